Source: an optimization exercise on an open RTL-to-GDS flow (aim: small area and a short achievable clock period). Production flows keep margins and buffers that such runs may drop.
Where RTL was checked, it was by simulation tests only, not by an equivalence proof against the original.
Order is by start time. A run may have started before the one above it ended, and the first run may already hold edits.
The series may have gaps, and a smaller design here may also do less where the tests do not look.
For runs 2 to 4 and 11, only the layout was checked, not whether the RTL still works.
Power is estimated from default activity; no workload was simulated.

File: design/flow/run.sh
#!/bin/bash
# synth_recipe.tcl (not shown) runs the flow's synth.tcl, then flattens the netlist and writes it again
# the make line also repeats each setting of config.mk as NAME=value (left out here)
make -C /OpenROAD-flow-scripts/flow DESIGN_CONFIG=/design/flow/config.mk WORK_HOME=/design/flow/orfs CLKGATE_MAP_FILE= SYNTH_SCRIPT=/design/flow/synth_recipe.tcl finish
File: design/flow/config.mk
export PLATFORM = sky130hd
export DESIGN_NAME = axis_prog_intra_cycle_delay
export DESIGN_NICKNAME = axis_prog_intra_cycle_delay
export VERILOG_FILES = /design/flow/design.v
export SDC_FILE = /design/flow/constraint.sdc
export NUM_CORES = 4
export LEC_CHECK = 0
export CAP_MARGIN = 20
export CORE_MARGIN = 2
export CORE_UTILIZATION = 40
export SLEW_MARGIN = 20
File: design/flow/constraint.sdc
create_clock -name core_clock -period 6.0 [get_ports {clk}]
set_input_delay 1.2000 -clock core_clock [delete_from_list [all_inputs] [get_ports {clk}]]
set_output_delay 1.2000 -clock core_clock [all_outputs]
set_load 0.01 [all_outputs]
File: design/flow/design.v
module axis_delay_lane #(
  parameter int SPC          = 16,
  parameter int SAMPLE_WIDTH = 16,
  parameter int LANE         = 0,
  parameter int RW           = 4
) (
  input  logic [SPC*SAMPLE_WIDTH-1:0]      cur_word,
  input  logic [SPC*SAMPLE_WIDTH-1:0]      prev_word,
  input  logic [RW-1:0]                    r,
  output logic [SAMPLE_WIDTH-1:0]          sample
);
  logic [RW-1:0] cur_idx, prev_idx;
  always_comb begin
    cur_idx  = RW'(LANE - int'(r));
    prev_idx = RW'(SPC + LANE - int'(r));
    sample   = (LANE >= int'(r)) ? cur_word[int'(cur_idx)*SAMPLE_WIDTH +: SAMPLE_WIDTH]
                                 : prev_word[int'(prev_idx)*SAMPLE_WIDTH +: SAMPLE_WIDTH];
  end
endmodule
module axis_prog_intra_cycle_delay #(
  parameter  int DATA_WIDTH      = 256,
  parameter  int SAMPLE_WIDTH    = 16,
  parameter  int MAX_CYCLE_DELAY = 8,
  parameter  int RESET_DELAY     = 10,
  localparam int SPC             = DATA_WIDTH / SAMPLE_WIDTH,
  localparam int DW              = $clog2((MAX_CYCLE_DELAY + 1) * SPC)
) (
  input  logic                  clk,
  input  logic                  rst_n,
  input  logic [DATA_WIDTH-1:0] s_axis_tdata,
  input  logic                  s_axis_tvalid,
  input  logic                  s_axis_tlast,
  output logic [DATA_WIDTH-1:0] m_axis_tdata,
  output logic                  m_axis_tvalid,
  output logic                  m_axis_tlast,
  input  logic [DW-1:0]         cfg_delay,
  input  logic                  cfg_valid,
  output logic                  cfg_pending,
  output logic                  cfg_clamped,
  output logic [DW-1:0]         cur_delay
);
  localparam int STAGES = MAX_CYCLE_DELAY + 1;
  localparam int QW     = $clog2(STAGES + 1);
  localparam int RW     = (SPC > 1) ? $clog2(SPC) : 1;
  localparam int MAX_D  = MAX_CYCLE_DELAY * SPC + SPC - 1;
  typedef logic [DATA_WIDTH-1:0] word_t;
  typedef enum logic {CFG_IDLE, CFG_PENDING} cfg_state_t;
  logic [(STAGES+1)*DATA_WIDTH-1:0] hist;
  logic [STAGES:0] vld_pipe, last_pipe;
  word_t           in_word, cur_word, prev_word, spliced;
  logic [QW-1:0]   q, q1;
  logic [RW-1:0]   r;
  assign in_word   = s_axis_tvalid ? s_axis_tdata : '0;
  assign q         = QW'(int'(cur_delay) / SPC);
  assign q1        = QW'(int'(q) + 1);
  assign r         = RW'(int'(cur_delay) % SPC);
  assign cur_word  = hist[int'(q)*DATA_WIDTH +: DATA_WIDTH];
  assign prev_word = hist[int'(q1)*DATA_WIDTH +: DATA_WIDTH];
  always_ff @(posedge clk or negedge rst_n) begin
    if (!rst_n) begin
      hist      <= '0;
      vld_pipe  <= '0;
      last_pipe <= '0;
    end else begin
      hist      <= {hist[STAGES*DATA_WIDTH-1:0], in_word};
      vld_pipe  <= {vld_pipe[STAGES-1:0], s_axis_tvalid};
      last_pipe <= {last_pipe[STAGES-1:0], s_axis_tvalid & s_axis_tlast};
    end
  end
  for (genvar i = 0; i < SPC; i++) begin : g_lane
    axis_delay_lane #(
      .SPC(SPC), .SAMPLE_WIDTH(SAMPLE_WIDTH), .LANE(i), .RW(RW)
    ) u_lane (
      .cur_word(cur_word), .prev_word(prev_word), .r(r), .sample(spliced[i*SAMPLE_WIDTH +: SAMPLE_WIDTH])
    );
  end
  always_ff @(posedge clk or negedge rst_n) begin
    if (!rst_n) begin
      m_axis_tdata  <= '0;
      m_axis_tvalid <= 1'b0;
      m_axis_tlast  <= 1'b0;
    end else begin
      m_axis_tdata  <= spliced;
      m_axis_tvalid <= vld_pipe[q] | ((r != '0) & vld_pipe[q1]);
      m_axis_tlast  <= (r == '0) ? last_pipe[q] : last_pipe[q1];
    end
  end
  cfg_state_t    state;
  logic [DW-1:0] pend_delay, req_delay, load_val;
  logic          req_over, pipe_empty, do_load;
  assign req_over   = int'(cfg_delay) > MAX_D;
  assign req_delay  = req_over ? DW'(MAX_D) : cfg_delay;
  assign pipe_empty = ~|vld_pipe & ~s_axis_tvalid;
  assign do_load    = pipe_empty & (cfg_valid | (state == CFG_PENDING));
  assign load_val   = cfg_valid ? req_delay : pend_delay;
  always_ff @(posedge clk or negedge rst_n) begin
    if (!rst_n) begin
      state       <= CFG_IDLE;
      cfg_pending <= 1'b0;
      cfg_clamped <= 1'b0;
      cur_delay   <= DW'(RESET_DELAY);
      pend_delay  <= '0;
    end else begin
      cfg_clamped <= cfg_valid & req_over;
      if (cfg_valid) pend_delay <= req_delay;
      if (do_load)   cur_delay  <= load_val;
      case (state)
        CFG_IDLE: if (cfg_valid && !pipe_empty) begin
          state       <= CFG_PENDING;
          cfg_pending <= 1'b1;
        end
        CFG_PENDING: if (pipe_empty) begin
          state       <= CFG_IDLE;
          cfg_pending <= 1'b0;
        end
        default: state <= CFG_IDLE;
      endcase
    end
  end
endmodule
==> results by group, run 1 <==
Global route
  – Initial antenna violation count: 214
  – Wire length of the first global-routing pass: 1386000 µm
  – Largest net degree at the start of global routing: between 150 and 200
  – Total GRT Usage: 0.5003
  – Number of global-route vias before repair: about 140k
  – Remaining global-route overflow: 0

Final layout
  – Seq. cell area: about 72000 µm²
  – Share of layout cells above drive strength 1: 0.2283
  – Area growth from synthesis to layout: 19.32%
  – Multi-input gate area: 85130 µm²
  – Design Area, Final: slightly below 200000 µm²
  – Nets: 16060
  – Fin util: 0.4787
  – Non-filler instance count after layout: around 22000
  – Fill cells: 36720

Synthesis
  – Synthesized instance count: 14840
  – Sequential area share after synthesis: 0.4395
  – Avg Cell Area, Syn: ~11 µm²
  – Cell accounting for the most synthesized area: dfrtp_1
  – Post-synth EDFFs: 0
  – Async SR Flop Fraction: 1.000
  – Syn. warnings: 17
  – Synthesized area: between 150000 and 200000 µm²
  – Top_reg_cell synth: dfrtp_1
  – Top-area cell type share of the netlist area: 0.4392
  – Most numerous cell in the Yosys netlist: dfrtp_1
  – Yosys cell types: around 110
  – Synth Net Count: 15130
  – Synth top cells by count: dfrtp_1 (2855), mux2i_1 (1387), nor2_1 (1212)
  – Yosys reg bits: 2857
  – Largest cells by area after synthesis: dfrtp_1 (44%), mux4_2 (12%), mux2i_1 (8.5%)

CTS
  – Post-CTS setup buffers: 0
  – TritonCTS clock tree: done
  – Worst-Skew Late Latency: ~1.1 ns
  – CTS clk-pin slew, worst paths: 0.07 ns
  – Hold_buf cts: 0
  – # clock sinks: 2857
  – Clk buf depth: 4
  – CTS Buf Count: 317
  – H-tree lvl count: 5
  – PostCTS Resize Cnt: 0
  – Root Buffer: clkbuf_16

Die
  – Ports: between 500 and 600
  – DIE HEIGHT: 641.7 µm
  – Die width: 641.7 µm
  – Die ar.: 411800 µm²
  – Rows: 234
  – Initial core utilization: 0.4012
  – Core Footprint: between 400000 and 500000 µm²

Timing
  – Final setup fails: 0
  – Final min period: 5.747 ns
  – Period utilisation layout: 0.9578
  – Max Slew Vio Count: 0
  – Worst Skew: 0.1133 ns
  – Fmax: 174.0 MHz
  – Worst slew pin tran: 1.356 ns
  – Setup TNS Final: 0 ns
  – Slew HR: 0.08796
  – RSZ-0062 raised after global routing: no
  – Hold Fails Final Rpt: 0

Placed design
  – Placer Congestion: 1.115
  – DPL Wire Length: 807600 µm
  – Port Buf Inserts: 536
  – Placed inst area: 182800 µm²
  – Post-Place Cells: 20880

Worst setup path
  – Nature of the critical path startpoint: register
  – Critical Path Fanout Max: 48
  – CP Capture Type: register
  – Crit Path Category: register to register
  – Critical Path RT: a little under 7 ns
  – Data arrival, critical path: 6.58 ns

Route
  – Drt pass-1 iters: 7
  – Vias/cell: 7.097
  – WL/cell: between 40 and 50 µm
  – Via count: about 150k
  – Antenna viol nets, final: 0
  – Routed WL: approximately 1100000 µm
  – Iteration-0 DRC Markers: 25300
  – Drc violations: 0

Outcome
  – Status: no timing/DRC/antenna violations

Power
  – Leak Pwr: 79.22 nW
  – Peak supply drop: 0.2667 mV
  – Power per cell area: 399.2 nW/µm²

Hold path
  – HP Class: input pin to asynchronous set/reset pin

Job
  – Max Cap Violations: 0
## flip-flops by register name, summed over array words and instances, names as in the netlist
register,cells
hist,2560
m_axis_tdata,256
last_pipe,10
vld_pipe,10
cur_delay,8
pend_delay,8
cfg_clamped,1
cfg_pending,1
m_axis_tlast,1
m_axis_tvalid,1
state,1
## final timing paths
| check | startpoint | to | slack [ns] | cells past startpoint |
|---|---|---|---|---|
| setup / recovery | cur_delay[4] | m_axis_tdata[49] | 0.25 | 10 |
| hold / removal | rst_n | hist[1251] | 0.31 | 1 |
| setup reg to reg | cur_delay[4] | m_axis_tdata[49] | 0.25 | 10 |
| hold reg to reg | hist[2164] | hist[2420] | 0.35 | 0 |
| max in group asynchronous | rst_n | vld_pipe[1] | 3.92 | 2 |
| min in group core_clock | hist[2164] | hist[2420] | 0.35 | 0 |
## metal layers
metal  vias to the layer above  part of all wire  GRT usage
met1                     79850              0.39     0.6586
met2                     11560              0.39     0.6568
met4                       102             0.090     0.3636
met5                         -           0.00070   0.001156
met3                      2689              0.13     0.2029
li1                      58950                 -          -
## placed cells by master (no fill, tap or decap), drive strengths merged, types with 82 or more instances in the layout
cell	netlist	final
a22o	117	117
o22ai	274	274
a211oi	361	361
mux2i	1396	1396
mux2	423	423
clkbuf	894	464
a211o	82	82
dfrtp	2855	2855
o21ai	1014	1014
a31oi	129	129
and2	297	297
a21oi	1072	1072
a221oi	89	89
nand2	953	953
nand3	149	149
o211ai	260	260
a22oi	267	267
a221o	117	117
clkdlybuf4s50	0	534
nor2	1213	1213
mux4	858	858
diode	0	127
a21o	94	94
nor3	157	157
buf	553	1526
## metrics by stage
stage / worst slack, ns / power (W) / hold slack [ns]
after floorplan: 1.136 / 0.03506 / 0.3501
after global placement: 0.3525 / 0.05487 / 0.3622
after detailed placement: 0.5941 / 0.05478 / 0.3646
after CTS: 0.5443 / 0.07546 / 0.2788
after global routing: 0.3462 / 0.07794 / 0.2835
final: 0.2533 / 0.07748 / 0.3063
## cell type report
cell class	count	area share
Multi-Input combinational cell	10490	0.4385
Antenna cell	127	0.001637
Clock inverter	105	0.008360
Tap cell	5428	0.03499
Inverter	49	0.001044
Sequential cell	2857	0.3685
Timing Repair Buffer	2062	0.09896
Clock buffer	462	0.04798
## kinds of logic (layout without fill, tap and decap cells)
group | count (synthesis) | after routing | synth area share
muxes | 2677 | 2677 | 0.2346
AOI/OAI and AO/OA | 4657 | 4657 | 0.1922
adders and majority gates | 17 | 17 | 0.001307
other | 0 | 127 | 0
xor gates and xnor gates | 20 | 20 | 0.001077
buffers and inverters | 1497 | 2678 | 0.04599
and+or+nand+nor | 3119 | 3119 | 0.08535
DFF | 2857 | 2857 | 0.4395
## power breakdown
part	internal (W)	leakage, nW	switching, W
Clock	0.0120	5.36	0.00878
Sequential	0.0209	36.6	0.00281
Combinational	0.0104	37.2	0.0226
Total	0.0433	79.2	0.0342
## critical path: stages (launching register included)
cell and delay (ns):
dfrtp_4 0.71, buf_4 0.55, buf_12 0.38, mux4_2 0.54, a22oi_1 0.64, o21ai_1 0.50, mux2i_1 0.90, o22ai_1 0.59
buf_4 0.32, a211oi_1 0.22, a211oi_1 0.07
==> run 2, diff against run 1 <==
--- a/design/flow/design.v
+++ b/design/flow/design.v
@@ -1,21 +1,2 @@
-module axis_delay_lane #(
-  parameter int SPC          = 16,
-  parameter int SAMPLE_WIDTH = 16,
-  parameter int LANE         = 0,
-  parameter int RW           = 4
-) (
-  input  logic [SPC*SAMPLE_WIDTH-1:0]      cur_word,
-  input  logic [SPC*SAMPLE_WIDTH-1:0]      prev_word,
-  input  logic [RW-1:0]                    r,
-  output logic [SAMPLE_WIDTH-1:0]          sample
-);
-  logic [RW-1:0] cur_idx, prev_idx;
-  always_comb begin
-    cur_idx  = RW'(LANE - int'(r));
-    prev_idx = RW'(SPC + LANE - int'(r));
-    sample   = (LANE >= int'(r)) ? cur_word[int'(cur_idx)*SAMPLE_WIDTH +: SAMPLE_WIDTH]
-                                 : prev_word[int'(prev_idx)*SAMPLE_WIDTH +: SAMPLE_WIDTH];
-  end
-endmodule
 module axis_prog_intra_cycle_delay #(
   parameter  int DATA_WIDTH      = 256,
@@ -41,37 +22,71 @@
 );
   localparam int STAGES = MAX_CYCLE_DELAY + 1;
-  localparam int QW     = $clog2(STAGES + 1);
-  localparam int RW     = (SPC > 1) ? $clog2(SPC) : 1;
+  localparam int RW     = $clog2(SPC);
   localparam int MAX_D  = MAX_CYCLE_DELAY * SPC + SPC - 1;
   typedef logic [DATA_WIDTH-1:0] word_t;
   typedef enum logic {CFG_IDLE, CFG_PENDING} cfg_state_t;
-  logic [(STAGES+1)*DATA_WIDTH-1:0] hist;
+  logic [RW-1:0] r;
+  logic [3:0]    q;
+  assign q     = cur_delay[DW-1:RW];
+  assign r     = cur_delay[RW-1:0];
+  function automatic word_t rot_lanes(input word_t w, input logic [RW-1:0] s);
+    word_t x, y;
+    x = w;
+    for (int b = 0; b < RW; b++) begin
+      for (int j = 0; j < SPC; j++)
+        y[j*SAMPLE_WIDTH +: SAMPLE_WIDTH] = x[((j - (1 << b)) & (SPC - 1))*SAMPLE_WIDTH +: SAMPLE_WIDTH];
+      if (s[b]) x = y;
+    end
+    rot_lanes = x;
+  endfunction
   logic [STAGES:0] vld_pipe, last_pipe;
-  word_t           in_word, cur_word, prev_word, spliced;
-  logic [QW-1:0]   q, q1;
-  logic [RW-1:0]   r;
-  assign in_word   = s_axis_tvalid ? s_axis_tdata : '0;
-  assign q         = QW'(int'(cur_delay) / SPC);
-  assign q1        = QW'(int'(q) + 1);
-  assign r         = RW'(int'(cur_delay) % SPC);
-  assign cur_word  = hist[int'(q)*DATA_WIDTH +: DATA_WIDTH];
-  assign prev_word = hist[int'(q1)*DATA_WIDTH +: DATA_WIDTH];
   always_ff @(posedge clk or negedge rst_n) begin
     if (!rst_n) begin
-      hist      <= '0;
       vld_pipe  <= '0;
       last_pipe <= '0;
     end else begin
-      hist      <= {hist[STAGES*DATA_WIDTH-1:0], in_word};
       vld_pipe  <= {vld_pipe[STAGES-1:0], s_axis_tvalid};
       last_pipe <= {last_pipe[STAGES-1:0], s_axis_tvalid & s_axis_tlast};
     end
   end
-  for (genvar i = 0; i < SPC; i++) begin : g_lane
-    axis_delay_lane #(
-      .SPC(SPC), .SAMPLE_WIDTH(SAMPLE_WIDTH), .LANE(i), .RW(RW)
-    ) u_lane (
-      .cur_word(cur_word), .prev_word(prev_word), .r(r), .sample(spliced[i*SAMPLE_WIDTH +: SAMPLE_WIDTH])
-    );
+  word_t s0, m1, m2, m4, m2b, masked;
+  word_t a1, b1, b2, c1, c2, c3, c4, d1, d2;
+  always_ff @(posedge clk) begin
+    s0 <= rot_lanes(s_axis_tdata, r);
+    a1 <= s0;
+    b1 <= m1;  b2 <= b1;
+    c1 <= m2;  c2 <= c1;  c3 <= c2;  c4 <= c3;
+    d1 <= m4;  d2 <= d1;
+  end
+  logic [SPC-1:0] sel_u1, sel_u2, sel_u4, sel_u2b, sel_ext;
+  logic [MAX_CYCLE_DELAY:0] sel_q;
+  logic                     sel_rnz;
+  always_ff @(posedge clk) begin
+    for (int k = 0; k < SPC; k++) begin
+      logic [3:0] age;
+      age = q + 4'(RW'(k) < r);
+      sel_u1[k]  <= age[0];
+      sel_u2[k]  <= age[1] | age[3];
+      sel_u4[k]  <= age[2] | age[3];
+      sel_u2b[k] <= age[3];
+      sel_ext[k] <= RW'(k) < r;
+    end
+    for (int a = 0; a <= MAX_CYCLE_DELAY; a++) sel_q[a] <= q == 4'(a);
+    sel_rnz <= r != '0;
+  end
+  logic vld_cur, vld_prv, last_cur, last_prv;
+  assign vld_cur  = |(sel_q & vld_pipe[MAX_CYCLE_DELAY:0]);
+  assign vld_prv  = |(sel_q & vld_pipe[STAGES:1]);
+  assign last_cur = |(sel_q & last_pipe[MAX_CYCLE_DELAY:0]);
+  assign last_prv = |(sel_q & last_pipe[STAGES:1]);
+  for (genvar k = 0; k < SPC; k++) begin : g_lane
+    localparam int L = k * SAMPLE_WIDTH;
+    logic v;
+    assign v = sel_ext[k] ? vld_prv : vld_cur;
+    assign m1 [L +: SAMPLE_WIDTH] = sel_u1[k]  ? a1[L +: SAMPLE_WIDTH] : s0[L +: SAMPLE_WIDTH];
+    assign m2 [L +: SAMPLE_WIDTH] = sel_u2[k]  ? b2[L +: SAMPLE_WIDTH] : m1[L +: SAMPLE_WIDTH];
+    assign m4 [L +: SAMPLE_WIDTH] = sel_u4[k]  ? c4[L +: SAMPLE_WIDTH] : m2[L +: SAMPLE_WIDTH];
+    assign m2b[L +: SAMPLE_WIDTH] = sel_u2b[k] ? d2[L +: SAMPLE_WIDTH] : m4[L +: SAMPLE_WIDTH];
+    assign masked[L +: SAMPLE_WIDTH] = m2b[L +: SAMPLE_WIDTH] & {SAMPLE_WIDTH{v}};
   end
   always_ff @(posedge clk or negedge rst_n) begin
@@ -81,7 +96,7 @@
       m_axis_tlast  <= 1'b0;
     end else begin
-      m_axis_tdata  <= spliced;
-      m_axis_tvalid <= vld_pipe[q] | ((r != '0) & vld_pipe[q1]);
-      m_axis_tlast  <= (r == '0) ? last_pipe[q] : last_pipe[q1];
+      m_axis_tdata  <= masked;
+      m_axis_tvalid <= vld_cur | (sel_rnz & vld_prv);
+      m_axis_tlast  <= sel_rnz ? last_prv : last_cur;
     end
   end
==> results by group, run 2 <==
Route
  – Iteration-0 DRC Markers: roughly 3400
  – Drc violations: 0
  – WL/cell: ~25 µm
  – Vias/cell: 4.893
  – Drt pass-1 iters: 8
  – Antenna viol nets, final: 0
  – Via count: 48090
  – Routed WL: 241400 µm

Placed design
  – Placed inst area: ~95000 µm²
  – Placer Congestion: 0.8825
  – Port Buf Inserts: about 540
  – Place WS: 2.534 ns
  – DPL Wire Length: 175600 µm

Power
  – Combinational Power Share: 0.170
  – Clk network pwr share: 0.314
  – Power per cell area: 565.5 nW/µm²
  – Peak supply drop: 0.2975 mV
  – Cell Int Power: 0.04393 W
  – Leak Pwr: 44.63 nW
  – Switch share: 0.2625
  – P_sw: 0.01564 W
  – Seq pwr share: 0.515

CTS
  – PostCTS Resize Cnt: 0
  – CTS Buf Count: 306
  – Root Buffer: clkbuf_16
  – Hold_buf cts: 0
  – TritonCTS clock tree: done
  – # clock sinks: between 2000 and 3000
  – H-tree lvl count: 5
  – Post-CTS setup buffers: 0
  – Clk buf depth: 4
  – CTS clk-pin slew, worst paths: 0.07 ns
  – Worst-Skew Late Latency: ~0.93 ns

Timing
  – Final setup fails: 0
  – Fmax: 245.6 MHz
  – Worst setup margin: around 1.9 ns
  – Period utilisation layout: 0.6785
  – Setup TNS Final: 0 ns
  – Hold WS: roughly 0.29 ns
  – Worst Skew: 0.05947 ns
  – Final min period: 4.071 ns
  – RSZ-0062 raised after global routing: no
  – Hold Fails Final Rpt: 0
  – Worst slew pin tran: 1.159 ns
  – Max Slew Vio Count: 0
  – Slew HR: 0.2051

Worst setup path
  – CP max stage delay: 0.82 ns
  – Crit-path cells: buf_4 > clkdlybuf4s50_1
  – Nature of the critical path startpoint: register
  – Buf/Inv on CP: 2
  – Slowest cell on the critical path: dfstp_4
  – Critical Path RT: 4.80 ns
  – Crit Path Category: register to primary output
  – Data arrival, critical path: 2.87 ns
  – Critical Path Fanout Max: 22
  – CP Capture Type: primary output
  – CP delay by family, top: buffers and inverters

Synthesis
  – Top-area cell type share of the netlist area: 0.6052
  – Sequential area share after synthesis: 0.6901
  – Synthesized instance count: approximately 6200
  – Cell accounting for the most synthesized area: dfxtp_1
  – Async SR Flop Fraction: 0.1008
  – Syn. warnings: 1
  – Largest cells by area after synthesis: dfxtp_1 (61%), dfrtp_1 (8.4%), mux2_2 (7.6%)
  – Compound-gate portion of the synthesized area: 0.07885
  – Yosys reg bits: 2945
  – Most numerous cell in the Yosys netlist: dfxtp_1
  – Synth top cells by count: dfxtp_1 (2648), mux2_2 (590), a22oi_1 (522)
  – Adder-Cell Fraction of Synth Area: 0.004286
  – XOR/XNOR Fraction of Synth Area: 0.003000
  – Simple-Gate Fraction of Synth Area: 0.03693
  – Yosys cell types: 49
  – Multiplexer share of the synthesized area: 0.1635
  – Post-synth EDFFs: 0
  – Synth Net Count: 6475
  – Largest family of logic cells by synthesized area: multiplexers
  – Synthesized area: 87590 µm²
  – Avg Cell Area, Syn: 14.18 µm²
  – Top_reg_cell synth: dfxtp_1

Job
  – Max Cap Violations: 0

Global route
  – Largest net degree at the start of global routing: 145
  – Total GRT Usage: 0.2136
  – Wire length of the first global-routing pass: 346800 µm
  – Number of global-route vias before repair: 48480
  – Remaining global-route overflow: 0
  – Initial antenna violation count: 63

Final layout
  – Nets: 7009
  – Commonest non-fill, non-tap cell in the layout: dfxtp_1
  – Commonest non-fill, non-tap cells in the layout: dfxtp_1 (2634), mux2_2 (590), clkdlybuf4s50_1 (535)
  – Fill cells: 18820
  – Share of layout cells above drive strength 1: 0.1894
  – Area growth from synthesis to layout: 20.25%
  – Design Area, Final: 105300 µm²

Die
  – Core Footprint: 217400 µm²
  – Die width: between 400 and 500 µm
  – Ports: 537
  – Initial core utilization: 0.4029
  – DIE HEIGHT: 471.9 µm
  – Rows: approximately 170
  – Die ar.: roughly 220000 µm²

Hold path
  – HP Class: input pin to asynchronous set/reset pin

Outcome
  – Status: no timing/DRC/antenna violations
[run 2: cell types whose count changed in the layout (fill, tap and decap cells not counted), moves of 290 or more]
cell and change:
mux4_2 -840, mux2i_1 -851, nand2_1 -616, o21ai_0 -932
dfxtp_1 +2634, a21oi_1 -1038, buf_4 -1297, and2_1 -290
dfrtp_1 -2559, a211oi_1 -356, nor2_1 -1128
[run 2: per-stage QoR]
stage               total power [W]    util  instances
floorplan                   0.03571       -       6176
global placement            0.04108  0.4378       9256
detailed placement          0.04133  0.4379       9256
CTS                         0.06028  0.4841       9790
global route                0.06234  0.4843       9807
finish                      0.05957  0.4845       9827
[run 2: worst paths after layout]
kind	from	end	slack [ns]	cells after the start
setup / recovery	cur_delay[3]	cur_delay[3]	1.93	2
hold / removal	rst_n	m_axis_tdata[142]	0.29	1
setup reg to reg	cur_delay[0]	s0[134]	2.58	7
hold reg to reg	b1[160]	b2[160]	0.29	0
max in group asynchronous	rst_n	cur_delay[5]	4.42	2
min in group core_clock	b1[160]	b2[160]	0.29	0
[run 2: power by group through the flow]
stage	combinational [W]	clock (W)	sequential, W
after floorplan	0.00603	0	0.0297
after global placement	0.0102	0	0.0309
after detailed placement	0.0102	0	0.0312
after CTS	0.0103	0.0191	0.0309
after global routing	0.0108	0.0200	0.0315
final	0.0101	0.0187	0.0307
[run 2: worst reg2reg max path: cells and delay by family, from the launching register on]
family	cells	cell delay [ns]
AOI/OAI and AO/OA	1	0.22
DFF	1	0.50
and+or+nand+nor	2	0.41
muxes	1	0.30
buffers and inverters	3	1.71
[run 2: cells by family (layout without fill, tap and decap cells)]
logic type,count (synthesis),count (layout)
compound gates,846,846
simple gates,659,659
buf+inv,399,1159
xor+xnor,30,30
flops,2945,2945
fa+ha+maj,30,30
mux,1267,1267
other cells,0,37
[run 2: per-layer routing]
metal / global-route usage / vias up / share of wire
met2: 0.3476 / 1374 / 0.47
met4: 0.08510 / 34 / 0.042
met3: 0.04275 / 441 / 0.051
met1: 0.2783 / 23620 / 0.44
met5: 0 / - / 0.00085
li1: - / 22620 / -
[run 2: area by class of cell]
type | instances | area [µm²] | area share
antenna | 37 | 92.59 | 0.0008791
clock buffer | 419 | 8753 | 0.08311
clock inverter | 115 | 1276 | 0.01212
inverter | 42 | 157.7 | 0.001497
multi-input combinational | 2832 | 25140 | 0.2387
sequential | 2945 | 60480 | 0.5742
tap | 2854 | 3571 | 0.03390
timing repair buffer | 583 | 5861 | 0.05564
==> run 3, diff against run 2 <==
==> design/flow/design.v (replaced) <==
module axis_prog_intra_cycle_delay #(
  parameter  int DATA_WIDTH      = 256,
  parameter  int SAMPLE_WIDTH    = 16,
  parameter  int MAX_CYCLE_DELAY = 8,
  parameter  int RESET_DELAY     = 10,
  localparam int SPC             = DATA_WIDTH / SAMPLE_WIDTH,
  localparam int DW              = $clog2((MAX_CYCLE_DELAY + 1) * SPC)
) (
  input  logic                  clk,
  input  logic                  rst_n,
  input  logic [DATA_WIDTH-1:0] s_axis_tdata,
  input  logic                  s_axis_tvalid,
  input  logic                  s_axis_tlast,
  output logic [DATA_WIDTH-1:0] m_axis_tdata,
  output logic                  m_axis_tvalid,
  output logic                  m_axis_tlast,
  input  logic [DW-1:0]         cfg_delay,
  input  logic                  cfg_valid,
  output logic                  cfg_pending,
  output logic                  cfg_clamped,
  output logic [DW-1:0]         cur_delay
);
  localparam int STAGES = MAX_CYCLE_DELAY + 1;
  localparam int RW     = $clog2(SPC);
  localparam int MAX_D  = MAX_CYCLE_DELAY * SPC + SPC - 1;
  localparam int SW     = SAMPLE_WIDTH;
  typedef logic [DATA_WIDTH-1:0] word_t;
  typedef enum logic {CFG_IDLE, CFG_PENDING} cfg_state_t;
  logic [STAGES:0] vld_pipe, last_pipe;    
  cfg_state_t    state;
  logic [DW-1:0] pend_delay, req_delay, load_val;
  logic          req_over, pipe_empty, do_load;
  assign req_over   = int'(cfg_delay) > MAX_D;
  assign req_delay  = req_over ? DW'(MAX_D) : cfg_delay;
  assign pipe_empty = ~|vld_pipe & ~s_axis_tvalid;
  assign do_load    = pipe_empty & (cfg_valid | (state == CFG_PENDING));
  assign load_val   = cfg_valid ? req_delay : pend_delay;
  logic [DW-1:0] delay_n;
  logic [3:0]    rot_lo, rot_hi;
  always_ff @(posedge clk or negedge rst_n) begin
    if (!rst_n) begin
      state       <= CFG_IDLE;
      cfg_pending <= 1'b0;
      cfg_clamped <= 1'b0;
      cur_delay   <= DW'(RESET_DELAY);
      delay_n     <= ~DW'(RESET_DELAY);
      rot_lo      <= 4'b1 << (RESET_DELAY % 4);
      rot_hi      <= 4'b1 << ((RESET_DELAY / 4) % 4);
      pend_delay  <= '0;
    end else begin
      cfg_clamped <= cfg_valid & req_over;
      if (cfg_valid) pend_delay <= req_delay;
      if (do_load) begin
        cur_delay <= load_val;
        delay_n   <= ~load_val;
        rot_lo    <= 4'b1 << load_val[1:0];
        rot_hi    <= 4'b1 << load_val[3:2];
      end
      case (state)
        CFG_IDLE: if (cfg_valid && !pipe_empty) begin
          state       <= CFG_PENDING;
          cfg_pending <= 1'b1;
        end
        CFG_PENDING: if (pipe_empty) begin
          state       <= CFG_IDLE;
          cfg_pending <= 1'b0;
        end
        default: state <= CFG_IDLE;
      endcase
    end
  end
  logic [3:0]    q;
  logic [RW-1:0] r;
  assign q = ~delay_n[DW-1:RW];
  assign r = ~delay_n[RW-1:0];
  logic [SPC-1:0] u1, u2, u4, u8, n1, n2, n4, n8, ext;
  logic [MAX_CYCLE_DELAY:0] sel_q;
  logic                     sel_rnz;
  always_ff @(posedge clk) begin
    for (int k = 0; k < SPC; k++) begin
      logic [3:0] age;
      age    = q + 4'(RW'(k) < r);
      u1[k] <= age[0];           n1[k] <= ~age[0];
      u2[k] <= age[1] | age[3];  n2[k] <= ~(age[1] | age[3]);
      u4[k] <= age[2] | age[3];  n4[k] <= ~(age[2] | age[3]);
      u8[k] <= age[3];           n8[k] <= ~age[3];
      ext[k] <= RW'(k) < r;
    end
    for (int a = 0; a <= MAX_CYCLE_DELAY; a++) sel_q[a] <= q == 4'(a);
    sel_rnz <= r != '0;
  end
  logic vld_cur, vld_prv, last_cur, last_prv;
  assign vld_cur  = |(sel_q & vld_pipe[MAX_CYCLE_DELAY:0]);
  assign vld_prv  = |(sel_q & vld_pipe[STAGES:1]);
  assign last_cur = |(sel_q & last_pipe[MAX_CYCLE_DELAY:0]);
  assign last_prv = |(sel_q & last_pipe[STAGES:1]);
  always_ff @(posedge clk or negedge rst_n) begin
    if (!rst_n) begin
      vld_pipe  <= '0;
      last_pipe <= '0;
    end else begin
      vld_pipe  <= {vld_pipe[STAGES-1:0], s_axis_tvalid};
      last_pipe <= {last_pipe[STAGES-1:0], s_axis_tvalid & s_axis_tlast};
    end
  end
  word_t rot1, rot2;
  for (genvar j = 0; j < SPC; j++) begin : g_rot
    always_comb begin
      rot1[j*SW +: SW] = '0;
      for (int s = 0; s < 4; s++)
        rot1[j*SW +: SW] = rot1[j*SW +: SW]
          | (s_axis_tdata[((j - s) & (SPC - 1))*SW +: SW] & {SW{rot_lo[s]}});
    end
  end
  for (genvar j = 0; j < SPC; j++) begin : g_rot2
    always_comb begin
      rot2[j*SW +: SW] = '0;
      for (int s = 0; s < 4; s++)
        rot2[j*SW +: SW] = rot2[j*SW +: SW]
          | (rot1[((j - 4*s) & (SPC - 1))*SW +: SW] & {SW{rot_hi[s]}});
    end
  end
  word_t s0, m1, m2, m4, m8, masked;
  word_t a1, b1, b2, c1, c2, c3, c4, d1, d2;
  always_ff @(posedge clk) begin
    s0 <= rot2;
    a1 <= s0;
    b1 <= m1;  b2 <= b1;
    c1 <= m2;  c2 <= c1;  c3 <= c2;  c4 <= c3;
    d1 <= m4;  d2 <= d1;
  end
  for (genvar k = 0; k < SPC; k++) begin : g_lane
    localparam int L = k * SW;
    logic v, t8, f8;
    assign v  = ext[k] ? vld_prv : vld_cur;
    assign t8 = u8[k] & v;
    assign f8 = n8[k] & v;
    assign m1[L +: SW] = (a1[L +: SW] & {SW{u1[k]}}) | (s0[L +: SW] & {SW{n1[k]}});
    assign m2[L +: SW] = (b2[L +: SW] & {SW{u2[k]}}) | (m1[L +: SW] & {SW{n2[k]}});
    assign m4[L +: SW] = (c4[L +: SW] & {SW{u4[k]}}) | (m2[L +: SW] & {SW{n4[k]}});
    assign masked[L +: SW] = (d2[L +: SW] & {SW{t8}}) | (m4[L +: SW] & {SW{f8}});
  end
  always_ff @(posedge clk or negedge rst_n) begin
    if (!rst_n) begin
      m_axis_tdata  <= '0;
      m_axis_tvalid <= 1'b0;
      m_axis_tlast  <= 1'b0;
    end else begin
      m_axis_tdata  <= masked;
      m_axis_tvalid <= vld_cur | (sel_rnz & vld_prv);
      m_axis_tlast  <= sel_rnz ? last_prv : last_cur;
    end
  end
endmodule
--- a/design/flow/config.mk
+++ b/design/flow/config.mk
@@ -9,3 +9,4 @@
 export CORE_MARGIN = 2
 export CORE_UTILIZATION = 40
+export SETUP_SLACK_MARGIN = 3.4
 export SLEW_MARGIN = 20
==> results by group, run 3 <==
Global route
  – Initial antenna violation count: 91
  – Remaining global-route overflow: 0
  – Largest net degree at the start of global routing: 121
  – Number of global-route vias before repair: about 54000
  – Total GRT Usage: 0.2342
  – Wire length of the first global-routing pass: around 380000 µm

Synthesis
  – Yosys cell types: 47
  – Yosys reg bits: 3025
  – Top-area cell type share of the netlist area: 0.6233
  – Syn. warnings: 1
  – Top_reg_cell synth: dfxtp_1
  – Largest cells by area after synthesis: dfxtp_1 (62%), a22oi_1 (11%), dfrtp_1 (8.8%)
  – Synth Net Count: 7235
  – Synth top cells by count: dfxtp_1 (2712), a22oi_1 (1244), a22o_1 (788)
  – Most numerous cell in the Yosys netlist: dfxtp_1
  – Post-synth EDFFs: 0
  – Async SR Flop Fraction: 0.1035
  – Cell accounting for the most synthesized area: dfxtp_1
  – Avg Cell Area, Syn: 12.56 µm²
  – Synthesized instance count: slightly below 7000
  – Sequential area share after synthesis: 0.7133
  – Synthesized area: 87100 µm²

Worst setup path
  – Critical Path RT: 4.80 ns
  – CP Capture Type: primary output
  – Crit Path Category: register to primary output
  – Nature of the critical path startpoint: register
  – Critical Path Fanout Max: 2
  – Slowest cell on the critical path: dfstp_2
  – Data arrival, critical path: 1.57 ns
  – CP max stage delay: 0.56 ns
  – Buf/Inv on CP: 1
  – CP delay by family, top: flip-flops
  – Crit-path cells: buf_6

Outcome
  – Status: no timing/DRC/antenna violations

Route
  – Vias/cell: 5.449
  – WL/cell: 25.66 µm
  – Routed WL: 268900 µm
  – Via count: approximately 57000
  – Drc violations: 0
  – Iteration-0 DRC Markers: between 5000 and 6000
  – Drt pass-1 iters: 20
  – Antenna viol nets, final: 0

Power
  – Peak supply drop: 0.2852 mV
  – Seq pwr share: 0.512
  – Combinational Power Share: 0.080
  – Power per cell area: 447.4 nW/µm²
  – Leak Pwr: 44.35 nW
  – P_sw: 0.01175 W
  – Final Total Pwr: about 0.047 W
  – Clk network pwr share: 0.408
  – Cell Int Power: roughly 0.035 W
  – Switch share: 0.2516

Final layout
  – Fill cells: around 19000
  – Seq. cell area: ~62000 µm²
  – Nets: 7642
  – Commonest non-fill, non-tap cell in the layout: dfxtp_1
  – Area growth from synthesis to layout: 19.84%
  – Commonest non-fill, non-tap cells in the layout: dfxtp_1 (2708), a22oi_1 (1244), a22o_1 (788)
  – Share of layout cells above drive strength 1: 0.1206
  – Multi-input gate area: ~23000 µm²

Die
  – Die ar.: 221500 µm²
  – DIE HEIGHT: approximately 470 µm
  – Initial core utilization: 0.4019
  – Core Footprint: 216700 µm²
  – Die width: 470.6 µm
  – Ports: 537
  – Rows: ~170

Timing
  – Hold Fails Final Rpt: 0
  – Worst slew pin tran: between 1 and 1.5 ns
  – Fmax: 361.3 MHz
  – Period utilisation layout: 0.4613
  – Max Slew Vio Count: 0
  – Slew HR: 0.2451
  – Worst Skew: 0.07221 ns
  – Setup TNS Final: 0 ns
  – Final min period: 2.768 ns
  – RSZ-0062 raised after global routing: yes
  – Final setup fails: 0

CTS
  – TritonCTS clock tree: done
  – CTS clk-pin slew, worst paths: ~0.070 ns
  – Worst-Skew Late Latency: 0.95 ns
  – Clk buf depth: 4
  – Hold_buf cts: 0
  – Root Buffer: clkbuf_16
  – H-tree lvl count: 5
  – CTS Buf Count: between 300 and 400
  – # clock sinks: 3025

Placed design
  – Placer Congestion: ~0.92
  – Port Buf Inserts: 536
  – DPL Wire Length: between 150000 and 200000 µm

Job
  – Max Cap Violations: 0

Hold path
  – HP Class: input pin to asynchronous set/reset pin
[run 3: cell types whose count changed in the layout (fill, tap and decap cells not counted), sizes merged, moves of 241 or more]
cell	previous run	this run
a22o	2	788
mux2i	527	1
nand2	315	774
mux2	740	4
clkdlybuf4s50	535	267
a22oi	522	1244
buf	48	352
nand2b	257	16
[run 3: power by group through the flow]
stage	Combinational [W]	Sequential [W]	Clock (W)
final	0.00373	0.0239	0.0190
after global routing	0.00400	0.0242	0.0202
after CTS	0.00367	0.0239	0.0194
after detailed placement	0.00369	0.0243	0
after global placement	0.00364	0.0243	0
after floorplan	0.00264	0.0232	0
[run 3: cell families after synthesis]
family,Yosys count,synth area share
buf+inv,601,0.02647
compound gates,2137,0.1986
fa+ha+maj,30,0.004309
xor+xnor,30,0.003017
mux,5,0.0006320
simple gates,1108,0.05365
flops,3025,0.7133
[run 3: area by class of cell]
class | instances | area share
Sequential cell | 3025 | 0.5957
Multi-Input combinational cell | 3310 | 0.2176
Clock buffer | 424 | 0.08586
Timing Repair Buffer | 620 | 0.05134
Tap cell | 2854 | 0.03421
Clock inverter | 113 | 0.01111
Inverter | 76 | 0.002733
Antenna cell | 59 | 0.001414
[run 3: what timing repair did]
item,4_1_cts,5_1_grt
endpoints found under the setup margin,388,315
pin swaps,1,0
setup buffers,2,7
gates resized for setup,1150,41
[run 3: worst paths after layout]
kind	from	to	slack (ns)	depth (start not counted)
setup / recovery	cur_delay[3]	cur_delay[3]	3.23	1
hold reg to reg	b1[232]	b2[232]	0.28	0
max in group asynchronous	rst_n	m_axis_tdata[119]	4.26	2
hold / removal	rst_n	m_axis_tlast	0.25	1
min in group core_clock	b1[232]	b2[232]	0.28	0
setup reg to reg	vld_pipe[1]	m_axis_tdata[195]	3.39	5
[run 3: layer usage]
metal / routed length, µm / vias up / GRT usage
met5: 292 / - / 0
li1: - / 26070 / -
met1: 113900 / 28160 / 0.3048
met4: 15860 / 44 / 0.1341
met2: 121400 / 2260 / 0.3590
met3: 17510 / 571 / 0.05185
[run 3: stage by stage]
| step | area [µm²] | cells | hold slack [ns] | setup slack, ns | util |
|---|---|---|---|---|---|
| final | 104400 | 10480 | 0.2501 | 3.232 | 0.4816 |
| after CTS | 103900 | 10410 | 0.2744 | 3.158 | 0.4794 |
| after floorplan | 87100 | 6936 | 0.3096 | 3.714 | - |
| after global placement | 94740 | 9873 | 0.3096 | 2.637 | 0.4371 |
| after detailed placement | 94750 | 9874 | 0.3121 | 2.603 | 0.4372 |
| after global routing | 104300 | 10460 | 0.2791 | 3.194 | 0.4814 |
==> run 4, diff against run 3 <==
--- a/design/flow/design.v
+++ b/design/flow/design.v
@@ -36,6 +36,12 @@
   assign do_load    = pipe_empty & (cfg_valid | (state == CFG_PENDING));
   assign load_val   = cfg_valid ? req_delay : pend_delay;
-  logic [DW-1:0] delay_n;
-  logic [3:0]    rot_lo, rot_hi;
+  localparam logic [DW-1:0] CD_RST = DW'(RESET_DELAY);
+  localparam logic [3:0]    LO_RST = 4'b1 << (RESET_DELAY % 4);
+  localparam logic [3:0]    HI_RST = 4'b1 << ((RESET_DELAY / 4) % 4);
+  logic [DW-1:0] delay_n, cd_x;
+  logic [3:0]    rot_lo, rot_hi, lo_x, hi_x;
+  assign cur_delay = cd_x ^ CD_RST;
+  assign rot_lo    = lo_x ^ LO_RST;
+  assign rot_hi    = hi_x ^ HI_RST;
   always_ff @(posedge clk or negedge rst_n) begin
     if (!rst_n) begin
@@ -43,8 +49,8 @@
       cfg_pending <= 1'b0;
       cfg_clamped <= 1'b0;
-      cur_delay   <= DW'(RESET_DELAY);
-      delay_n     <= ~DW'(RESET_DELAY);
-      rot_lo      <= 4'b1 << (RESET_DELAY % 4);
-      rot_hi      <= 4'b1 << ((RESET_DELAY / 4) % 4);
+      cd_x        <= '0;
+      delay_n     <= ~CD_RST;
+      lo_x        <= '0;
+      hi_x        <= '0;
       pend_delay  <= '0;
     end else begin
@@ -52,8 +58,8 @@
       if (cfg_valid) pend_delay <= req_delay;
       if (do_load) begin
-        cur_delay <= load_val;
+        cd_x      <= load_val ^ CD_RST;
         delay_n   <= ~load_val;
-        rot_lo    <= 4'b1 << load_val[1:0];
-        rot_hi    <= 4'b1 << load_val[3:2];
+        lo_x      <= (4'b1 << load_val[1:0]) ^ LO_RST;
+        hi_x      <= (4'b1 << load_val[3:2]) ^ HI_RST;
       end
       case (state)
@@ -75,5 +81,4 @@
   assign r = ~delay_n[RW-1:0];
   logic [SPC-1:0] u1, u2, u4, u8, n1, n2, n4, n8, ext;
-  logic [MAX_CYCLE_DELAY:0] sel_q;
   logic                     sel_rnz;
   always_ff @(posedge clk) begin
@@ -87,12 +92,27 @@
       ext[k] <= RW'(k) < r;
     end
-    for (int a = 0; a <= MAX_CYCLE_DELAY; a++) sel_q[a] <= q == 4'(a);
     sel_rnz <= r != '0;
   end
+  logic [MAX_CYCLE_DELAY:0] q_dec;
+  logic [STAGES:0]          vld_next, last_next;
   logic vld_cur, vld_prv, last_cur, last_prv;
-  assign vld_cur  = |(sel_q & vld_pipe[MAX_CYCLE_DELAY:0]);
-  assign vld_prv  = |(sel_q & vld_pipe[STAGES:1]);
-  assign last_cur = |(sel_q & last_pipe[MAX_CYCLE_DELAY:0]);
-  assign last_prv = |(sel_q & last_pipe[STAGES:1]);
+  for (genvar a = 0; a <= MAX_CYCLE_DELAY; a++) begin : g_qdec
+    assign q_dec[a] = q == 4'(a);
+  end
+  assign vld_next  = {vld_pipe[STAGES-1:0], s_axis_tvalid};
+  assign last_next = {last_pipe[STAGES-1:0], s_axis_tvalid & s_axis_tlast};
+  always_ff @(posedge clk or negedge rst_n) begin
+    if (!rst_n) begin
+      vld_cur  <= 1'b0;
+      vld_prv  <= 1'b0;
+      last_cur <= 1'b0;
+      last_prv <= 1'b0;
+    end else begin
+      vld_cur  <= |(q_dec & vld_next[MAX_CYCLE_DELAY:0]);
+      vld_prv  <= |(q_dec & vld_next[STAGES:1]);
+      last_cur <= |(q_dec & last_next[MAX_CYCLE_DELAY:0]);
+      last_prv <= |(q_dec & last_next[STAGES:1]);
+    end
+  end
   always_ff @(posedge clk or negedge rst_n) begin
     if (!rst_n) begin
@@ -100,6 +120,6 @@
       last_pipe <= '0;
     end else begin
-      vld_pipe  <= {vld_pipe[STAGES-1:0], s_axis_tvalid};
-      last_pipe <= {last_pipe[STAGES-1:0], s_axis_tvalid & s_axis_tlast};
+      vld_pipe  <= vld_next;
+      last_pipe <= last_next;
     end
   end
--- a/design/flow/config.mk
+++ b/design/flow/config.mk
@@ -9,4 +9,6 @@
 export CORE_MARGIN = 2
 export CORE_UTILIZATION = 40
-export SETUP_SLACK_MARGIN = 3.4
+export CTS_CLUSTER_DIAMETER = 70
+export CTS_CLUSTER_SIZE = 25
+export SETUP_SLACK_MARGIN = 3.6
 export SLEW_MARGIN = 20
==> results by group, run 4 <==
Outcome
  – Status: no timing/DRC/antenna violations

CTS
  – Hold_buf cts: 0
  – CTS clk-pin slew, worst paths: roughly 0.09 ns
  – Clk buf depth: 3
  – H-tree lvl count: 4
  – CTS Buf Count: 155
  – TritonCTS clock tree: done
  – Root Buffer: clkbuf_16
  – Worst-Skew Late Latency: 0.84 ns
  – # clock sinks: approximately 3000

Timing
  – Worst Skew: 0.04404 ns
  – Fmax: 345.8 MHz
  – Final min period: 2.892 ns
  – Max Slew Vio Count: 0
  – Worst slew pin tran: 1.079 ns
  – RSZ-0062 raised after global routing: yes
  – Hold WS: 0.3096 ns
  – Setup TNS Final: 0 ns
  – Period utilisation layout: 0.4820
  – Hold Fails Final Rpt: 0
  – Slew HR: 0.2789
  – Final setup fails: 0

Route
  – Via count: roughly 52000
  – Iteration-0 DRC Markers: slightly above 5000
  – Vias/cell: 5.616
  – Drc violations: 0
  – Drt pass-1 iters: 8
  – Antenna viol nets, final: 0
  – WL/cell: roughly 28 µm
  – Routed WL: 260900 µm

Synthesis
  – Post-synth EDFFs: 0
  – Synth top cells by count: dfxtp_1 (2703), a22o_1 (1270), dfrtp_1 (308)
  – Synthesized area: 84580 µm²
  – Synth Net Count: 6278
  – Avg Cell Area, Syn: 14.15 µm²
  – Yosys reg bits: a little over 3000
  – Largest cells by area after synthesis: dfxtp_1 (64%), a22o_1 (13%), dfrtp_1 (9.1%)
  – Synthesized instance count: 5979
  – Most numerous cell in the Yosys netlist: dfxtp_1
  – Async SR Flop Fraction: 0.1041
  – Top-area cell type share of the netlist area: 0.6398
  – Top_reg_cell synth: dfxtp_1
  – Yosys cell types: 51
  – Syn. warnings: 1
  – Cell accounting for the most synthesized area: dfxtp_1
  – Sequential area share after synthesis: 0.7328

Worst setup path
  – RR Startpoint: lo_x[1]
  – Setup slack, reg-to-reg: around 3.6 ns
  – Reg-to-Reg End: s0[91]
  – Nature of the critical path startpoint: register
  – FF-to-FF path depth: 4
  – Crit Path Category: register to primary output
  – Critical Path RT: ~4.8 ns
  – Critical Path Fanout Max: 2
  – Data arrival, critical path: 1.69 ns
  – CP Capture Type: primary output

Placed design
  – DPL Wire Length: 181600 µm
  – Post-Place Cells: a little under 9000
  – Placer Congestion: 0.8889
  – Port Buf Inserts: 536

Global route
  – Remaining global-route overflow: 0
  – GR Layer Usage met1: 0.3037
  – GR Util met2: 0.3604
  – M3 GR Usage: 0.04875
  – Largest net degree at the start of global routing: 161
  – Total GRT Usage: 0.2328
  – Wire length of the first global-routing pass: between 300000 and 400000 µm
  – Top Usage Layer GRT: met2
  – Initial antenna violation count: 80
  – Number of global-route vias before repair: 49520

Power
  – Seq pwr share: 0.614
  – Power per cell area: between 400 and 500 nW/µm²
  – Clk network pwr share: 0.295
  – P_sw: ~0.011 W
  – Leak Pwr: 38.73 nW
  – Combinational Power Share: 0.091
  – Peak supply drop: around 0.3 mV
  – Cell Int Power: between 0.02 and 0.03 W
  – Final Total Pwr: between 0.03 and 0.04 W
  – Switch share: 0.2650

Die
  – Core Footprint: between 200000 and 250000 µm²
  – Die width: 463.8 µm
  – Ports: 537
  – Die ar.: 215100 µm²
  – Rows: 168
  – DIE HEIGHT: 463.8 µm
  – Initial core utilization: 0.4032

Final layout
  – Fill cells: 18590
  – Commonest non-fill, non-tap cell in the layout: dfxtp_1
  – Fin util: 0.4629
  – Non-filler instance count after layout: around 9200
  – Share of layout cells above drive strength 1: 0.1078
  – Multi-input gate area: 20650 µm²
  – Nets: 6544
  – Seq. cell area: 62020 µm²
  – Area growth from synthesis to layout: 14.81%
  – Commonest non-fill, non-tap cells in the layout: dfxtp_1 (2703), a22o_1 (1270), dfrtp_1 (289)

Job
  – Max Cap Violations: 0

Hold path
  – HP Class: input pin to asynchronous set/reset pin
-- run 4: cell count changes after synthesis, sizes merged, moves of 25 or more --
cell	previous run	this run
a22oi	1244	234
nand2	774	67
a22o	788	1270
o221ai	0	223
nand3	214	19
clkbuf	464	298
buf	61	212
a221o	15	155
a221oi	32	121
o22ai	4	36
mux2i	1	27
inv	76	51
nor2b	6	31
-- run 4: stage by stage --
stage               cell area [µm²]  worst slack [ns]
finish                        97100             3.108
global route                  97070             3.068
CTS                           96310             3.062
detailed placement            91810             2.616
global placement              91790             2.632
floorplan                     84580             3.722
-- run 4: repair_timing --
item | CTS | global route
gates resized for setup | 1244 | 97
cloned | 5 | 2
setup buffers | 17 | 6
setup endpoints to repair | 475 | 403
pin swaps | 1 | 5
-- run 4: worst max path at each step --
stage,slack [ns],start,end
floorplan,3.72,s_axis_tvalid,hi_x[3]
global route,3.07,cd_x[1],cur_delay[1]
detailed placement,2.62,cfg_valid,cd_x[0]
global placement,2.63,cfg_valid,cd_x[2]
CTS,3.06,cd_x[1],cur_delay[1]
finish,3.11,cd_x[1],cur_delay[1]
-- run 4: per-layer routing --
metal / vias up / share of wire / wire [µm]
li1: 22960 / - / -
met3: 563 / 0.067 / 17350
met1: 25840 / 0.42 / 110700
met4: 44 / 0.062 / 16170
met2: 2156 / 0.45 / 116400
met5: - / 0.0011 / 276
-- run 4: final cells by class --
type,count,area share
Clock inverter,44,0.006636
Clock buffer,197,0.04284
Tap cell,2805,0.03614
Sequential cell,3017,0.6387
Multi-Input combinational cell,2402,0.2126
Timing Repair Buffer,617,0.05914
Timing Repair inverter,1,0.00009020
Inverter,51,0.002641
Antenna cell,46,0.001185
-- run 4: cells by family after synthesis --
logic type / count (synthesis) / share of synthesized area
xor gates and xnor gates: 30 / 0.003107
adders and majority gates: 30 / 0.004438
DFF: 3017 / 0.7328
muxes: 32 / 0.003994
AOI/OAI and AO/OA: 2091 / 0.2141
and+or+nand+nor: 218 / 0.01323
buffers and inverters: 561 / 0.02833
-- run 4: power groups by stage --
stage                     clock network [W]  registers, W  logic (W)
after floorplan                           0        0.0234    0.00279
after global placement                    0        0.0247    0.00333
after detailed placement                  0        0.0248    0.00338
after CTS                            0.0119        0.0244    0.00349
after global routing                 0.0127        0.0246    0.00383
final                                0.0117        0.0244    0.00361
-- run 4: critical path, cell delays in order (launching register included) --
cell and delay, ns:
dfrtp_1 0.39, buf_12 0.14, clkinvlp_4 0.16, buf_6 0.16
==> run 5, diff against run 4 <==
--- a/design/flow/design.v
+++ b/design/flow/design.v
@@ -26,7 +26,6 @@
   localparam int SW     = SAMPLE_WIDTH;
   typedef logic [DATA_WIDTH-1:0] word_t;
-  typedef enum logic {CFG_IDLE, CFG_PENDING} cfg_state_t;
   logic [STAGES:0] vld_pipe, last_pipe;    
-  cfg_state_t    state;
+  logic          idle, pend_next;
   logic [DW-1:0] pend_delay, req_delay, load_val;
   logic          req_over, pipe_empty, do_load;
@@ -34,5 +33,6 @@
   assign req_delay  = req_over ? DW'(MAX_D) : cfg_delay;
   assign pipe_empty = ~|vld_pipe & ~s_axis_tvalid;
-  assign do_load    = pipe_empty & (cfg_valid | (state == CFG_PENDING));
+  assign do_load    = pipe_empty & (cfg_valid | ~idle);
+  assign pend_next  = idle ? (cfg_valid & ~pipe_empty) : ~pipe_empty;
   assign load_val   = cfg_valid ? req_delay : pend_delay;
   localparam logic [DW-1:0] CD_RST = DW'(RESET_DELAY);
@@ -46,5 +46,5 @@
   always_ff @(posedge clk or negedge rst_n) begin
     if (!rst_n) begin
-      state       <= CFG_IDLE;
+      idle        <= 1'b1;
       cfg_pending <= 1'b0;
       cfg_clamped <= 1'b0;
@@ -55,23 +55,14 @@
       pend_delay  <= '0;
     end else begin
+      idle        <= ~pend_next;
+      cfg_pending <= pend_next;
       cfg_clamped <= cfg_valid & req_over;
+      cd_x        <= (do_load ? load_val : ~delay_n) ^ CD_RST;
       if (cfg_valid) pend_delay <= req_delay;
       if (do_load) begin
-        cd_x      <= load_val ^ CD_RST;
         delay_n   <= ~load_val;
         lo_x      <= (4'b1 << load_val[1:0]) ^ LO_RST;
         hi_x      <= (4'b1 << load_val[3:2]) ^ HI_RST;
       end
-      case (state)
-        CFG_IDLE: if (cfg_valid && !pipe_empty) begin
-          state       <= CFG_PENDING;
-          cfg_pending <= 1'b1;
-        end
-        CFG_PENDING: if (pipe_empty) begin
-          state       <= CFG_IDLE;
-          cfg_pending <= 1'b0;
-        end
-        default: state <= CFG_IDLE;
-      endcase
     end
   end
--- a/design/flow/config.mk
+++ b/design/flow/config.mk
@@ -11,4 +11,4 @@
 export CTS_CLUSTER_DIAMETER = 70
 export CTS_CLUSTER_SIZE = 25
-export SETUP_SLACK_MARGIN = 3.6
+export SETUP_SLACK_MARGIN = 3.5
 export SLEW_MARGIN = 20
==> results by group, run 5 <==
CTS
  – # clock sinks: 3019
  – TritonCTS clock tree: done
  – Clk buf depth: 3
  – H-tree lvl count: 4
  – Worst-Skew Late Latency: between 0.8 and 0.9 ns
  – Root Buffer: clkbuf_16
  – CTS Buf Count: around 160
  – CTS clk-pin slew, worst paths: 0.09 ns
  – Hold_buf cts: 0

Die
  – Die width: 463.5 µm
  – Die ar.: 214800 µm²
  – DIE HEIGHT: about 460 µm
  – Ports: 537
  – Rows: 168
  – Core Footprint: 209800 µm²
  – Initial core utilization: 0.4025

Timing
  – Slew HR: 0.3267
  – Max Slew Vio Count: 0
  – Hold Fails Final Rpt: 0
  – Final min period: 2.688 ns
  – RSZ-0062 raised after global routing: yes
  – Setup TNS Final: 0 ns
  – Fmax: 372.0 MHz
  – Period utilisation layout: 0.4480
  – Worst Skew: 0.03945 ns
  – Final setup fails: 0
  – Worst slew pin tran: 1.008 ns

Placed design
  – Post-Place Cells: around 8900
  – DPL Wire Length: 185900 µm
  – Port Buf Inserts: around 540
  – Placed inst area: 91850 µm²
  – Placer Congestion: 0.9155

Synthesis
  – Yosys cell types: 52
  – Synthesized instance count: ~6000
  – Most numerous cell in the Yosys netlist: dfxtp_1
  – Post-synth EDFFs: 0
  – Top_reg_cell synth: dfxtp_1
  – Yosys reg bits: approximately 3000
  – Synth top cells by count: dfxtp_1 (2703), a22o_1 (1280), clkbuf_1 (326)
  – Syn. warnings: 1
  – Synthesized area: between 80000 and 90000 µm²
  – Largest cells by area after synthesis: dfxtp_1 (64%), a22o_1 (13%), dfrtp_1 (9.2%)
  – Avg Cell Area, Syn: 14.14 µm²
  – Sequential area share after synthesis: 0.7345
  – Top-area cell type share of the netlist area: 0.6408
  – Cell accounting for the most synthesized area: dfxtp_1
  – Async SR Flop Fraction: 0.1047
  – Synth Net Count: 6271

Final layout
  – Fill cells: roughly 19000
  – Share of layout cells above drive strength 1: 0.1061
  – Commonest non-fill, non-tap cells in the layout: dfxtp_1 (2703), a22o_1 (1280), dfrtp_1 (278)
  – Area growth from synthesis to layout: 14.49%
  – Non-filler instance count after layout: 9192
  – Design Area, Final: 96680 µm²
  – Nets: 6529
  – Commonest non-fill, non-tap cell in the layout: dfxtp_1

Global route
  – Initial antenna violation count: 88
  – Number of global-route vias before repair: 49640
  – Remaining global-route overflow: 0
  – Wire length of the first global-routing pass: between 300000 and 400000 µm
  – M3 GR Usage: 0.04307
  – Top Usage Layer GRT: met2
  – Largest net degree at the start of global routing: between 100 and 150
  – GR Util met2: 0.3760
  – GR Layer Usage met1: 0.2970
  – Total GRT Usage: 0.2349

Worst setup path
  – Data arrival, critical path: 1.49 ns
  – CP delay by family, top: flip-flops
  – CP Capture Type: primary output
  – Critical Path RT: ~4.8 ns
  – Slowest cell on the critical path: dfrtp_2
  – CP max stage delay: 0.50 ns
  – Nature of the critical path startpoint: register
  – Buf/Inv on CP: 1
  – Crit-path cells: buf_6
  – Critical Path Fanout Max: 1
  – Crit Path Category: register to primary output

Route
  – Routed WL: 261400 µm
  – Vias/cell: around 5.6
  – Iteration-0 DRC Markers: about 4500
  – Antenna viol nets, final: 0
  – Via count: 51180
  – Drt pass-1 iters: 6
  – WL/cell: 28.43 µm
  – Drc violations: 0

Outcome
  – Status: no timing/DRC/antenna violations

Power
  – Final Total Pwr: 0.04107 W
  – Peak supply drop: 0.3336 mV
  – Leak Pwr: 38.62 nW
  – Power per cell area: 424.8 nW/µm²

Hold path
  – HP Class: input pin to asynchronous set/reset pin

Job
  – Max Cap Violations: 0
run 5: power breakdown:
group | leakage, nW | internal (W) | switching, W
Clock | 2.37 | 0.00528 | 0.00657
Sequential | 26.3 | 0.0231 | 0.00211
Combinational | 9.98 | 0.00169 | 0.00229
run 5: worst paths after layout:
kind                                  startpoint                 to  slack, ns  cells past startpoint
max in group asynchronous                  rst_n   m_axis_tdata[69]       4.57                      2
worst min register to register            c3[11]             c4[11]       0.30                      0
worst min-delay path                       rst_n  m_axis_tdata[221]       0.29                      1
worst max register to register           hi_x[1]            s0[170]       3.46                      4
min in group core_clock                   c3[11]             c4[11]       0.30                      0
worst max-delay path            m_axis_tdata[53]   m_axis_tdata[53]       3.31                      1
run 5: cell families after synthesis:
kind of cell	count (synthesis)	synth area share
DFF	3019	0.7345
xor gates and xnor gates	30	0.003112
muxes	26	0.003274
AOI/OAI and AO/OA	2100	0.2152
buffers and inverters	572	0.02781
adders and majority gates	30	0.004445
and+or+nand+nor	195	0.01168
run 5: final cells by class:
cell class                 instances  area [µm²]  area share
sequential                      3019       62090      0.6422
multi-input combinational       2381       20360      0.2106
timing repair buffer             612        5414     0.05600
clock buffer                     206        4248     0.04394
tap                             2805        3510     0.03630
clock inverter                    46       641.9    0.006639
inverter                          61       261.5    0.002705
antenna                           62       155.1    0.001605
run 5: layer usage:
layer	up-vias	routed length, µm
met4	22	16610
met2	1921	120400
met1	25720	109300
li1	22970	-
met5	-	147
met3	544	14840
run 5: what timing repair did:
action | in CTS | in global routing
setup buffers | 8 | 1
setup endpoints to repair | 409 | 325
pin swaps | 0 | 0
gates cloned | 0 | 1
gates resized for setup | 1206 | 74
run 5: per-stage QoR:
| stage | utilization | setup slack (ns) | hold WS [ns] |
|---|---|---|---|
| floorplan | - | 3.646 | 0.3096 |
| global placement | 0.4378 | 2.566 | 0.3095 |
| detailed placement | 0.4378 | 2.553 | 0.3121 |
| CTS | 0.4579 | 3.176 | 0.2427 |
| global route | 0.4606 | 3.259 | 0.2718 |
| finish | 0.4609 | 3.312 | 0.2882 |
==> run 6, diff against run 5 <==
==> design/flow/flow/run.sh (new file) <==
#!/bin/bash
set -euo pipefail
export BUFFER_PORTS_ARGS="-buffer_cell sky130_fd_sc_hd__buf_1"
export CTS_ARGS="-sink_clustering_enable -repair_clock_nets -sink_clustering_size 25 -sink_clustering_max_diameter 70 -dont_use_dummy_load"
bash standard.sh > standard.log 2>&1
==> design/flow/standard.sh (new file) <==
#!/bin/bash
# synth_recipe.tcl (not shown) runs the flow's synth.tcl, then flattens the netlist and writes it again
# the make line also repeats each setting of config.mk as NAME=value (left out here)
make -C /OpenROAD-flow-scripts/flow DESIGN_CONFIG=/design/flow/config.mk WORK_HOME=/design/flow/orfs CLKGATE_MAP_FILE= SYNTH_SCRIPT=/design/flow/synth_recipe.tcl "${@:-finish}"
--- a/design/flow/config.mk
+++ b/design/flow/config.mk
@@ -8,5 +8,5 @@
 export CAP_MARGIN = 20
 export CORE_MARGIN = 2
-export CORE_UTILIZATION = 40
+export CORE_UTILIZATION = 55
 export CTS_CLUSTER_DIAMETER = 70
 export CTS_CLUSTER_SIZE = 25
removed: design/flow/run.sh
==> results by group, run 6 <==
Outcome
  – Status: no timing/DRC/antenna violations

Synthesis
  – Cell accounting for the most synthesized area: dfxtp_1
  – Synthesized area: 84450 µm²
  – Sequential area share after synthesis: 0.7345
  – Async SR Flop Fraction: 0.1047
  – Post-synth EDFFs: 0
  – Largest cells by area after synthesis: dfxtp_1 (64%), a22o_1 (13%), dfrtp_1 (9.2%)
  – Top_reg_cell synth: dfxtp_1
  – Most numerous cell in the Yosys netlist: dfxtp_1
  – Synth top cells by count: dfxtp_1 (2703), a22o_1 (1280), clkbuf_1 (326)
  – Yosys cell types: 52
  – Synthesized instance count: 5972
  – Syn. warnings: 1
  – Avg Cell Area, Syn: 14.14 µm²
  – Yosys reg bits: 3019
  – Top-area cell type share of the netlist area: 0.6408
  – Synth Net Count: 6271

CTS
  – Root Buffer: clkbuf_16
  – Worst-Skew Late Latency: 0.81 ns
  – TritonCTS clock tree: done
  – H-tree lvl count: 4
  – CTS Buf Count: 149
  – # clock sinks: 3019
  – CTS clk-pin slew, worst paths: about 0.090 ns
  – Clk buf depth: 3

Worst setup path
  – Data arrival, critical path: about 1.5 ns
  – Critical Path RT: 4.80 ns
  – FF-to-FF path depth: 4
  – Nature of the critical path startpoint: register
  – Critical Path Source: m_axis_tdata[39]
  – CP max stage delay: 0.50 ns
  – Slowest cell on the critical path: dfrtp_2
  – Stages on the worst setup path: 1
  – Crit-path cells: buf_6
  – Buf/Inv on CP: 1
  – CP delay by family, top: flip-flops
  – RR Startpoint: lo_x[0]
  – Crit Path Category: register to primary output
  – Critical Path Fanout Max: 1
  – Setup slack, reg-to-reg: between 3 and 4 ns
  – CP Capture Type: primary output

Global route
  – Number of global-route vias before repair: 47740
  – Initial antenna violation count: 64
  – Wire length of the first global-routing pass: ~330000 µm
  – Largest net degree at the start of global routing: about 160
  – Total GRT Usage: 0.2889
  – Remaining global-route overflow: 0

Placed design
  – Port Buf Inserts: 536
  – Post-Place Cells: approximately 8100
  – Placer Congestion: 0.9045
  – DPL Wire Length: around 160000 µm

Timing
  – Hold Fails Final Rpt: 0
  – Worst Skew: around 0.068 ns
  – Final min period: between 2 and 3 ns
  – Max Slew Vio Count: 0
  – RSZ-0062 raised after global routing: yes
  – Fmax: 376.7 MHz
  – Slew HR: 0.3007
  – Final setup fails: 0
  – Setup TNS Final: 0 ns
  – Worst slew pin tran: around 1.0 ns
  – Period utilisation layout: 0.4425

Die
  – Initial core utilization: 0.5546
  – Die ar.: 156700 µm²
  – Die width: 395.8 µm
  – Core Footprint: ~150000 µm²
  – DIE HEIGHT: 395.8 µm
  – Ports: 537
  – Rows: 143

Hold path
  – HP Start: b1[250]
  – Cell depth of the worst hold path: 0
  – HP Class: register to register

Route
  – Vias/cell: 6.165
  – Antenna viol nets, final: 0
  – Drc violations: 0
  – Iteration-0 DRC Markers: 4867
  – WL/cell: 28.08 µm
  – Via count: 51010
  – Routed WL: approximately 230000 µm
  – Drt pass-1 iters: 8

Power
  – Power per cell area: 426.3 nW/µm²
  – Leak Pwr: 36.93 nW
  – Peak supply drop: 0.3496 mV

Final layout
  – Commonest non-fill, non-tap cell in the layout: dfxtp_1
  – Commonest non-fill, non-tap cells in the layout: dfxtp_1 (2703), a22o_1 (1280), buf_1 (296)
  – Area growth from synthesis to layout: 8.998%
  – Share of layout cells above drive strength 1: 0.08462
  – Nets: 6517
  – Non-filler instance count after layout: 8274

Job
  – Max Cap Violations: 0
## run 6: changes by cell type in the layout (fill, tap and decap cells not counted), moves of 17 or more
cell	change
a221oi_1	+17
a221oi_2	-17
buf_1	+296
buf_2	-159
buf_6	-75
clkbuf_1	-40
clkbuf_2	+198
clkdlybuf4s50_1	-266
diode_2	-34
## run 6: worst paths after layout
check | end
worst max-delay path | m_axis_tdata[39]
worst min-delay path | b2[250]
worst max register to register | s0[230]
worst min register to register | b2[250]
max in group asynchronous | lo_x[0]
min in group asynchronous | m_axis_tdata[222]
## run 6: cell families after synthesis
kind of cell	share of synthesized area
buffers and inverters	0.02781
adder cells (fa/ha/maj)	0.004445
flip-flops	0.7345
AND/OR/NAND/NOR	0.01168
multiplexers	0.003274
XOR/XNOR	0.003112
AO/OA/AOI/OAI	0.2152
## run 6: metrics by stage
stage / hold slack (ns) / util / worst slack, ns / power, W / area (µm²)
2_1_floorplan: 0.3096 / - / 3.646 / 0.02725 / 84450
3_3_place_gp: 0.3095 / 0.5752 / 2.853 / 0.02915 / 87580
3_5_place_dp: 0.3121 / 0.5752 / 2.874 / 0.02929 / 87580
4_1_cts: 0.2758 / 0.6013 / 3.313 / 0.03939 / 91560
5_1_grt: 0.2707 / 0.6043 / 3.326 / 0.04076 / 92000
6_report: 0.2738 / 0.6045 / 3.345 / 0.03924 / 92040
## run 6: cell type report
cell class                      count  area (µm²)
Inverter                           61       267.8
Multi-Input combinational cell   2381       20200
Timing Repair Buffer              606        3168
Tap cell                         2030        2540
Clock buffer                      149        3729
Antenna cell                       28       70.07
Fill cell                       12050       60220
Sequential cell                  3019       62070
## run 6: power breakdown
group	internal, W	switching, W
sequential	0.0231	0.00206
clock	0.00444	0.00585
combinational	0.00153	0.00223
## run 6: per-layer routing
layer  vias up  global-route usage  wire (µm)
li1      22770                   -          -
met2      2203              0.4194      98740
met3       434             0.07069      20310
met5         -                   0        290
met1     25550              0.4206     104500
met4        46              0.1021       8527
## run 6: worst reg2reg max path: stages, from the launching register on
cell and delay, ns:
dfrtp_4 0.65, buf_12 0.27, a22o_1 0.64, a221oi_1 0.56, o221ai_1 0.28
## run 6: what timing repair did
item / 4_1_cts / 5_1_grt
setup buffers: 0 / 2
setup endpoints to repair: 319 / 380
hold buffers: 0 / 0
gates resized for setup: 79 / 227
pin swaps: 0 / 0
==> run 7, diff against run 6 <==
--- a/design/flow/config.mk
+++ b/design/flow/config.mk
@@ -8,5 +8,5 @@
 export CAP_MARGIN = 20
 export CORE_MARGIN = 2
-export CORE_UTILIZATION = 55
+export CORE_UTILIZATION = 40
 export CTS_CLUSTER_DIAMETER = 70
 export CTS_CLUSTER_SIZE = 25
==> results by group, run 7 <==
Final layout
  – Fill cells: 19020
  – Seq. cell area: 62070 µm²
  – Area growth from synthesis to layout: 10.73%
  – Share of layout cells above drive strength 1: 0.08843
  – Commonest non-fill, non-tap cell in the layout: dfxtp_1
  – Nets: 6532
  – Commonest non-fill, non-tap cells in the layout: dfxtp_1 (2703), a22o_1 (1280), dfrtp_1 (295)
  – Fin util: 0.4457
  – Multi-input gate area: 20220 µm²

Placed design
  – Port Buf Inserts: approximately 540
  – DPL Wire Length: approximately 180000 µm
  – Placer Congestion: 0.9301

Synthesis
  – Largest cells by area after synthesis: dfxtp_1 (64%), a22o_1 (13%), dfrtp_1 (9.2%)
  – Sequential area share after synthesis: 0.7345
  – Avg Cell Area, Syn: around 14 µm²
  – Post-synth EDFFs: 0
  – Simple-Gate Fraction of Synth Area: 0.01168
  – Multiplexer share of the synthesized area: 0.003274
  – Async SR Flop Fraction: 0.1047
  – Synth Net Count: 6271
  – Synthesized instance count: 5972
  – Compound-gate portion of the synthesized area: 0.2152
  – Cell accounting for the most synthesized area: dfxtp_1
  – Adder-Cell Fraction of Synth Area: 0.004445
  – Syn. warnings: 1
  – Most numerous cell in the Yosys netlist: dfxtp_1
  – Synth top cells by count: dfxtp_1 (2703), a22o_1 (1280), clkbuf_1 (326)
  – Yosys cell types: 52
  – Top-area cell type share of the netlist area: 0.6408
  – XOR/XNOR Fraction of Synth Area: 0.003111
  – Largest family of logic cells by synthesized area: compound AO/OA/AOI/OAI gates
  – Synthesized area: approximately 84000 µm²
  – Top_reg_cell synth: dfxtp_1
  – Yosys reg bits: 3019

Hold path
  – HP Class: register to register

Worst setup path
  – CP delay by family, top: flip-flops
  – Crit Path Category: register to primary output
  – Critical Path Fanout Max: 1
  – Data arrival, critical path: between 1 and 1.5 ns
  – Buf/Inv on CP: 1
  – Crit-path cells: buf_2
  – CP max stage delay: 0.45 ns
  – Nature of the critical path startpoint: register
  – Critical Path RT: 4.80 ns
  – CP Capture Type: primary output
  – Slowest cell on the critical path: dfrtp_1

CTS
  – CTS Buf Count: 158
  – Clk buf depth: 3
  – TritonCTS clock tree: done
  – # clock sinks: 3019
  – H-tree lvl count: 4
  – Root Buffer: clkbuf_16
  – CTS clk-pin slew, worst paths: 0.09 ns
  – Worst-Skew Late Latency: roughly 0.84 ns

Power
  – Power per cell area: 425.2 nW/µm²
  – Peak supply drop: 0.3129 mV
  – Leak Pwr: 37.13 nW

Die
  – Rows: 168
  – DIE HEIGHT: 463.5 µm
  – Die width: 463.5 µm
  – Ports: 537
  – Die ar.: 214800 µm²
  – Initial core utilization: 0.4025
  – Core Footprint: approximately 210000 µm²

Global route
  – Wire length of the first global-routing pass: ~360000 µm
  – Number of global-route vias before repair: about 49000
  – Total GRT Usage: 0.2316
  – Largest net degree at the start of global routing: approximately 120
  – Remaining global-route overflow: 0
  – Initial antenna violation count: 112

Timing
  – Hold Fails Final Rpt: 0
  – Max Slew Vio Count: 0
  – Final setup fails: 0
  – Fmax: ~380 MHz
  – Final min period: about 2.7 ns
  – Setup TNS Final: 0 ns
  – Slew HR: 0.2244
  – Worst Skew: 0.09205 ns
  – Worst slew pin tran: 1.145 ns
  – RSZ-0062 raised after global routing: yes
  – Period utilisation layout: 0.4437
  – Hold WS: 0.2622 ns

Route
  – Via count: 51330
  – Iteration-0 DRC Markers: 4610
  – WL/cell: 28.21 µm
  – Antenna viol nets, final: 0
  – Drt pass-1 iters: 7
  – Vias/cell: 5.636
  – Drc violations: 0
  – Routed WL: 256900 µm

Outcome
  – Status: no timing/DRC/antenna violations

Job
  – Max Cap Violations: 0
run 7: stage by stage:
step	cell area [µm²]	power [W]	worst slack (ns)	cells
4_1_cts	92840	0.03995	3.269	9030
2_1_floorplan	84450	0.02725	3.646	5972
6_report	93500	0.03976	3.338	9107
3_3_place_gp	88490	0.02921	2.904	8869
3_5_place_dp	88500	0.02936	2.896	8869
5_1_grt	93450	0.04131	3.280	9087
run 7: cell families after synthesis:
family	after synthesis
compound gates	2100
xor+xnor	30
fa+ha+maj	30
buf+inv	572
flops	3019
mux	26
simple gates	195
run 7: repair_timing:
item | in CTS | in global routing
setup endpoints to repair | 437 | 314
setup buffers | 3 | 6
resized for setup | 112 | 230
cloned | 0 | 0
hold buffers | 0 | 0
run 7: layer usage:
| layer | routed length (µm) | vias up | share of wire | track usage |
|---|---|---|---|---|
| li1 | - | 22840 | - | - |
| met1 | 106400 | 25660 | 0.41 | 0.2935 |
| met2 | 115700 | 2142 | 0.45 | 0.3595 |
| met3 | 15830 | 641 | 0.062 | 0.04632 |
| met4 | 18690 | 44 | 0.073 | 0.1520 |
| met5 | 285 | - | 0.0011 | 0 |
run 7: worst paths after layout:
| path | startpoint | endpoint | slack [ns] | depth (start not counted) |
|---|---|---|---|---|
| setup / recovery | m_axis_tdata[48] | m_axis_tdata[48] | 3.34 | 1 |
| hold / removal | c2[205] | c3[205] | 0.26 | 0 |
| setup reg to reg | lo_x[1] | s0[116] | 3.45 | 4 |
| hold reg to reg | c2[205] | c3[205] | 0.26 | 0 |
| max in group asynchronous | rst_n | m_axis_tdata[57] | 4.33 | 2 |
| min in group asynchronous | rst_n | m_axis_tdata[227] | 0.43 | 1 |
run 7: worst register-to-register path: stages (launching register included):
cell and delay (ns):
dfrtp_4 0.69, buf_12 0.28, a22o_1 0.42, a221oi_1 0.59, o221ai_1 0.40
run 7: area by class of cell:
type                       instances  area share
antenna                           71    0.001900
tap                             2805     0.03753
sequential                      3019      0.6638
timing repair buffer             612     0.03549
clock buffer                     158     0.04228
inverter                          61    0.002770
multi-input combinational       2381      0.2162
run 7: power by group:
group	switching [W]	leakage (nW)	total [W]	internal (W)
registers	0.00206	26.3	0.0252	0.0231
clock network	0.00602	1.95	0.0107	0.00469
logic	0.00232	8.88	0.00386	0.00154
==> run 8, diff against run 7 <==
--- a/design/flow/config.mk
+++ b/design/flow/config.mk
@@ -11,4 +11,4 @@
 export CTS_CLUSTER_DIAMETER = 70
 export CTS_CLUSTER_SIZE = 25
-export SETUP_SLACK_MARGIN = 3.5
+export SETUP_SLACK_MARGIN = 3.8
 export SLEW_MARGIN = 20
==> results by group, run 8 <==
Outcome
  – Status: no timing/DRC/antenna violations

Worst setup path
  – CP max stage delay: 0.50 ns
  – Buf/Inv on CP: 1
  – Data arrival, critical path: 1.51 ns
  – Critical Path Fanout Max: 1
  – Critical Path RT: 4.80 ns
  – Crit-path cells: buf_6
  – Slowest cell on the critical path: dfrtp_2
  – Crit Path Category: register to primary output
  – Nature of the critical path startpoint: register
  – CP Capture Type: primary output
  – CP delay by family, top: flip-flops

Timing
  – Period utilisation layout: 0.4520
  – RSZ-0062 raised after global routing: yes
  – Hold Fails Final Rpt: 0
  – Final setup fails: 0
  – Setup TNS Final: 0 ns
  – Final min period: 2.712 ns
  – Worst setup margin: between 3 and 4 ns
  – Slew HR: 0.3367
  – Hold WS: 0.2753 ns
  – Worst Skew: 0.1052 ns
  – Max Slew Vio Count: 0
  – Fmax: 368.8 MHz
  – Worst slew pin tran: 0.9936 ns

Final layout
  – Area growth from synthesis to layout: 12.51%
  – Commonest non-fill, non-tap cells in the layout: dfxtp_1 (2701), a22o_1 (1280), dfrtp_1 (296)
  – Nets: 6553
  – Commonest non-fill, non-tap cell in the layout: dfxtp_1
  – Share of layout cells above drive strength 1: 0.1132

Die
  – Die width: 463.5 µm
  – Core Footprint: 209800 µm²
  – Die ar.: 214800 µm²
  – DIE HEIGHT: 463.5 µm
  – Ports: 537
  – Rows: 168
  – Initial core utilization: 0.4025

CTS
  – TritonCTS clock tree: done
  – Root Buffer: clkbuf_16
  – CTS Buf Count: 158
  – Clk buf depth: 3
  – Hold_buf cts: 0
  – Worst-Skew Late Latency: 0.86 ns
  – CTS clk-pin slew, worst paths: 0.10 ns
  – # clock sinks: 3019
  – H-tree lvl count: 4

Synthesis
  – Synthesized area: 84450 µm²
  – Async SR Flop Fraction: 0.1047
  – Yosys reg bits: 3019
  – Top_reg_cell synth: dfxtp_1
  – Top-area cell type share of the netlist area: 0.6408
  – Syn. warnings: 1
  – Largest cells by area after synthesis: dfxtp_1 (64%), a22o_1 (13%), dfrtp_1 (9.2%)
  – Yosys cell types: 52
  – Synth top cells by count: dfxtp_1 (2703), a22o_1 (1280), clkbuf_1 (326)
  – Synth Net Count: approximately 6300
  – Sequential area share after synthesis: 0.7345
  – Cell accounting for the most synthesized area: dfxtp_1
  – Synthesized instance count: 5972
  – Most numerous cell in the Yosys netlist: dfxtp_1
  – Post-synth EDFFs: 0
  – Avg Cell Area, Syn: around 14 µm²

Route
  – Routed WL: 257700 µm
  – Drc violations: 0
  – Routed wl met2: 116400 µm
  – Via count: 51230
  – Drt pass-1 iters: 6
  – Vias/cell: roughly 5.6
  – Iteration-0 DRC Markers: 4657
  – Met3 Wirelength: roughly 16000 µm
  – Metal1 wirelength: around 110000 µm
  – Top routing layer used: met5
  – Antenna viol nets, final: 0
  – WL/cell: 28.23 µm

Placed design
  – Placer Congestion: a little over 0.9
  – Port Buf Inserts: 536
  – DPL Wire Length: 183900 µm
  – Place WS: 2.601 ns

Global route
  – Number of global-route vias before repair: between 40000 and 50000
  – Total GRT Usage: 0.2299
  – Wire length of the first global-routing pass: 359700 µm
  – Largest net degree at the start of global routing: 131
  – Remaining global-route overflow: 0
  – Initial antenna violation count: 103

Hold path
  – HP Class: register to register

Power
  – Power per cell area: about 420 nW/µm²
  – Leak Pwr: 37.63 nW
  – Peak supply drop: 0.3125 mV

Job
  – Max Cap Violations: 0
-- run 8: area by class of cell --
cell class	instances	area [µm²]
diodes	71	177.7
clock buffers	158	3954
fillers	18740	114800
inverters	61	274.0
multi-input cells	2381	21110
flip-flops and latches	3019	62080
well taps	2805	3510
repair buffers	633	3901
-- run 8: worst register-to-register path: stages (launching register included) --
cell,delay [ns]
dfrtp_4,0.60
buf_16,0.23
a22o_1,0.46
a221oi_1,0.49
o221ai_2,0.26
-- run 8: per-layer routing --
| layer | track usage | vias up |
|---|---|---|
| met5 | 0 | - |
| met4 | 0.1516 | 42 |
| met3 | 0.04575 | 643 |
| met2 | 0.3569 | 2034 |
| met1 | 0.2914 | 25610 |
| li1 | - | 22900 |
-- run 8: worst paths after layout --
check                            startpoint                end  slack (ns)  cells after the start
setup / recovery           m_axis_tdata[64]   m_axis_tdata[64]        3.29                      1
hold / removal                        b1[8]              b2[8]        0.28                      0
setup reg to reg                    lo_x[1]            s0[246]        3.73                      4
hold reg to reg                       b1[8]              b2[8]        0.28                      0
max in group asynchronous             rst_n  m_axis_tdata[201]        4.24                      2
min in group asynchronous             rst_n  m_axis_tdata[187]        0.40                      1
-- run 8: where the power goes --
group | switching, W | total [W] | internal, W
clock network | 0.00602 | 0.0107 | 0.00469
registers | 0.00201 | 0.0251 | 0.0231
logic | 0.00242 | 0.00408 | 0.00166
total | 0.0105 | 0.0399 | 0.0295
-- run 8: kinds of logic (layout without fill, tap and decap cells) --
kind of cell	Yosys count	after routing	synth area share
buffers and inverters	572	852	0.02781
flip-flops	3019	3019	0.7345
adder cells (fa/ha/maj)	30	30	0.004445
XOR/XNOR	30	30	0.003112
other	0	71	0
multiplexers	26	26	0.003274
AO/OA/AOI/OAI	2100	2100	0.2152
AND/OR/NAND/NOR	195	195	0.01168
-- run 8: stage by stage --
| stage | utilization | cell area (µm²) | power [W] | instances |
|---|---|---|---|---|
| 6_report | 0.4529 | 95010 | 0.03992 | 9128 |
| 5_1_grt | 0.4526 | 94950 | 0.04146 | 9104 |
| 4_1_cts | 0.4468 | 93740 | 0.04002 | 9041 |
| 3_5_place_dp | 0.4222 | 88570 | 0.02933 | 8867 |
| 3_3_place_gp | 0.4220 | 88530 | 0.02915 | 8866 |
| 2_1_floorplan | - | 84550 | 0.02725 | 5972 |
-- run 8: what timing repair did --
action | CTS | global route
pin swaps | 0 | 6
setup buffers | 15 | 12
gates cloned | 1 | 4
setup endpoints to repair | 634 | 455
gates resized for setup | 261 | 300
==> run 9, diff against run 8 <==
==> design/flow/flow/run.sh (replaced) <==
#!/bin/bash
# The standard layout (standard.sh: the standard flow's own ORFS flow and synthesis, unchanged), with:
# - the smallest buffer for the port buffers (timing repair still upsizes those on critical
#   paths) and clock tree synthesis without dummy loads, with config.mk's sink clustering;
# - after placement, each output port's flip-flop moved next to its port buffer (then
#   legalized), since the paths from those flip-flops to the ports set the achieved period.
set -euo pipefail
export BUFFER_PORTS_ARGS="-buffer_cell sky130_fd_sc_hd__buf_1"
export CTS_ARGS="-sink_clustering_enable -repair_clock_nets -sink_clustering_size 25 -sink_clustering_max_diameter 70 -dont_use_dummy_load"
bash standard.sh place > standard_place.log 2>&1
PULL_DB="$PWD/orfs/results/${FLOW_PLATFORM}/axis_prog_intra_cycle_delay/base/3_place.odb" \
  openroad -no_init -exit flow/pull_outputs.tcl > pull_outputs.log 2>&1
bash standard.sh > standard_finish.log 2>&1
==> design/flow/flow/pull_outputs.tcl (new file) <==
# Move each output port's driving flip-flop (and an inverter between it and the port buffer,
# if there is one) next to that port's buffer, then legalize. Reads and writes the ODB
# named by the PULL_DB environment variable.
read_db $::env(PULL_DB)
set block [ord::get_db_block]

proc driver_of {inst} {
  foreach it [$inst getITerms] {
    if {![$it isInputSignal]} continue
    set n [$it getNet]
    if {$n eq "NULL"} continue
    foreach it2 [$n getITerms] {
      if {[$it2 isOutputSignal]} { return [$it2 getInst] }
    }
  }
  return ""
}

proc single_input {inst} {
  set n 0
  foreach it [$inst getITerms] { if {[$it isInputSignal]} { incr n } }
  return [expr {$n == 1}]
}

set moved 0
foreach bt [$block getBTerms] {
  if {[$bt getIoType] ne "OUTPUT"} continue
  set net [$bt getNet]
  if {$net eq "NULL"} continue
  set buf ""
  foreach it [$net getITerms] { if {[$it isOutputSignal]} { set buf [$it getInst] } }
  if {$buf eq ""} continue
  set chain {}
  set d [driver_of $buf]
  if {$d ne "" && ![[$d getMaster] isSequential] && [single_input $d]} {
    lappend chain $d
    set d [driver_of $d]
  }
  if {$d eq "" || ![[$d getMaster] isSequential]} continue
  lappend chain $d
  set bb [$buf getBBox]
  foreach inst $chain {
    set fb [$inst getBBox]
    set dist [expr {abs([$bb xMin]-[$fb xMin]) + abs([$bb yMin]-[$fb yMin])}]
    if {$dist < 3000} continue
    $inst setLocation [$bb xMin] [$bb yMin]
    incr moved
  }
}
puts "pull_outputs: moved $moved instances"
detailed_placement
check_placement -verbose
write_db $::env(PULL_DB)
--- a/design/flow/config.mk
+++ b/design/flow/config.mk
@@ -11,4 +11,4 @@
 export CTS_CLUSTER_DIAMETER = 70
 export CTS_CLUSTER_SIZE = 25
-export SETUP_SLACK_MARGIN = 3.8
+export SETUP_SLACK_MARGIN = 3.5
 export SLEW_MARGIN = 20
==> results by group, run 9 <==
Job
  – Max Cap Violations: 0

Timing
  – Worst slew pin tran: 1.089 ns
  – Slew HR: 0.2626
  – Period utilisation layout: 0.4304
  – Setup TNS Final: 0 ns
  – Fmax: 387.2 MHz
  – Worst setup margin: 3.418 ns
  – Hold Fails Final Rpt: 0
  – Final setup fails: 0
  – Final min period: 2.582 ns
  – RSZ-0062 raised after global routing: yes
  – Hold WS: 0.2858 ns
  – Worst Skew: just over 0.1 ns
  – Max Slew Vio Count: 0

Route
  – Drc violations: 0
  – WL/cell: 28.70 µm
  – Drt pass-1 iters: 6
  – Antenna viol nets, final: 0
  – Vias/cell: 5.659
  – Routed WL: ~260000 µm
  – Via count: 51540
  – Iteration-0 DRC Markers: 4685

Synthesis
  – Yosys reg bits: approximately 3000
  – Yosys cell types: 52
  – Top_reg_cell synth: dfxtp_1
  – Synthesized instance count: ~6000
  – Syn. warnings: 1
  – Synth Net Count: approximately 6300
  – Synthesized area: about 84000 µm²
  – Sequential area share after synthesis: 0.7345
  – Post-synth EDFFs: 0
  – Synth top cells by count: dfxtp_1 (2703), a22o_1 (1280), clkbuf_1 (326)
  – Async SR Flop Fraction: 0.1047
  – Most numerous cell in the Yosys netlist: dfxtp_1
  – Top-area cell type share of the netlist area: 0.6408
  – Cell accounting for the most synthesized area: dfxtp_1
  – Avg Cell Area, Syn: 14.14 µm²
  – Largest cells by area after synthesis: dfxtp_1 (64%), a22o_1 (13%), dfrtp_1 (9.2%)

Worst setup path
  – Critical Path RT: around 4.8 ns
  – RR Startpoint: lo_x[1]
  – Reg-to-Reg End: s0[116]
  – CP Capture Type: primary output
  – Crit Path Category: register to primary output
  – Data arrival, critical path: 1.38 ns
  – Nature of the critical path startpoint: register
  – FF-to-FF path depth: 4
  – Setup slack, reg-to-reg: 3.43 ns
  – Critical Path Fanout Max: 1

Placed design
  – Port Buf Inserts: 536
  – Place WS: 2.896 ns
  – DPL Wire Length: between 150000 and 200000 µm
  – Placer Congestion: 0.9301

CTS
  – H-tree lvl count: 4
  – Root Buffer: clkbuf_16
  – Worst-Skew Late Latency: approximately 0.85 ns
  – CTS clk-pin slew, worst paths: 0.09 ns
  – CTS Buf Count: 166
  – TritonCTS clock tree: done
  – Hold_buf cts: 0
  – Clk buf depth: 3
  – # clock sinks: just over 3000

Die
  – Core Footprint: 209800 µm²
  – Die width: 463.5 µm
  – DIE HEIGHT: approximately 460 µm
  – Die ar.: 214800 µm²
  – Rows: roughly 170
  – Initial core utilization: 0.4025
  – Ports: around 540

Global route
  – Initial antenna violation count: 110
  – Total GRT Usage: 0.2355
  – Wire length of the first global-routing pass: 368400 µm
  – Remaining global-route overflow: 0
  – Number of global-route vias before repair: around 50000
  – Largest net degree at the start of global routing: 122

Power
  – Power per cell area: roughly 430 nW/µm²
  – Leak Pwr: 37.26 nW
  – Peak supply drop: about 0.30 mV
  – Final Total Pwr: ~0.04 W

Final layout
  – Fill cells: 18910
  – Nets: about 6500
  – Commonest non-fill, non-tap cell in the layout: dfxtp_1
  – Area growth from synthesis to layout: 10.97%
  – Share of layout cells above drive strength 1: 0.09119
  – Fin util: 0.4467
  – Commonest non-fill, non-tap cells in the layout: dfxtp_1 (2703), a22o_1 (1280), dfrtp_1 (298)

Hold path
  – Cell depth of the worst hold path: 0
  – Worst Hold End: d2[40]
  – HP Class: register to register
  – HP Start: d1[40]

Outcome
  – Status: no timing/DRC/antenna violations
-- run 9: cell counts after synthesis --
No cell type changed its count.
-- run 9: critical path: stages, from the launching register on --
cell and delay, ns:
dfrtp_1 0.39, inv_2 0.06, buf_6 0.10
-- run 9: logic make-up (layout without fill, tap and decap cells) --
group	Yosys count	in the layout	share of synthesized area
buffers and inverters	572	840	0.02781
multiplexers	26	26	0.003274
other	0	62	0
adder cells (fa/ha/maj)	30	30	0.004445
AO/OA/AOI/OAI	2100	2100	0.2152
AND/OR/NAND/NOR	195	195	0.01168
XOR/XNOR	30	30	0.003112
flip-flops	3019	3019	0.7345
-- run 9: report_power, final --
group	internal (W)	switching [W]	leakage [nW]	total [W]
logic	0.00155	0.00234	8.90	0.00389
registers	0.0231	0.00205	26.3	0.0252
clock network	0.00491	0.00608	2.05	0.0110
-- run 9: routing by layer --
metal,vias up,GRT usage,share of wire
met5,-,0,0.00093
met4,38,0.1456,0.068
met3,622,0.04554,0.058
met2,2033,0.3678,0.45
met1,25990,0.3011,0.42
li1,22850,-,-
-- run 9: worst max path at each step --
stage | startpoint | endpoint | slack [ns]
after global placement | cfg_delay[4] | hi_x[2] | 2.90
after CTS | cd_x[1] | cur_delay[1] | 3.33
after global routing | cd_x[1] | cur_delay[1] | 3.32
after detailed placement | cfg_delay[5] | lo_x[2] | 2.90
after floorplan | s_axis_tvalid | cd_x[1] | 3.65
final | cd_x[1] | cur_delay[1] | 3.42
-- run 9: final cells by class --
| cell class | count | area (µm²) | share of cell area |
|---|---|---|---|
| sequential | 3019 | 62060 | 0.6623 |
| multi-input combinational | 2381 | 20250 | 0.2161 |
| clock buffer | 166 | 4154 | 0.04433 |
| tap | 2805 | 3510 | 0.03745 |
| timing repair buffer | 613 | 3319 | 0.03542 |
| inverter | 61 | 259.0 | 0.002764 |
| antenna | 62 | 155.1 | 0.001656 |
-- run 9: what timing repair did --
action / in CTS / in global routing
gates cloned: 0 / 0
resized for setup: 105 / 253
endpoints found under the setup margin: 427 / 291
setup buffers: 3 / 7
-- run 9: metrics by stage --
step	std cells	area, µm²
after floorplan	5972	84450
after global placement	8869	88490
after detailed placement	8869	88500
after CTS	9038	93060
after global routing	9092	93670
final	9107	93710
==> run 10, diff against run 9 <==
--- a/design/flow/config.mk
+++ b/design/flow/config.mk
@@ -8,5 +8,5 @@
 export CAP_MARGIN = 20
 export CORE_MARGIN = 2
-export CORE_UTILIZATION = 40
+export CORE_UTILIZATION = 55
 export CTS_CLUSTER_DIAMETER = 70
 export CTS_CLUSTER_SIZE = 25
==> results by group, run 10 <==
Outcome
  – Status: no timing/DRC/antenna violations

Die
  – DIE HEIGHT: 395.8 µm
  – Die width: 395.8 µm
  – Ports: ~540
  – Rows: roughly 140
  – Core Footprint: 152300 µm²
  – Initial core utilization: 0.5546
  – Die ar.: between 150000 and 200000 µm²

Final layout
  – Commonest non-fill, non-tap cell in the layout: dfxtp_1
  – Multi-input gate area: a little over 20000 µm²
  – Fill cells: between 10000 and 15000
  – Nets: 6517
  – Fin util: 0.6036
  – Seq. cell area: 62060 µm²
  – Share of layout cells above drive strength 1: 0.08028
  – Area growth from synthesis to layout: 8.831%
  – Commonest non-fill, non-tap cells in the layout: dfxtp_1 (2703), a22o_1 (1280), buf_1 (312)

CTS
  – Hold_buf cts: 0
  – Worst-Skew Late Latency: 0.80 ns
  – # clock sinks: 3019
  – CTS clk-pin slew, worst paths: around 0.090 ns
  – Root Buffer: clkbuf_16
  – Clk buf depth: 3
  – H-tree lvl count: 4
  – TritonCTS clock tree: done
  – CTS Buf Count: between 100 and 150

Placed design
  – Port Buf Inserts: 536
  – Placer Congestion: 0.9045
  – Place WS: 2.874 ns
  – DPL Wire Length: 163300 µm

Timing
  – Worst slew pin tran: ~1.0 ns
  – Fmax: 393.7 MHz
  – Setup TNS Final: 0 ns
  – Worst Skew: 0.07014 ns
  – Max Slew Vio Count: 0
  – Hold WS: 0.2830 ns
  – Final setup fails: 0
  – RSZ-0062 raised after global routing: yes
  – Hold Fails Final Rpt: 0
  – Worst setup margin: ~3.5 ns
  – Final min period: 2.540 ns
  – Period utilisation layout: 0.4233
  – Slew HR: 0.3091

Synthesis
  – Synth Net Count: 6271
  – Yosys cell types: 52
  – Synthesized area: 84450 µm²
  – Yosys reg bits: 3019
  – Cell accounting for the most synthesized area: dfxtp_1
  – Synthesized instance count: approximately 6000
  – Most numerous cell in the Yosys netlist: dfxtp_1
  – Sequential area share after synthesis: 0.7345
  – Syn. warnings: 1
  – Async SR Flop Fraction: 0.1047
  – Largest cells by area after synthesis: dfxtp_1 (64%), a22o_1 (13%), dfrtp_1 (9.2%)
  – Avg Cell Area, Syn: 14.14 µm²
  – Post-synth EDFFs: 0
  – Top-area cell type share of the netlist area: 0.6408
  – Synth top cells by count: dfxtp_1 (2703), a22o_1 (1280), clkbuf_1 (326)
  – Top_reg_cell synth: dfxtp_1

Global route
  – Wire length of the first global-routing pass: 337600 µm
  – Largest net degree at the start of global routing: approximately 160
  – Total GRT Usage: 0.2928
  – Number of global-route vias before repair: 48040
  – Initial antenna violation count: 75
  – Remaining global-route overflow: 0

Route
  – Iteration-0 DRC Markers: 4957
  – WL/cell: 28.47 µm
  – Drc violations: 0
  – Via count: ~50000
  – Routed WL: around 240000 µm
  – Vias/cell: a little over 6
  – Drt pass-1 iters: 7
  – Antenna viol nets, final: 0

Worst setup path
  – Critical Path Fanout Max: 146
  – CP delay by family, top: compound AO/OA/AOI/OAI gates
  – Crit Path Category: register to register
  – Critical Path RT: roughly 6.5 ns
  – CP Capture Type: register
  – Data arrival, critical path: 3.07 ns
  – Buf/Inv on CP: 1
  – CP max stage delay: 0.63 ns
  – Slowest cell on the critical path: dfrtp_4
  – Nature of the critical path startpoint: register
  – Crit-path cells: buf_12 > a22o_1 > a221o_1 > a22oi_1 > o221ai_1

Power
  – Power per cell area: 426.8 nW/µm²
  – Peak supply drop: 0.2806 mV
  – Leak Pwr: 36.84 nW

Job
  – Max Cap Violations: 0

Hold path
  – HP Class: register to register
[run 10: cell count changes in the layout (fill, tap and decap cells not counted), moves of 6 or more]
cell | before | now
clkbuf_2 | 212 | 206
clkbuf_16 | 166 | 149
a221oi_2 | 32 | 23
a221oi_1 | 95 | 104
buf_6 | 40 | 15
buf_1 | 285 | 312
diode_2 | 62 | 32
[run 10: per-stage QoR]
step	total power (W)	instances	instance area, µm²
3_5_place_dp	0.02929	8095	87580
4_1_cts	0.03938	8245	91500
3_3_place_gp	0.02915	8095	87580
5_1_grt	0.04071	8257	91850
6_report	0.03923	8278	91900
2_1_floorplan	0.02725	5972	84450
[run 10: path summary, 6_finish.rpt]
kind | startpoint | to | slack (ns) | cells after the start
worst min-delay path | d1[156] | d2[156] | 0.28 | 0
max in group asynchronous | rst_n | m_axis_tdata[45] | 4.24 | 2
worst min register to register | d1[156] | d2[156] | 0.28 | 0
worst max register to register | lo_x[0] | s0[96] | 3.46 | 5
worst max-delay path | lo_x[0] | s0[96] | 3.46 | 5
min in group asynchronous | rst_n | m_axis_tdata[215] | 0.45 | 1
[run 10: cell type report]
| type | count | area share |
|---|---|---|
| inverters | 61 | 0.002913 |
| flip-flops and latches | 3019 | 0.6753 |
| multi-input cells | 2381 | 0.2195 |
| diodes | 32 | 0.0008713 |
| clock buffers | 149 | 0.04057 |
| well taps | 2030 | 0.02764 |
| repair buffers | 606 | 0.03323 |
[run 10: kinds of logic (layout without fill, tap and decap cells)]
kind of cell | after synthesis | after routing | synth area share
XOR/XNOR | 30 | 30 | 0.003112
buffers and inverters | 572 | 816 | 0.02781
AND/OR/NAND/NOR | 195 | 195 | 0.01168
flip-flops | 3019 | 3019 | 0.7345
multiplexers | 26 | 26 | 0.003274
adder cells (fa/ha/maj) | 30 | 30 | 0.004445
other | 0 | 32 | 0
AO/OA/AOI/OAI | 2100 | 2100 | 0.2152
[run 10: repair_timing]
action                                 4_1_cts  5_1_grt
setup endpoints to repair                  296      321
gates resized for setup                     43      221
endpoints found under the hold margin        0        0
setup buffers                                1        1
[run 10: worst register-to-register path, stage by stage, from the launching register on]
cell and delay (ns):
dfrtp_4 0.63, buf_12 0.26, a22o_1 0.60, a221o_1 0.35
a22oi_1 0.21, o221ai_1 0.26
[run 10: layer usage]
metal / share of wire / GRT usage
met3: 0.088 / 0.06641
met2: 0.43 / 0.4287
met1: 0.45 / 0.4306
met4: 0.033 / 0.09254
met5: 0.0013 / 0
[run 10: power breakdown]
group	internal (W)	switching, W
Sequential	0.0231	0.00206
Clock	0.00444	0.00583
Combinational	0.00153	0.00226
==> run 11, diff against run 10 <==
--- a/design/flow/design.v
+++ b/design/flow/design.v
@@ -115,26 +115,26 @@
     end
   end
-  word_t rot1, rot2;
-  for (genvar j = 0; j < SPC; j++) begin : g_rot
+  word_t rot_in, s0r;
+  for (genvar j = 0; j < SPC; j++) begin : g_rot_in
     always_comb begin
-      rot1[j*SW +: SW] = '0;
+      rot_in[j*SW +: SW] = '0;
       for (int s = 0; s < 4; s++)
-        rot1[j*SW +: SW] = rot1[j*SW +: SW]
-          | (s_axis_tdata[((j - s) & (SPC - 1))*SW +: SW] & {SW{rot_lo[s]}});
-    end
-  end
-  for (genvar j = 0; j < SPC; j++) begin : g_rot2
-    always_comb begin
-      rot2[j*SW +: SW] = '0;
-      for (int s = 0; s < 4; s++)
-        rot2[j*SW +: SW] = rot2[j*SW +: SW]
-          | (rot1[((j - 4*s) & (SPC - 1))*SW +: SW] & {SW{rot_hi[s]}});
+        rot_in[j*SW +: SW] = rot_in[j*SW +: SW]
+          | (s_axis_tdata[((j - 4*s) & (SPC - 1))*SW +: SW] & {SW{rot_hi[s]}});
     end
   end
   word_t s0, m1, m2, m4, m8, masked;
   word_t a1, b1, b2, c1, c2, c3, c4, d1, d2;
+  for (genvar j = 0; j < SPC; j++) begin : g_rot_out
+    always_comb begin
+      s0r[j*SW +: SW] = '0;
+      for (int s = 0; s < 4; s++)
+        s0r[j*SW +: SW] = s0r[j*SW +: SW]
+          | (s0[((j - s) & (SPC - 1))*SW +: SW] & {SW{rot_lo[s]}});
+    end
+  end
   always_ff @(posedge clk) begin
-    s0 <= rot2;
-    a1 <= s0;
+    s0 <= rot_in;
+    a1 <= s0r;
     b1 <= m1;  b2 <= b1;
     c1 <= m2;  c2 <= c1;  c3 <= c2;  c4 <= c3;
@@ -147,5 +147,5 @@
     assign t8 = u8[k] & v;
     assign f8 = n8[k] & v;
-    assign m1[L +: SW] = (a1[L +: SW] & {SW{u1[k]}}) | (s0[L +: SW] & {SW{n1[k]}});
+    assign m1[L +: SW] = (a1[L +: SW] & {SW{u1[k]}}) | (s0r[L +: SW] & {SW{n1[k]}});
     assign m2[L +: SW] = (b2[L +: SW] & {SW{u2[k]}}) | (m1[L +: SW] & {SW{n2[k]}});
     assign m4[L +: SW] = (c4[L +: SW] & {SW{u4[k]}}) | (m2[L +: SW] & {SW{n4[k]}});
==> results by group, run 11 <==
CTS
  – Hold_buf cts: 0
  – CTS clk-pin slew, worst paths: 0.09 ns
  – Clk buf depth: 3
  – TritonCTS clock tree: done
  – H-tree lvl count: 4
  – Worst-Skew Late Latency: approximately 0.85 ns
  – CTS Buf Count: about 160
  – Root Buffer: clkbuf_16
  – # clock sinks: 3019

Die
  – Die width: 425.2 µm
  – Rows: around 150
  – Initial core utilization: 0.5540
  – Die ar.: 180800 µm²
  – Core Footprint: 176100 µm²
  – DIE HEIGHT: 425.2 µm
  – Ports: around 540

Worst setup path
  – CP max stage delay: around 0.42 ns
  – CP delay by family, top: flip-flops
  – CP Capture Type: primary output
  – Critical Path Fanout Max: 1
  – Data arrival, critical path: 1.40 ns
  – Critical Path RT: 4.80 ns
  – Nature of the critical path startpoint: register
  – Buf/Inv on CP: 1
  – Crit Path Category: register to primary output
  – Crit-path cells: buf_6
  – Slowest cell on the critical path: dfrtp_1

Synthesis
  – Synthesized instance count: 8590
  – Avg Cell Area, Syn: around 11 µm²
  – Syn. warnings: 1
  – Yosys cell types: 53
  – Most numerous cell in the Yosys netlist: dfxtp_1
  – Largest cells by area after synthesis: dfxtp_1 (55%), dfrtp_1 (7.9%), nand2_1 (4.9%)
  – Synth top cells by count: dfxtp_1 (2703), nand2_1 (1271), a22o_1 (515)
  – Top-area cell type share of the netlist area: 0.5546
  – Yosys reg bits: 3019
  – Post-synth EDFFs: 0
  – Sequential area share after synthesis: 0.6358
  – Top_reg_cell synth: dfxtp_1
  – Synth Net Count: 8889
  – Synthesized area: 97560 µm²
  – Async SR Flop Fraction: 0.1047
  – Cell accounting for the most synthesized area: dfxtp_1

Power
  – Leak Pwr: around 46 nW
  – Final Total Pwr: 0.05241 W
  – Peak supply drop: 0.4007 mV
  – Power per cell area: approximately 490 nW/µm²

Route
  – Via count: between 60000 and 70000
  – Vias/cell: 6.026
  – WL/cell: 28.58 µm
  – Drc violations: 0
  – Iteration-0 DRC Markers: 6488
  – Routed WL: 320100 µm
  – Drt pass-1 iters: 6
  – Antenna viol nets, final: 0

Global route
  – Wire length of the first global-routing pass: 450300 µm
  – Number of global-route vias before repair: 62810
  – Largest net degree at the start of global routing: roughly 180
  – Remaining global-route overflow: 0
  – Total GRT Usage: 0.3432
  – Initial antenna violation count: 161

Outcome
  – Status: no timing/DRC/antenna violations

Job
  – Max Cap Violations: 0

Timing
  – Worst Skew: approximately 0.07 ns
  – Max Slew Vio Count: 0
  – Hold Fails Final Rpt: 0
  – Slew HR: 0.3107
  – Final setup fails: 0
  – Setup TNS Final: 0 ns
  – Worst slew pin tran: around 1.0 ns
  – Fmax: 384.2 MHz
  – RSZ-0062 raised after global routing: yes
  – Final min period: 2.603 ns
  – Period utilisation layout: 0.4338

Placed design
  – Post-Place Cells: 10910
  – Port Buf Inserts: approximately 540
  – Placer Congestion: 0.9749
  – DPL Wire Length: ~220000 µm

Final layout
  – Non-filler instance count after layout: around 11000
  – Commonest non-fill, non-tap cells in the layout: dfxtp_1 (2685), nand2_1 (1271), a22o_1 (515)
  – Area growth from synthesis to layout: 8.902%
  – Share of layout cells above drive strength 1: 0.1242
  – Fill cells: 14430
  – Commonest non-fill, non-tap cell in the layout: dfxtp_1
  – Nets: 9039

Hold path
  – HP Class: register to register
[run 11: changes by cell type after synthesis, sizes merged, moves of 241 or more]
cell and change:
o31ai +241, nand3 +251, nand2b +267, o21ai +256, a21oi +480, a22o -765
inv +242, nand2 +1200
[run 11: layout make-up]
type	count	area, µm²	share of cell area
tap	2340	2928	0.02756
sequential	3019	62090	0.5844
timing repair buffer	647	3866	0.03639
clock buffer	155	3879	0.03651
multi-input combinational	4614	32040	0.3016
antenna	122	305.3	0.002873
inverter	303	1144	0.01076
[run 11: worst register-to-register path, delay by kind of cell, from the launching register on]
| kind | cells | cell delay, ns |
|---|---|---|
| AND/OR/NAND/NOR | 1 | 0.56 |
| flip-flops | 1 | 0.71 |
| AO/OA/AOI/OAI | 1 | 0.56 |
| buffers and inverters | 1 | 0.38 |
| multiplexers | 1 | 0.20 |
[run 11: path summary, 6_finish.rpt]
path	start	end	slack, ns	cells after the start
max	m_axis_tdata[77]	m_axis_tdata[77]	3.40	1
min	b1[202]	b2[202]	0.28	0
max reg2reg	vld_cur	m_axis_tdata[60]	3.48	4
min reg2reg	b1[202]	b2[202]	0.28	0
max in group asynchronous	rst_n	m_axis_tdata[152]	4.26	2
min in group asynchronous	rst_n	m_axis_tdata[29]	0.40	1
[run 11: per-layer routing]
| layer | track usage | wire length [µm] | part of all wire | vias up |
|---|---|---|---|---|
| met5 | 0 | 349 | 0.0011 | - |
| met4 | 0.2345 | 25080 | 0.078 | 52 |
| met3 | 0.06992 | 22540 | 0.070 | 829 |
| met2 | 0.5272 | 142900 | 0.45 | 2676 |
| met1 | 0.4367 | 129200 | 0.40 | 33430 |
| li1 | - | - | - | 30510 |
[run 11: per-stage QoR]
stage	hold slack, ns	setup WS [ns]	instance area, µm²	utilization
final	0.2766	3.397	106200	0.6033
after global routing	0.2831	3.348	106200	0.6028
after CTS	0.2677	3.330	105500	0.5988
after detailed placement	0.3121	2.890	100500	0.5704
after global placement	0.3095	2.689	100400	0.5703
after floorplan	0.3096	3.600	97560	-
[run 11: report_power, final]
part	total (W)	leakage, nW	switching [W]	internal, W
Clock	0.0107	1.91	0.00606	0.00461
Combinational	0.0109	17.6	0.00651	0.00437
Sequential	0.0309	26.9	0.00375	0.0271
Total	0.0524	46.5	0.0163	0.0361
[run 11: timing repair]
action | in CTS | in global routing
gates resized for setup | 214 | 247
setup buffers | 5 | 7
gates cloned | 3 | 0
setup endpoints to repair | 639 | 322
pin swaps | 0 | 0
[run 11: cells by family after synthesis]
group	Yosys count	share of synthesized area
AND/OR/NAND/NOR	1934	0.09783
AO/OA/AOI/OAI	2591	0.2142
flip-flops	3019	0.6358
buffers and inverters	957	0.04254
XOR/XNOR	30	0.002693
multiplexers	29	0.003168
adder cells (fa/ha/maj)	30	0.003847
==> run 12, diff against run 11 <==
--- a/design/flow/design.v
+++ b/design/flow/design.v
@@ -115,26 +115,26 @@
     end
   end
-  word_t rot_in, s0r;
-  for (genvar j = 0; j < SPC; j++) begin : g_rot_in
+  word_t rot1, rot2;
+  for (genvar j = 0; j < SPC; j++) begin : g_rot
     always_comb begin
-      rot_in[j*SW +: SW] = '0;
+      rot1[j*SW +: SW] = '0;
       for (int s = 0; s < 4; s++)
-        rot_in[j*SW +: SW] = rot_in[j*SW +: SW]
-          | (s_axis_tdata[((j - 4*s) & (SPC - 1))*SW +: SW] & {SW{rot_hi[s]}});
+        rot1[j*SW +: SW] = rot1[j*SW +: SW]
+          | (s_axis_tdata[((j - s) & (SPC - 1))*SW +: SW] & {SW{rot_lo[s]}});
+    end
+  end
+  for (genvar j = 0; j < SPC; j++) begin : g_rot2
+    always_comb begin
+      rot2[j*SW +: SW] = '0;
+      for (int s = 0; s < 4; s++)
+        rot2[j*SW +: SW] = rot2[j*SW +: SW]
+          | (rot1[((j - 4*s) & (SPC - 1))*SW +: SW] & {SW{rot_hi[s]}});
     end
   end
   word_t s0, m1, m2, m4, m8, masked;
   word_t a1, b1, b2, c1, c2, c3, c4, d1, d2;
-  for (genvar j = 0; j < SPC; j++) begin : g_rot_out
-    always_comb begin
-      s0r[j*SW +: SW] = '0;
-      for (int s = 0; s < 4; s++)
-        s0r[j*SW +: SW] = s0r[j*SW +: SW]
-          | (s0[((j - s) & (SPC - 1))*SW +: SW] & {SW{rot_lo[s]}});
-    end
-  end
   always_ff @(posedge clk) begin
-    s0 <= rot_in;
-    a1 <= s0r;
+    s0 <= rot2;
+    a1 <= s0;
     b1 <= m1;  b2 <= b1;
     c1 <= m2;  c2 <= c1;  c3 <= c2;  c4 <= c3;
@@ -147,5 +147,5 @@
     assign t8 = u8[k] & v;
     assign f8 = n8[k] & v;
-    assign m1[L +: SW] = (a1[L +: SW] & {SW{u1[k]}}) | (s0r[L +: SW] & {SW{n1[k]}});
+    assign m1[L +: SW] = (a1[L +: SW] & {SW{u1[k]}}) | (s0[L +: SW] & {SW{n1[k]}});
     assign m2[L +: SW] = (b2[L +: SW] & {SW{u2[k]}}) | (m1[L +: SW] & {SW{n2[k]}});
     assign m4[L +: SW] = (c4[L +: SW] & {SW{u4[k]}}) | (m2[L +: SW] & {SW{n4[k]}});
--- a/design/flow/config.mk
+++ b/design/flow/config.mk
@@ -8,5 +8,5 @@
 export CAP_MARGIN = 20
 export CORE_MARGIN = 2
-export CORE_UTILIZATION = 55
+export CORE_UTILIZATION = 65
 export CTS_CLUSTER_DIAMETER = 70
 export CTS_CLUSTER_SIZE = 25
==> results by group, run 12 <==
Outcome
  – Status: no timing/DRC/antenna violations

CTS
  – Root Buffer: clkbuf_16
  – TritonCTS clock tree: done
  – # clock sinks: slightly above 3000
  – Clk buf depth: 3
  – Worst-Skew Late Latency: 0.81 ns
  – H-tree lvl count: 4
  – CTS clk-pin slew, worst paths: approximately 0.09 ns
  – CTS Buf Count: 145

Global route
  – Largest net degree at the start of global routing: between 150 and 200
  – Number of global-route vias before repair: 48010
  – Wire length of the first global-routing pass: 330000 µm
  – Remaining global-route overflow: 0
  – Initial antenna violation count: 98
  – Total GRT Usage: 0.3399

Placed design
  – Placer Congestion: 0.9435
  – DPL Wire Length: around 160000 µm
  – Port Buf Inserts: 536

Power
  – Power per cell area: around 430 nW/µm²
  – Leak Pwr: ~37 nW
  – Clk network pwr share: 0.259
  – Cell Int Power: 0.02897 W
  – Peak supply drop: 0.2631 mV
  – Switch share: 0.2575
  – Combinational Power Share: 0.096
  – Final Total Pwr: around 0.04 W
  – P_sw: 0.01005 W
  – Seq pwr share: 0.646

Worst setup path
  – Crit Path Category: register to register
  – Reg-to-Reg End: s0[199]
  – Data arrival, critical path: about 3.2 ns
  – Nature of the critical path startpoint: register
  – CP max stage delay: 0.64 ns
  – RR Startpoint: lo_x[1]
  – Critical Path Fanout Max: around 150
  – Setup slack, reg-to-reg: 3.43 ns
  – Crit-path cells: buf_12 > a22o_1 > a221oi_1 > o221ai_2
  – Buf/Inv on CP: 1
  – Critical Path RT: between 6 and 7 ns
  – CP delay by family, top: compound AO/OA/AOI/OAI gates
  – FF-to-FF path depth: 4
  – Slowest cell on the critical path: dfrtp_4
  – CP Capture Type: register
  – Stages on the worst setup path: 4

Synthesis
  – Post-synth EDFFs: 0
  – Synth top cells by count: dfxtp_1 (2703), a22o_1 (1280), clkbuf_1 (326)
  – Syn. warnings: 1
  – Sequential area share after synthesis: 0.7345
  – Top_reg_cell synth: dfxtp_1
  – Async SR Flop Fraction: 0.1047
  – Yosys cell types: 52
  – Largest cells by area after synthesis: dfxtp_1 (64%), a22o_1 (13%), dfrtp_1 (9.2%)
  – Yosys reg bits: 3019
  – Avg Cell Area, Syn: 14.14 µm²
  – Synthesized instance count: between 5000 and 6000
  – Synthesized area: 84450 µm²
  – Most numerous cell in the Yosys netlist: dfxtp_1
  – Cell accounting for the most synthesized area: dfxtp_1
  – Synth Net Count: 6271
  – Top-area cell type share of the netlist area: 0.6408

Route
  – Vias/cell: 6.499
  – Drc violations: 0
  – Routed WL: 232400 µm
  – Via count: between 50000 and 60000
  – Top routing layer used: met5
  – Drt pass-1 iters: 8
  – WL/cell: 29.07 µm
  – Antenna viol nets, final: 0
  – Iteration-0 DRC Markers: 6045
  – Routed wl met2: 98810 µm
  – Metal1 wirelength: 99390 µm
  – Met3 Wirelength: between 20000 and 30000 µm

Hold path
  – Worst Hold End: c4[251]
  – HP Class: register to register
  – Cell depth of the worst hold path: 0
  – HP Start: c3[251]

Timing
  – Max Slew Vio Count: 0
  – Final min period: roughly 2.6 ns
  – Slew HR: 0.3194
  – RSZ-0062 raised after global routing: yes
  – Final setup fails: 0
  – Setup TNS Final: 0 ns
  – Worst slew pin tran: 1.021 ns
  – Worst Skew: 0.06389 ns
  – Period utilisation layout: 0.4282
  – Hold Fails Final Rpt: 0
  – Fmax: 389.3 MHz

Final layout
  – Area growth from synthesis to layout: 8.448%
  – Fill cells: between 8000 and 9000
  – Nets: 6496
  – Share of layout cells above drive strength 1: 0.08523
  – Multi-input gate area: 20280 µm²
  – Commonest non-fill, non-tap cells in the layout: dfxtp_1 (2703), a22o_1 (1280), dfrtp_1 (300)
  – Commonest non-fill, non-tap cell in the layout: dfxtp_1
  – Seq. cell area: 62060 µm²

Job
  – Max Cap Violations: 0

Die
  – Rows: approximately 130
  – Die ar.: roughly 130000 µm²
  – Core Footprint: around 130000 µm²
  – Die width: 364.4 µm
  – Initial core utilization: 0.6538
  – DIE HEIGHT: about 360 µm
  – Ports: 537
==> run 12: cell types whose count changed after synthesis, sizes merged, moves of 132 or more <==
cell    delta
a21bo    -240
a21oi    -480
a221o    -132
a22o     +765
a32oi    -240
inv      -242
nand2   -1200
nand2b   -267
nand3    -251
o21ai    -256
o221ai   +236
o31ai    -241
==> run 12: metrics by stage <==
stage	utilization	instances	setup slack, ns	hold slack (ns)	instance area [µm²]
6_report	0.7091	7995	3.431	0.2954	91580
4_1_cts	0.7034	7931	3.401	0.2957	90850
5_1_grt	0.7082	7951	3.392	0.3003	91470
3_5_place_dp	0.6738	7786	2.980	0.3121	87020
2_1_floorplan	-	5972	3.646	0.3096	84450
3_3_place_gp	0.6736	7786	3.005	0.3095	87000
==> run 12: what timing repair did <==
| item | CTS | global route |
|---|---|---|
| setup endpoints to repair | 324 | 371 |
| pin swaps | 1 | 1 |
| setup buffers | 0 | 5 |
| resized for setup | 52 | 278 |
| hold buffers | 0 | 0 |
| cloned | 0 | 0 |
==> run 12: layer usage <==
| layer | up-vias | GRT usage |
|---|---|---|
| li1 | 22770 | - |
| met1 | 26000 | 0.4890 |
| met2 | 2604 | 0.4941 |
| met3 | 529 | 0.09766 |
| met4 | 54 | 0.1155 |
| met5 | - | 0 |
==> run 12: logic make-up (layout without fill, tap and decap cells) <==
logic type	Yosys count	after routing	share of synthesized area
xor+xnor	30	30	0.003112
compound gates	2100	2100	0.2152
buf+inv	572	795	0.02781
other cells	0	58	0
simple gates	195	195	0.01168
flops	3019	3019	0.7345
fa+ha+maj	30	30	0.004445
mux	26	26	0.003274
==> run 12: layout make-up <==
class                      instances  area share
antenna                           58    0.001585
clock buffer                     145     0.03962
inverter                          61    0.003006
multi-input combinational       2381      0.2214
sequential                      3019      0.6776
tap                             1742     0.02380
timing repair buffer             589     0.03295
==> run 12: worst max-delay path by stage <==
stage,slack [ns],startpoint,to
after floorplan,3.65,s_axis_tvalid,cd_x[1]
after global placement,3.00,cfg_valid,lo_x[2]
after detailed placement,2.98,cfg_valid,lo_x[1]
after CTS,3.40,m_axis_tdata[94],m_axis_tdata[94]
after global routing,3.39,cd_x[1],cur_delay[1]
final,3.43,lo_x[1],s0[199]
==> run 12: power groups by stage <==
stage | Sequential, W | Clock [W] | Combinational (W)
after floorplan | 0.0241 | 0 | 0.00313
after global placement | 0.0255 | 0 | 0.00349
after detailed placement | 0.0256 | 0 | 0.00355
after CTS | 0.0252 | 0.0102 | 0.00362
after global routing | 0.0255 | 0.0109 | 0.00398
final | 0.0252 | 0.0101 | 0.00374
==> run 12: worst reg2reg max path, delay by kind of cell, from the launching register on <==
kind,cells,cell delay [ns]
flops,1,0.64
buf+inv,1,0.29
compound gates,3,1.46
==> run 13, diff against run 12 <==
--- a/design/flow/config.mk
+++ b/design/flow/config.mk
@@ -8,7 +8,7 @@
 export CAP_MARGIN = 20
 export CORE_MARGIN = 2
-export CORE_UTILIZATION = 65
+export CORE_UTILIZATION = 55
 export CTS_CLUSTER_DIAMETER = 70
 export CTS_CLUSTER_SIZE = 25
-export SETUP_SLACK_MARGIN = 3.5
+export SETUP_SLACK_MARGIN = 3.6
 export SLEW_MARGIN = 20
==> results by group, run 13 <==
CTS
  – CTS Buf Count: roughly 150
  – Root Buffer: clkbuf_16
  – Hold_buf cts: 0
  – CTS clk-pin slew, worst paths: roughly 0.09 ns
  – H-tree lvl count: 4
  – TritonCTS clock tree: done
  – Clk buf depth: 3
  – # clock sinks: 3019
  – Worst-Skew Late Latency: 0.80 ns

Timing
  – Slew HR: 0.3325
  – Worst Skew: around 0.073 ns
  – Final min period: 2.528 ns
  – Fmax: between 300 and 400 MHz
  – RSZ-0062 raised after global routing: yes
  – Period utilisation layout: 0.4214
  – Max Slew Vio Count: 0
  – Worst slew pin tran: 0.9999 ns
  – Setup TNS Final: 0 ns
  – Final setup fails: 0
  – Hold Fails Final Rpt: 0

Synthesis
  – Sequential area share after synthesis: 0.7345
  – Avg Cell Area, Syn: 14.14 µm²
  – Largest cells by area after synthesis: dfxtp_1 (64%), a22o_1 (13%), dfrtp_1 (9.2%)
  – Cell accounting for the most synthesized area: dfxtp_1
  – Syn. warnings: 1
  – Synthesized area: about 84000 µm²
  – Most numerous cell in the Yosys netlist: dfxtp_1
  – Yosys cell types: 52
  – Synth top cells by count: dfxtp_1 (2703), a22o_1 (1280), clkbuf_1 (326)
  – Top-area cell type share of the netlist area: 0.6408
  – Post-synth EDFFs: 0
  – Synth Net Count: roughly 6300
  – Top_reg_cell synth: dfxtp_1
  – Async SR Flop Fraction: 0.1047
  – Yosys reg bits: 3019
  – Synthesized instance count: about 6000

Power
  – Leak Pwr: 37.01 nW
  – P_sw: 0.01017 W
  – Seq pwr share: 0.641
  – Clk network pwr share: 0.261
  – Combinational Power Share: 0.097
  – Cell Int Power: 0.02910 W
  – Final Total Pwr: about 0.039 W
  – Power per cell area: 426.3 nW/µm²
  – Switch share: 0.2590
  – Peak supply drop: between 0.2 and 0.3 mV

Route
  – WL/cell: 28.69 µm
  – Drt pass-1 iters: 7
  – Antenna viol nets, final: 0
  – Via count: 51420
  – Vias/cell: 6.213
  – Iteration-0 DRC Markers: 5099
  – Drc violations: 0
  – Top routing layer used: met5
  – Routed WL: 237500 µm
  – Met3 Wirelength: around 20000 µm
  – Routed wl met2: approximately 100000 µm
  – Metal1 wirelength: 107300 µm

Worst setup path
  – Nature of the critical path startpoint: register
  – Crit Path Category: register to primary output
  – Critical Path Fanout Max: 1
  – Buf/Inv on CP: 2
  – Crit-path cells: inv_1 > buf_2
  – CP delay by family, top: flip-flops
  – Slowest cell on the critical path: dfrtp_1
  – CP Capture Type: primary output
  – Data arrival, critical path: between 1 and 1.5 ns
  – CP max stage delay: 0.38 ns
  – Critical Path RT: 4.80 ns

Final layout
  – Commonest non-fill, non-tap cell in the layout: dfxtp_1
  – Fill cells: 11990
  – Area growth from synthesis to layout: 9.077%
  – Commonest non-fill, non-tap cells in the layout: dfxtp_1 (2703), a22o_1 (1280), dfrtp_1 (299)
  – Share of layout cells above drive strength 1: 0.08714
  – Nets: 6521

Die
  – Die width: between 300 and 400 µm
  – Rows: 143
  – Ports: 537
  – Die ar.: about 160000 µm²
  – DIE HEIGHT: 395.8 µm
  – Initial core utilization: 0.5546
  – Core Footprint: 152300 µm²

Placed design
  – DPL Wire Length: 163300 µm
  – Placer Congestion: 0.9045
  – Port Buf Inserts: 536

Global route
  – Wire length of the first global-routing pass: 338700 µm
  – Total GRT Usage: 0.2940
  – Largest net degree at the start of global routing: roughly 160
  – Remaining global-route overflow: 0
  – Initial antenna violation count: 73
  – Number of global-route vias before repair: 48160

Outcome
  – Status: no timing/DRC/antenna violations

Job
  – Max Cap Violations: 0

Hold path
  – HP Class: register to register
run 13: power by group through the flow:
stage                     Combinational [W]  Sequential (W)  Clock, W
after global placement              0.00361          0.0255         0
after global routing                0.00407          0.0255    0.0112
after floorplan                     0.00313          0.0241         0
final                               0.00382          0.0252    0.0103
after detailed placement            0.00366          0.0256         0
after CTS                           0.00374          0.0252    0.0105
run 13: worst paths after layout:
check | start | end | slack, ns | cells after the start
worst min-delay path | d1[156] | d2[156] | 0.28 | 0
worst max register to register | lo_x[0] | s0[117] | 3.60 | 5
worst min register to register | d1[156] | d2[156] | 0.28 | 0
worst max-delay path | cd_x[1] | cur_delay[1] | 3.47 | 2
max in group asynchronous | rst_n | m_axis_tdata[45] | 4.24 | 2
min in group asynchronous | rst_n | m_axis_tdata[215] | 0.44 | 1
run 13: through the flow:
| stage | area, µm² | setup slack [ns] | instances | hold WS (ns) | util |
|---|---|---|---|---|---|
| 6_report | 92110 | 3.472 | 8277 | 0.2830 | 0.6049 |
| 5_1_grt | 92080 | 3.391 | 8263 | 0.2851 | 0.6047 |
| 4_1_cts | 91600 | 3.413 | 8246 | 0.2874 | 0.6016 |
| 3_5_place_dp | 87580 | 2.874 | 8095 | 0.3121 | 0.5752 |
| 3_3_place_gp | 87580 | 2.853 | 8095 | 0.3095 | 0.5752 |
| 2_1_floorplan | 84450 | 3.646 | 5972 | 0.3096 | - |
run 13: repair_timing:
action,CTS,global route
cloned,1,1
endpoints found under the setup margin,423,383
setup buffers,1,3
resized for setup,56,256
run 13: metal layers:
layer / global-route usage / up-vias
li1: - / 22760
met1: 0.4320 / 25890
met2: 0.4307 / 2281
met3: 0.06757 / 440
met4: 0.09200 / 46
met5: 0 / -
run 13: layout make-up:
class                   instances  area (µm²)  share of cell area
flip-flops and latches       3019       62060              0.6738
multi-input cells            2381       20240              0.2198
clock buffers                 149        3729             0.04048
repair buffers                610        3196             0.03469
well taps                    2030        2540             0.02757
inverters                      61       270.3            0.002934
diodes                         27       67.56           0.0007335
run 13: worst register-to-register path, delay by kind of cell, from the launching register on:
kind                   cells  cell delay (ns)
AOI/OAI and AO/OA          4             1.16
DFF                        1             0.66
buffers and inverters      1             0.31
run 13: kinds of logic (layout without fill, tap and decap cells):
family	after synthesis	in the layout	share of synthesized area
AND/OR/NAND/NOR	195	195	0.01168
flip-flops	3019	3019	0.7345
buffers and inverters	572	820	0.02781
XOR/XNOR	30	30	0.003112
adder cells (fa/ha/maj)	30	30	0.004445
other	0	27	0
AO/OA/AOI/OAI	2100	2100	0.2152
multiplexers	26	26	0.003274
==> run 14, diff against run 13 <==
--- a/design/flow/config.mk
+++ b/design/flow/config.mk
@@ -8,5 +8,5 @@
 export CAP_MARGIN = 20
 export CORE_MARGIN = 2
-export CORE_UTILIZATION = 55
+export CORE_UTILIZATION = 50
 export CTS_CLUSTER_DIAMETER = 70
 export CTS_CLUSTER_SIZE = 25
==> results by group, run 14 <==
Timing
  – RSZ-0062 raised after global routing: yes
  – Final min period: approximately 2.5 ns
  – Slew HR: 0.3678
  – Worst Skew: 0.07766 ns
  – Hold Fails Final Rpt: 0
  – Worst slew pin tran: between 0.9 and 1 ns
  – Period utilisation layout: 0.4236
  – Fmax: 393.4 MHz
  – Max Slew Vio Count: 0
  – Final setup fails: 0
  – Setup TNS Final: 0 ns

Synthesis
  – Yosys cell types: 52
  – Async SR Flop Fraction: 0.1047
  – Avg Cell Area, Syn: about 14 µm²
  – Top_reg_cell synth: dfxtp_1
  – Synth top cells by count: dfxtp_1 (2703), a22o_1 (1280), clkbuf_1 (326)
  – Synthesized area: 84450 µm²
  – Syn. warnings: 1
  – Sequential area share after synthesis: 0.7345
  – Cell accounting for the most synthesized area: dfxtp_1
  – Top-area cell type share of the netlist area: 0.6408
  – Post-synth EDFFs: 0
  – Largest cells by area after synthesis: dfxtp_1 (64%), a22o_1 (13%), dfrtp_1 (9.2%)
  – Synthesized instance count: between 5000 and 6000
  – Synth Net Count: 6271
  – Yosys reg bits: a little over 3000
  – Most numerous cell in the Yosys netlist: dfxtp_1

Final layout
  – Fill cells: 13640
  – Nets: 6525
  – Fin util: 0.5547
  – Share of layout cells above drive strength 1: 0.09496
  – Commonest non-fill, non-tap cell in the layout: dfxtp_1
  – Area growth from synthesis to layout: 9.967%
  – Commonest non-fill, non-tap cells in the layout: dfxtp_1 (2703), a22o_1 (1280), dfrtp_1 (299)

Global route
  – Remaining global-route overflow: 0
  – Total GRT Usage: 0.2743
  – Initial antenna violation count: 79
  – Largest net degree at the start of global routing: 151
  – Number of global-route vias before repair: 48400
  – GR Layer Usage met1: 0.3468
  – Top Usage Layer GRT: met2
  – M3 GR Usage: 0.04418
  – GR Util met2: 0.4382
  – Wire length of the first global-routing pass: 348000 µm

Worst setup path
  – Critical Path Fanout Max: 1
  – Critical Path RT: 4.80 ns
  – Data arrival, critical path: 1.34 ns
  – Crit Path Category: register to primary output
  – CP Capture Type: primary output
  – Nature of the critical path startpoint: register

Route
  – WL/cell: 28.83 µm
  – Iteration-0 DRC Markers: 4959
  – Drt pass-1 iters: 6
  – Via count: 50950
  – Drc violations: 0
  – Routed WL: around 240000 µm
  – Antenna viol nets, final: 0
  – Vias/cell: 6.000

CTS
  – CTS clk-pin slew, worst paths: 0.09 ns
  – Root Buffer: clkbuf_16
  – Clk buf depth: 3
  – Worst-Skew Late Latency: ~0.8 ns
  – # clock sinks: about 3000
  – CTS Buf Count: 152
  – Hold_buf cts: 0
  – H-tree lvl count: 4
  – TritonCTS clock tree: done

Power
  – Leak Pwr: 37.17 nW
  – Combinational Power Share: 0.099
  – Cell Int Power: 0.02922 W
  – Switch share: 0.2596
  – Power per cell area: 425.0 nW/µm²
  – Clk network pwr share: 0.264
  – P_sw: 0.01025 W
  – Peak supply drop: 0.3356 mV
  – Seq pwr share: 0.637

Die
  – Initial core utilization: 0.5044
  – DIE HEIGHT: about 410 µm
  – Core Footprint: roughly 170000 µm²
  – Ports: 537
  – Die width: ~410 µm
  – Rows: 150
  – Die ar.: 172200 µm²

Hold path
  – HP Class: register to register

Placed design
  – Placer Congestion: 0.9026
  – Port Buf Inserts: between 500 and 600
  – DPL Wire Length: 168500 µm

Job
  – Max Cap Violations: 0

Outcome
  – Status: no timing/DRC/antenna violations
[run 14: cell counts after synthesis]
Identical to the previous run, type by type.
[run 14: per-layer routing]
layer,wire length (µm),up-vias
li1,-,22830
met1,99920,25570
met2,113000,1948
met3,13310,581
met4,18450,20
met5,129,-
[run 14: power by group through the flow]
stage	Clock [W]	Sequential (W)	Combinational (W)
global route	0.0114	0.0255	0.00416
CTS	0.0107	0.0252	0.00378
detailed placement	0	0.0256	0.00362
finish	0.0104	0.0251	0.00390
global placement	0	0.0255	0.00358
floorplan	0	0.0241	0.00313
[run 14: cells by family after synthesis]
logic type,after synthesis,synth area share
AO/OA/AOI/OAI,2100,0.2152
XOR/XNOR,30,0.003112
adder cells (fa/ha/maj),30,0.004445
buffers and inverters,572,0.02781
flip-flops,3019,0.7345
multiplexers,26,0.003274
AND/OR/NAND/NOR,195,0.01168
[run 14: final cells by class]
class                           instances  area, µm²  share of cell area
Sequential cell                      3019      62060              0.6683
Multi-Input combinational cell       2381      20530              0.2210
Clock buffer                          152       3804             0.04096
Timing Repair Buffer                  610       3256             0.03506
Tap cell                             2204       2758             0.02970
Inverter                               61      287.8            0.003099
Antenna cell                           64      160.2            0.001725
Timing Repair inverter                  1      8.758          0.00009432
[run 14: per-stage QoR]
stage / hold slack, ns / std cells / setup slack, ns / cell area, µm² / total power (W)
detailed placement: 0.3121 / 8260 / 2.923 / 87680 / 0.02927
global route: 0.2820 / 8478 / 3.396 / 92830 / 0.04098
finish: 0.2856 / 8492 / 3.458 / 92860 / 0.03947
global placement: 0.3095 / 8260 / 2.956 / 87670 / 0.02913
floorplan: 0.3096 / 5972 / 3.646 / 84450 / 0.02725
CTS: 0.2783 / 8422 / 3.410 / 92070 / 0.03962
[run 14: critical path, cell delays in order (launching register included)]
cell	delay [ns]
dfrtp_1	0.38
inv_1	0.05
buf_2	0.12
[run 14: final timing paths]
path                         start                 to  slack, ns  cells past startpoint
max                        cd_x[1]       cur_delay[1]       3.46                      2
min                        c2[122]            c3[122]       0.29                      0
max reg2reg                lo_x[0]            s0[165]       3.50                      5
min reg2reg                c2[122]            c3[122]       0.29                      0
max in group asynchronous    rst_n  m_axis_tdata[156]       4.20                      2
min in group asynchronous    rst_n  m_axis_tdata[222]       0.45                      1
[run 14: what timing repair did]
item                                    in CTS  in global routing
setup buffers                                8                  6
gates cloned                                 2                  0
endpoints found under the setup margin     560                345
pin swaps                                    1                  1
resized for setup                           83                281
==> run 15, diff against run 14 <==
--- a/design/flow/config.mk
+++ b/design/flow/config.mk
@@ -8,7 +8,7 @@
 export CAP_MARGIN = 20
 export CORE_MARGIN = 2
-export CORE_UTILIZATION = 50
+export CORE_UTILIZATION = 55
 export CTS_CLUSTER_DIAMETER = 70
 export CTS_CLUSTER_SIZE = 25
-export SETUP_SLACK_MARGIN = 3.6
+export SETUP_SLACK_MARGIN = 3.7
 export SLEW_MARGIN = 20
==> results by group, run 15 <==
Die
  – Ports: 537
  – Core Footprint: 152300 µm²
  – Die ar.: 156700 µm²
  – Initial core utilization: 0.5546
  – Rows: approximately 140
  – DIE HEIGHT: 395.8 µm
  – Die width: 395.8 µm

Worst setup path
  – Slowest cell on the critical path: dfrtp_1
  – Buf/Inv on CP: 2
  – Crit-path cells: inv_1 > buf_2
  – Data arrival, critical path: 1.34 ns
  – Crit Path Category: register to primary output
  – CP max stage delay: approximately 0.39 ns
  – Critical Path Fanout Max: 1
  – Nature of the critical path startpoint: register
  – CP delay by family, top: flip-flops
  – CP Capture Type: primary output
  – Critical Path RT: 4.80 ns

Power
  – P_sw: 0.01010 W
  – Leak Pwr: 37.03 nW
  – Power per cell area: 423.8 nW/µm²
  – Clk network pwr share: 0.259
  – Cell Int Power: just under 0.03 W
  – Combinational Power Share: 0.099
  – Peak supply drop: 0.3220 mV
  – Switch share: 0.2583
  – Seq pwr share: 0.643

Synthesis
  – Synth top cells by count: dfxtp_1 (2703), a22o_1 (1280), clkbuf_1 (326)
  – Top-area cell type share of the netlist area: 0.6408
  – Synthesized area: 84450 µm²
  – Avg Cell Area, Syn: between 10 and 15 µm²
  – Most numerous cell in the Yosys netlist: dfxtp_1
  – Sequential area share after synthesis: 0.7345
  – Post-synth EDFFs: 0
  – Yosys cell types: 52
  – Cell accounting for the most synthesized area: dfxtp_1
  – Yosys reg bits: 3019
  – Top_reg_cell synth: dfxtp_1
  – Synth Net Count: around 6300
  – Largest cells by area after synthesis: dfxtp_1 (64%), a22o_1 (13%), dfrtp_1 (9.2%)
  – Synthesized instance count: 5972
  – Async SR Flop Fraction: 0.1047
  – Syn. warnings: 1

Route
  – Antenna viol nets, final: 0
  – Drt pass-1 iters: 7
  – WL/cell: 28.79 µm
  – Iteration-0 DRC Markers: 4987
  – Via count: 51420
  – Drc violations: 0
  – Vias/cell: 6.209
  – Routed WL: 238500 µm

Timing
  – Worst slew pin tran: about 1.0 ns
  – Worst Skew: 0.07191 ns
  – Final setup fails: 0
  – Period utilisation layout: 0.4238
  – Setup TNS Final: 0 ns
  – Final min period: 2.543 ns
  – RSZ-0062 raised after global routing: yes
  – Slew HR: 0.3027
  – Fmax: about 390 MHz
  – Max Slew Vio Count: 0
  – Worst setup margin: 3.457 ns
  – Hold Fails Final Rpt: 0

Placed design
  – Placer Congestion: 0.9030
  – DPL Wire Length: 166900 µm
  – Placed inst area: between 80000 and 90000 µm²
  – Port Buf Inserts: approximately 540
  – Place WS: 2.877 ns

Final layout
  – Share of layout cells above drive strength 1: 0.09256
  – Commonest non-fill, non-tap cell in the layout: dfxtp_1
  – Design Area, Final: just over 90000 µm²
  – Area growth from synthesis to layout: 9.290%
  – Nets: around 6500
  – Commonest non-fill, non-tap cells in the layout: dfxtp_1 (2703), a22o_1 (1280), dfrtp_1 (298)

CTS
  – Root Buffer: clkbuf_16
  – Hold_buf cts: 0
  – # clock sinks: about 3000
  – CTS Buf Count: 145
  – Worst-Skew Late Latency: 0.79 ns
  – TritonCTS clock tree: done
  – H-tree lvl count: 4
  – CTS clk-pin slew, worst paths: 0.09 ns
  – Clk buf depth: 3

Global route
  – Initial antenna violation count: 101
  – Remaining global-route overflow: 0
  – Wire length of the first global-routing pass: 338600 µm
  – Largest net degree at the start of global routing: 141
  – Total GRT Usage: 0.2950
  – Number of global-route vias before repair: 47640

Job
  – Max Cap Violations: 0

Outcome
  – Status: no timing/DRC/antenna violations

Hold path
  – HP Class: register to register
run 15: cell counts after synthesis:
Identical to the previous run, type by type.
run 15: final timing paths:
check | start | endpoint | slack [ns] | cells past startpoint
min in group asynchronous | rst_n | m_axis_tdata[221] | 0.45 | 1
hold / removal | b1[106] | b2[106] | 0.30 | 0
hold reg to reg | b1[106] | b2[106] | 0.30 | 0
setup reg to reg | lo_x[3] | s0[133] | 3.50 | 3
setup / recovery | cd_x[3] | cur_delay[3] | 3.46 | 2
max in group asynchronous | rst_n | m_axis_tdata[12] | 4.31 | 2
run 15: power groups by stage:
stage | sequential, W | combinational [W] | clock [W]
after floorplan | 0.0241 | 0.00313 | 0
after global placement | 0.0255 | 0.00359 | 0
after detailed placement | 0.0256 | 0.00363 | 0
after CTS | 0.0252 | 0.00373 | 0.0103
after global routing | 0.0255 | 0.00411 | 0.0110
final | 0.0251 | 0.00385 | 0.0101
run 15: routing by layer:
layer | share of wire | vias up | track usage
met3 | 0.092 | 441 | 0.08162
met1 | 0.45 | 26000 | 0.4279
met4 | 0.027 | 78 | 0.08141
met5 | 0.0022 | - | 0
li1 | - | 22810 | -
met2 | 0.43 | 2098 | 0.4329
run 15: area by class of cell:
class	count	area (µm²)
repair buffers	606	3142
multi-input cells	2381	20530
fillers	12020	59970
diodes	40	100.1
inverters	61	271.5
clock buffers	145	3628
flip-flops and latches	3019	62080
well taps	2030	2540
run 15: repair_timing:
| item | CTS | global route |
|---|---|---|
| gates resized for setup | 76 | 289 |
| setup buffers | 5 | 6 |
| endpoints found under the setup margin | 547 | 418 |
| pin swaps | 1 | 1 |
run 15: cell families after synthesis:
kind of cell,share of synthesized area
adder cells (fa/ha/maj),0.004445
XOR/XNOR,0.003112
buffers and inverters,0.02781
multiplexers,0.003274
AND/OR/NAND/NOR,0.01168
flip-flops,0.7345
AO/OA/AOI/OAI,0.2152
run 15: through the flow:
| step | hold WS, ns | instances | util | power (W) |
|---|---|---|---|---|
| final | 0.2955 | 8282 | 0.6061 | 0.03911 |
| after global routing | 0.2941 | 8252 | 0.6056 | 0.04063 |
| after global placement | 0.3095 | 8086 | 0.5745 | 0.02911 |
| after CTS | 0.2938 | 8236 | 0.6014 | 0.03923 |
| after floorplan | 0.3096 | 5972 | - | 0.02725 |
| after detailed placement | 0.3121 | 8086 | 0.5747 | 0.02924 |
run 15: worst register-to-register path, stage by stage, from the launching register on:
cell and delay (ns):
dfrtp_4 0.62, buf_12 0.25, a221oi_1 1.16, o221ai_1 0.31

-- separate check: timing with driven ports --
The flow's constraints put no driver on any port. The routed layouts listed below were extracted and timed again, unchanged, in two steps. Step 1: set_driving_cell puts a clkbuf_16 on clk and a buf_2 on each other input, an assumption about the parent block. Step 2 also shifts input and output timing later by t, the mid clock arrival at the registers, as if the neighbouring blocks saw the same clock. a / b / c = ideal ports / drivers / drivers and shift; a / b = the first two.
run	t, ns	slack for setup (ns)	worst data-port slew with drivers (ns)	pins driven straight from the clock port
run 1	1.123	0.253 / 0.253 / 0.253	0.33	1
run 2	0.991	1.929 / 1.836 / 2.529	0.23	1
run 3	1.000	3.232 / 3.143 / 2.599	0.38	1
run 4	0.907	3.108 / 3.019 / 2.714	0.24	1
run 5	0.905	3.312 / 3.223 / 2.834	0.30	1
run 6	0.864	3.345 / 3.263 / 2.852	0.20	1
run 7	0.888	3.338 / 3.249 / 2.748	0.27	1
run 8	0.901	3.288 / 3.194 / 3.052	0.33	1
run 9	0.877	3.418 / 3.329 / 2.717	0.26	1
run 10	0.846	3.460 / 3.390 / 2.884	0.21	1
run 11	0.909	3.397 / 3.306 / 2.819	0.23	1
run 12	0.863	3.431 / 3.376 / 2.852	0.25	1
run 13	0.847	3.472 / 3.388 / 2.972	0.21	1
run 14	0.850	3.458 / 3.373 / 3.068	0.28	1
run 15	0.842	3.457 / 3.369 / 3.162	0.32	1
After both steps every run listed still meets setup and hold. The setup slack of run 9, which loses most, moves by -0.089 ns with the drivers and by -0.701 ns with both steps.
